Source: an optimization exercise on an open RTL-to-GDS flow (aim: a short achievable clock period and few clock cycles per item). Production flows keep margins and buffers that such runs may drop.
RTL that was checked went through simulation tests only; none was proved equivalent to the original.
The runs stand in the order in which they began. Some may have run side by side, so a run need not build on the results above it, and the first need not be the original design.
Not every run is shown, and edits may drop behaviour that the tests do not exercise.
Only the layout flow was run in runs 2 to 4; the RTL was not checked for function there.
Power figures rest on the tool's default switching activity, not on a simulated workload.

==> design.v <==
`timescale 1ns/1ps
module word_fifo #(
    parameter int DEPTH = 64
) (
    input  logic        ctrl_aclk,
    input  logic        ctrl_aresetn,
    input  logic [31:0] wr_data,
    input  logic        wr_valid,
    output logic [31:0] rd_data,
    output logic        rd_valid,
    input  logic        rd_pop
);
    logic [31:0]    mem [DEPTH];
    logic [DEPTH:0] occ;
    logic           wr_en;
    assign rd_data  = mem[0];
    assign rd_valid = !occ[0];
    assign wr_en    = wr_valid && !(occ[DEPTH] && !rd_pop);
    always_ff @(posedge ctrl_aclk) begin
        for (int i = 0; i < DEPTH; i++) begin
            if (rd_pop) begin
                if (wr_valid && (i + 1 <= DEPTH) && occ[i + 1]) begin
                    mem[i] <= wr_data;
                end else if (i + 1 < DEPTH) begin
                    mem[i] <= mem[i + 1];
                end
            end else begin
                if (wr_valid && occ[i]) begin
                    mem[i] <= wr_data;
                end
            end
        end
    end
    always_ff @(posedge ctrl_aclk) begin
        if (!ctrl_aresetn) begin
            occ <= (DEPTH + 1)'(1);
        end else if (wr_en && !rd_pop) begin
            occ <= occ << 1;
        end else if (rd_pop && !wr_en) begin
            occ <= occ >> 1;
        end
    end
endmodule
`timescale 1ns/1ps
module udp_rx_parser (
    input  logic        ctrl_aclk,
    input  logic        ctrl_aresetn,
    input  logic [31:0] eth_rx_data,
    input  logic [3:0]  eth_rx_keep,
    input  logic        eth_rx_last,
    input  logic        eth_rx_valid,
    output logic        eth_rx_ready,
    output logic [31:0] payload_data,
    output logic [3:0]  payload_keep,
    output logic        payload_last,
    output logic        payload_valid,
    input  logic        payload_ready
);
    localparam logic [1:0] S_HDR = 2'd0, S_PAY = 2'd1, S_FLUSH = 2'd2, S_DRAIN = 2'd3;
    function automatic logic [3:0] keep_for(input logic [15:0] n);
        case (n)
            16'd0:   keep_for = 4'b0000;
            16'd1:   keep_for = 4'b0001;
            16'd2:   keep_for = 4'b0011;
            16'd3:   keep_for = 4'b0111;
            default: keep_for = 4'b1111;
        endcase
    endfunction
    logic [1:0]  state;
    logic [3:0]  beat;
    logic [31:0] rx_be;
    logic [47:0] dst_mac;
    logic [31:0] dst_ip;
    logic [15:0] ethertype;
    logic [7:0]  ver_ihl;
    logic [7:0]  proto;
    logic [15:0] udp_len;
    logic [15:0] rem;
    logic [15:0] hold;
    logic        accept;
    logic        rx_fire;
    assign rx_be   = {eth_rx_data[7:0], eth_rx_data[15:8], eth_rx_data[23:16], eth_rx_data[31:24]};
    assign udp_len = rx_be[15:0];
    assign accept = (dst_mac == 48'h02_00_00_00_00_01) && (dst_ip == 32'hc0_a8_00_01)
                 && (ethertype == 16'h0800) && (ver_ihl == 8'h45)
                 && (proto == 8'd17);
    always_comb begin
        case (state)
            S_PAY:   eth_rx_ready = (rem == '0) || payload_ready;
            S_FLUSH: eth_rx_ready = 1'b0;
            default: eth_rx_ready = 1'b1;
        endcase
    end
    assign rx_fire = eth_rx_valid && eth_rx_ready;
    assign payload_valid = (state == S_FLUSH)
                        || ((state == S_PAY) && eth_rx_valid && (rem != '0));
    assign payload_data  = (state == S_FLUSH) ? {16'h0000, hold} : {eth_rx_data[15:0], hold};
    assign payload_keep  = (state == S_FLUSH) ? keep_for((rem > 16'd2) ? 16'd2 : rem)
                                              : keep_for(rem);
    assign payload_last  = (state == S_FLUSH) || (rem <= 16'd4);
    always_ff @(posedge ctrl_aclk) begin
        if (!ctrl_aresetn) begin
            state <= S_HDR;
            beat  <= '0;
        end else begin
            case (state)
                S_HDR: begin
                    if (rx_fire) begin
                        beat <= beat + 4'd1;
                        if ((beat == 4'd9) && !accept) begin
                            state <= S_DRAIN;
                        end
                        if (beat == 4'd10) begin
                            state <= S_PAY;
                        end
                        if (eth_rx_last) begin
                            state <= ((beat == 4'd10) && (rem != '0)) ? S_FLUSH : S_HDR;
                        end
                    end
                end
                S_PAY: begin
                    if (rx_fire && eth_rx_last) begin
                        state <= (rem > 16'd4) ? S_FLUSH : S_HDR;
                    end
                end
                S_FLUSH: begin
                    if (payload_ready) begin
                        state <= S_HDR;
                    end
                end
                default: begin
                    if (rx_fire && eth_rx_last) begin
                        state <= S_HDR;
                    end
                end
            endcase
            if (rx_fire && eth_rx_last) begin
                beat <= '0;
            end
        end
    end
    always_ff @(posedge ctrl_aclk) begin
        if (rx_fire) begin
            if (state == S_HDR) begin
                case (beat)
                    4'd0: dst_mac[47:16] <= rx_be;
                    4'd1: dst_mac[15:0] <= rx_be[31:16];
                    4'd3: begin
                        ethertype <= rx_be[31:16];
                        ver_ihl   <= rx_be[15:8];
                    end
                    4'd5:  proto <= rx_be[7:0];
                    4'd7:  dst_ip[31:16] <= rx_be[15:0];
                    4'd8:  dst_ip[15:0] <= rx_be[31:16];
                    4'd9:  rem <= udp_len - 16'd8;
                    4'd10: hold <= eth_rx_data[31:16];
                    default: ;
                endcase
            end else if (state == S_PAY) begin
                hold <= eth_rx_data[31:16];
                rem  <= (rem > 16'd4) ? rem - 16'd4 : '0;
            end
        end
    end
endmodule
`timescale 1ns/1ps
module udp_tx_framer (
    input  logic        ctrl_aclk,
    input  logic        ctrl_aresetn,
    input  logic        tx_req_valid,
    output logic        tx_req_ready,
    input  logic [47:0] tx_req_dst_mac,
    input  logic [31:0] tx_req_dst_ip,
    input  logic [15:0] tx_req_src_port,
    input  logic [15:0] tx_req_dst_port,
    input  logic [15:0] tx_req_length,
    input  logic [31:0] tx_data_data,
    input  logic        tx_data_valid,
    output logic [31:0] eth_tx_data,
    output logic [3:0]  eth_tx_keep,
    output logic        eth_tx_last,
    output logic        eth_tx_valid,
    input  logic        eth_tx_ready
);
    localparam logic [47:0] SELF_MAC = 48'h02_00_00_00_00_01;
    localparam logic [31:0] SELF_IP  = 32'hc0_a8_00_01;
    function automatic logic [31:0] bswap(input logic [31:0] x);
        bswap = {x[7:0], x[15:8], x[23:16], x[31:24]};
    endfunction
    logic [47:0] r0_mac;
    logic [31:0] r0_ip;
    logic [15:0] r0_sport;
    logic [15:0] r0_dport;
    logic [15:0] r0_len;
    logic        r0_v;
    logic [47:0] nx_mac;
    logic [31:0] nx_ip;
    logic [15:0] nx_sport;
    logic [15:0] nx_dport;
    logic [15:0] nx_len;
    logic [15:0] nx_ip_len;
    logic [15:0] nx_udp_len;
    logic [15:0] nx_rem;
    logic        nx_v;
    logic [47:0] cu_mac;
    logic [31:0] cu_ip;
    logic [15:0] cu_sport;
    logic [15:0] cu_dport;
    logic [15:0] cu_ip_len;
    logic [15:0] cu_udp_len;
    logic        act;
    logic [10:0] wc;         
    logic [15:0] rem;        
    logic        lastf;      
    logic [15:0] pay_left;
    logic        plnz;       
    logic [15:0] hold;
    logic [16:0] ck_a;
    logic [16:0] ck_b;
    logic [17:0] ck_c;
    logic [16:0] ck_d;
    logic [15:0] csum;
    logic [15:0] ck_e;
    logic [31:0] s_data;
    logic        s_v;
    logic [31:0] pf_data;
    logic        pf_v;
    logic        pop;
    logic [31:0] sk_data;
    logic [3:0]  sk_keep;
    logic        sk_last;
    logic        sk_v;
    logic        need;
    logic        fire;
    logic        load;
    logic [31:0] w_data;
    logic [3:0]  w_keep;
    logic        r0_take;
    assign need = wc[10] && plnz;
    assign fire = act && !sk_v && (!need || pf_v);
    assign pop  = fire && need;
    assign load = nx_v && (!act || (fire && lastf));
    assign r0_take = tx_req_valid && tx_req_ready;
    always_ff @(posedge ctrl_aclk) begin
        r0_mac   <= tx_req_dst_mac;
        r0_ip    <= tx_req_dst_ip;
        r0_sport <= tx_req_src_port;
        r0_dport <= tx_req_dst_port;
        r0_len   <= tx_req_length;
        s_data   <= tx_data_data;
        if (!ctrl_aresetn) begin
            r0_v         <= 1'b0;
            s_v          <= 1'b0;
            tx_req_ready <= 1'b0;
            nx_v         <= 1'b0;
        end else begin
            r0_v         <= r0_take;
            s_v          <= tx_data_valid;
            nx_v         <= r0_v || (nx_v && !load);
            tx_req_ready <= !(r0_v || (nx_v && !load)) && !r0_take;
        end
    end
    always_ff @(posedge ctrl_aclk) begin
        if (r0_v) begin
            nx_mac     <= r0_mac;
            nx_ip      <= r0_ip;
            nx_sport   <= r0_sport;
            nx_dport   <= r0_dport;
            nx_len     <= r0_len;
            nx_ip_len  <= r0_len + 16'd28;
            nx_udp_len <= r0_len + 16'd8;
            nx_rem     <= r0_len + 16'd42;
        end
    end
    always_ff @(posedge ctrl_aclk) begin
        if (!ctrl_aresetn) begin
            act <= 1'b0;
        end else if (load) begin
            act <= 1'b1;
        end else if (fire && lastf) begin
            act <= 1'b0;
        end
    end
    always_ff @(posedge ctrl_aclk) begin
        if (load) begin
            cu_mac     <= nx_mac;
            cu_ip      <= nx_ip;
            cu_sport   <= nx_sport;
            cu_dport   <= nx_dport;
            cu_ip_len  <= nx_ip_len;
            cu_udp_len <= nx_udp_len;
            wc         <= 11'd1;
            rem        <= nx_rem;
            lastf      <= (nx_rem <= 16'd4);
            pay_left   <= nx_len;
            plnz       <= (nx_len != 16'd0);
            hold       <= 16'h0000;
        end else if (fire) begin
            if (!wc[10]) begin
                wc <= wc << 1;
            end
            rem   <= rem - 16'd4;
            lastf <= (rem <= 16'd8);
            if (need) begin
                hold     <= pf_data[31:16];
                pay_left <= pay_left - 16'd4;
                plnz     <= (pay_left > 16'd4);
            end
        end
    end
    always_ff @(posedge ctrl_aclk) begin
        ck_a <= {1'b0, cu_ip[31:16]} + {1'b0, cu_ip[15:0]};
        ck_b <= {1'b0, cu_ip_len} + 17'h085bb;
        ck_c <= {1'b0, ck_a} + {1'b0, ck_b};
        ck_d <= {1'b0, ck_c[15:0]} + {15'd0, ck_c[17:16]};
        csum <= ~ck_e;
    end
    assign ck_e = ck_d[15:0] + {15'd0, ck_d[16]};
    always_comb begin
        w_data = '0;
        if (wc[0]) w_data = w_data | bswap(cu_mac[47:16]);
        if (wc[1]) w_data = w_data | bswap({cu_mac[15:0], SELF_MAC[47:32]});
        if (wc[2]) w_data = w_data | bswap(SELF_MAC[31:0]);
        if (wc[3]) w_data = w_data | bswap({16'h0800, 8'h45, 8'h00});
        if (wc[4]) w_data = w_data | bswap({cu_ip_len, 16'h0000});
        if (wc[5]) w_data = w_data | bswap({16'h0000, 8'h80, 8'd17});
        if (wc[6]) w_data = w_data | bswap({csum, SELF_IP[31:16]});
        if (wc[7]) w_data = w_data | bswap({SELF_IP[15:0], cu_ip[31:16]});
        if (wc[8]) w_data = w_data | bswap({cu_ip[15:0], cu_sport});
        if (wc[9]) w_data = w_data | bswap({cu_dport, cu_udp_len});
        if (wc[10]) w_data = w_data | {(need ? pf_data[15:0] : 16'h0000), hold};
    end
    always_comb begin
        if (rem[15:2] != 14'd0) w_keep = 4'b1111;
        else begin
            case (rem[1:0])
                2'd0:    w_keep = 4'b0000;
                2'd1:    w_keep = 4'b0001;
                2'd2:    w_keep = 4'b0011;
                default: w_keep = 4'b0111;
            endcase
        end
    end
    always_ff @(posedge ctrl_aclk) begin
        if (!ctrl_aresetn) begin
            eth_tx_valid <= 1'b0;
            sk_v         <= 1'b0;
        end else if (!eth_tx_valid || eth_tx_ready) begin
            eth_tx_valid <= sk_v || fire;
            sk_v         <= 1'b0;
        end else if (fire) begin
            sk_v <= 1'b1;
        end
    end
    always_ff @(posedge ctrl_aclk) begin
        if (!eth_tx_valid || eth_tx_ready) begin
            eth_tx_data <= sk_v ? sk_data : w_data;
            eth_tx_keep <= sk_v ? sk_keep : w_keep;
            eth_tx_last <= sk_v ? sk_last : lastf;
        end
        if (fire) begin
            sk_data <= w_data;
            sk_keep <= w_keep;
            sk_last <= lastf;
        end
    end
    word_fifo #(.DEPTH(64)) pay_fifo (
        .ctrl_aclk    (ctrl_aclk),
        .ctrl_aresetn (ctrl_aresetn),
        .wr_data      (s_data),
        .wr_valid     (s_v),
        .rd_data      (pf_data),
        .rd_valid     (pf_v),
        .rd_pop       (pop)
    );
endmodule
`timescale 1ns/1ps
module udp_core_top (
    input  logic        ctrl_aclk,
    input  logic        ctrl_aresetn,
    input  logic [31:0] eth_rx_data,
    input  logic [3:0]  eth_rx_keep,
    input  logic        eth_rx_last,
    input  logic        eth_rx_valid,
    output logic        eth_rx_ready,
    output logic [31:0] eth_tx_data,
    output logic [3:0]  eth_tx_keep,
    output logic        eth_tx_last,
    output logic        eth_tx_valid,
    input  logic        eth_tx_ready,
    input  logic        tx_req_valid,
    output logic        tx_req_ready,
    input  logic [47:0] tx_req_dst_mac,
    input  logic [31:0] tx_req_dst_ip,
    input  logic [15:0] tx_req_src_port,
    input  logic [15:0] tx_req_dst_port,
    input  logic [15:0] tx_req_length,
    input  logic [31:0] tx_data_data,
    input  logic [3:0]  tx_data_keep,
    input  logic        tx_data_last,
    input  logic        tx_data_valid,
    output logic [31:0] rx_payload_data,
    output logic [3:0]  rx_payload_keep,
    output logic        rx_payload_last,
    output logic        rx_payload_valid,
    input  logic        rx_payload_ready
);
    logic [31:0] ri_data;
    logic        ri_last;
    logic        ri_v;
    logic [31:0] rs_data;
    logic        rs_last;
    logic        rs_v;
    logic        ri_ready;
    logic [31:0] rxp_data;
    logic [3:0]  rxp_keep;
    logic        rxp_last;
    logic        rxp_valid;
    logic        rxp_fire;
    logic [31:0] os_data;
    logic [3:0]  os_keep;
    logic        os_last;
    logic        os_v;
    assign eth_rx_ready = !rs_v;
    always_ff @(posedge ctrl_aclk) begin
        if (!ctrl_aresetn) begin
            ri_v <= 1'b0;
            rs_v <= 1'b0;
        end else if (!ri_v || ri_ready) begin
            ri_v <= rs_v || eth_rx_valid;
            rs_v <= 1'b0;
        end else if (eth_rx_valid && !rs_v) begin
            rs_v <= 1'b1;
        end
    end
    always_ff @(posedge ctrl_aclk) begin
        if (!ri_v || ri_ready) begin
            ri_data <= rs_v ? rs_data : eth_rx_data;
            ri_last <= rs_v ? rs_last : eth_rx_last;
        end
        if (!rs_v) begin
            rs_data <= eth_rx_data;
            rs_last <= eth_rx_last;
        end
    end
    udp_rx_parser rx_parser (
        .ctrl_aclk     (ctrl_aclk),
        .ctrl_aresetn  (ctrl_aresetn),
        .eth_rx_data   (ri_data),
        .eth_rx_keep   (4'b1111),
        .eth_rx_last   (ri_last),
        .eth_rx_valid  (ri_v),
        .eth_rx_ready  (ri_ready),
        .payload_data  (rxp_data),
        .payload_keep  (rxp_keep),
        .payload_last  (rxp_last),
        .payload_valid (rxp_valid),
        .payload_ready (!os_v)
    );
    assign rxp_fire = rxp_valid && !os_v;
    always_ff @(posedge ctrl_aclk) begin
        if (!ctrl_aresetn) begin
            rx_payload_valid <= 1'b0;
            os_v             <= 1'b0;
        end else if (!rx_payload_valid || rx_payload_ready) begin
            rx_payload_valid <= os_v || rxp_fire;
            os_v             <= 1'b0;
        end else if (rxp_fire) begin
            os_v <= 1'b1;
        end
    end
    always_ff @(posedge ctrl_aclk) begin
        if (!rx_payload_valid || rx_payload_ready) begin
            rx_payload_data <= os_v ? os_data : rxp_data;
            rx_payload_keep <= os_v ? os_keep : rxp_keep;
            rx_payload_last <= os_v ? os_last : rxp_last;
        end
        if (!os_v) begin
            os_data <= rxp_data;
            os_keep <= rxp_keep;
            os_last <= rxp_last;
        end
    end
    udp_tx_framer tx_framer (
        .ctrl_aclk       (ctrl_aclk),
        .ctrl_aresetn    (ctrl_aresetn),
        .tx_req_valid    (tx_req_valid),
        .tx_req_ready    (tx_req_ready),
        .tx_req_dst_mac  (tx_req_dst_mac),
        .tx_req_dst_ip   (tx_req_dst_ip),
        .tx_req_src_port (tx_req_src_port),
        .tx_req_dst_port (tx_req_dst_port),
        .tx_req_length   (tx_req_length),
        .tx_data_data    (tx_data_data),
        .tx_data_valid   (tx_data_valid),
        .eth_tx_data     (eth_tx_data),
        .eth_tx_keep     (eth_tx_keep),
        .eth_tx_last     (eth_tx_last),
        .eth_tx_valid    (eth_tx_valid),
        .eth_tx_ready    (eth_tx_ready)
    );
endmodule
==> run.sh <==
#!/bin/bash
# synth_recipe.tcl (not shown) runs the flow's synth.tcl, then flattens the netlist and writes it again
# the make line also repeats each setting of config.mk as NAME=value (left out here)
make -C /OpenROAD-flow-scripts/flow DESIGN_CONFIG=/design/flow/config.mk WORK_HOME=/design/flow/orfs CLKGATE_MAP_FILE= SYNTH_SCRIPT=/design/flow/synth_recipe.tcl finish
==> config.mk <==
export PLATFORM = sky130hd
export DESIGN_NAME = udp_core_top
export DESIGN_NICKNAME = udp_core_top
export VERILOG_FILES = /design/flow/design.v
export SDC_FILE = /design/flow/constraint.sdc
export NUM_CORES = 4
export LEC_CHECK = 0
export CAP_MARGIN = 20
export CORE_MARGIN = 2
export CORE_UTILIZATION = 40
export SLEW_MARGIN = 20
==> constraint.sdc <==
create_clock -name core_clock -period 10.0 [get_ports {ctrl_aclk}]
set_input_delay 2.0000 -clock core_clock [delete_from_list [all_inputs] [get_ports {ctrl_aclk}]]
set_output_delay 2.0000 -clock core_clock [all_outputs]
set_load 0.01 [all_outputs]
==> summary.txt, run 1 <==
CP startpoint=tx_framer.act; # H-tree levels=5; combinational group share of total power=0.026; adder-cell share of the synthesized area=0.00690; CP required=10790 ps; area leader, netlist=dfxtp_1; share of cells above drive strength 1=0.0682; syn avg cell area=between 9 and 10 um2; vias in the first global route=about 80000; # hold bufs at CTS=0; Unique masters post-synth=73; worst path arrival time=4960 ps; Pleak=52.4 nW; Core Region=approximately 280000 um2; Final min period=about 4200 ps; complex-gate fraction of the synthesized area=0.132; reg2reg path depth=10; Post-Route Skew=approximately 55 ps; largest family of logic cells by synthesized area=simple AND/OR/NAND/NOR gates; Slew @ Worst Pin=roughly 1200 ps; Min-Delay Path Class=flip-flop to flip-flop; die width=533 um; synthesized net count=approximately 12000; Post-Route WL=309000 um; Peak VDD IR=approximately 0.14 mV; Worst Path Class, Setup=flip-flop to flip-flop; GP Congestion=0.822; post-placement cell count=approximately 15000; Flop pwr share=0.508; fillers=approximately 25000; DRT iter0 DRCs=between 8000 and 9000; largest net degree at the start of global routing=around 140; Worst Setup EP=tx_framer.pay_fifo.occ[17]; switching pwr=between 5 and 6 mW; register area share after synthesis=0.617; gr usage total=0.207; Simple-Gate Fraction of Synth Area=0.176; fin crit share=0.417; Area contributors post-synth=dfxtp_1 43%, edfxtp_1 19%, nor2_1 14%, o22ai_1 11%, nand2_1 2.3%; most common cell in the netlist=nor2_1; post-synthesis xor/xnor area fraction=0.0113; number of I/O pins=roughly 290; clk slew on worst S/H paths=around 60 ps; Clk pwr share=0.466; CTS tree=built; deepest clock path buffer count=4; critical-path cell list=nand2b_4, nor3_4, buf_12, inv_6, a21boi_0, ha_4, buf_4, mux2i_1, o21ai_0, and2_1; post-CTS sizing=0; crit start category=flip-flop; CP max stage delay=between 600 and 700 ps; fin cells=between 15000 and 20000; root cell of the clock tree=clkbuf_16; Setup TNS Final=0 ps; fin nets=about 12000; Post-synth top cells=4062 x nor2_1, 2408 x dfxtp_1, 1991 x o22ai_1; Worst path slowest cell=buf_4; CP endpoint kind=flip-flop; Final Core Density=0.459; routed vias=~85000; status=finished clean; Post-synth EDFFs=about 700; initial antenna violation count=14; TritonRoute pass-1 iters=6; Int Pwr=slightly above 20 mW; Synth Flop Type=dfxtp_1; synthesis-stage register bit count=slightly above 3000; Clock Sink Count=~3100; drt drc=0; mux cell area share after synthesis=0.0208; Layout Area Growth over Synthesis=14.2%; count of final hold-check violations=0; chip height=533 um; worst reg2reg endpoint=tx_framer.pay_fifo.occ[17]; worst skew pair latency=910 ps; unrepaired setup endpoints after global routing=no; setup repair bufs after CTS=0; DR vias/cell=~5.5; Overflow after GRT=0; PD cells=205 nW/um2; Max transition margin=0.195; Initial Util=0.402; Max-cap violations=0; asr flop ratio synth=0; ANT nets after route=0; Slew Viols, Final=0; Yosys warnings=5; site row count=approximately 190; Max Clk Rate=240 MHz; first-pass GRT wire length=between 400000 and 500000 um; port bufs=between 200 and 300; mapped cell area=around 110000 um2; r2r startpoint=tx_framer.act; FF-to-FF setup slack=roughly 5800 ps; crit-path max FO=143; die area=roughly 280000 um2; sw frac=0.218; Avg WL per Cell=approximately 20 um; post-DP HPWL=around 190000 um; total CTS buffers=roughly 330; Setup Viol. Count Final=0; Syn Inst Count=~12000; share of the synthesized area in the top cell type=0.430
[sequential cells by signal (all words and copies together) (netlist names), 32 cells and up]
signal,count
tx_framer.sk_data,32
tx_framer.r0_ip,32
os_data,32
rx_parser.dst_ip,32
rx_payload_data,32
rx_parser.dst_mac,48
tx_framer.pay_fifo.occ,65
tx_framer.cu_mac,48
tx_framer.s_data,32
tx_framer.r0_mac,48
tx_framer.cu_ip,32
tx_framer.nx_ip,32
tx_framer.nx_mac,48
rs_data,32
ri_data,32
tx_framer.pay_fifo.mem,2048
tx_framer.eth_tx_data,32
[routing by layer]
| layer | wire (um) | GRT usage |
|---|---|---|
| met5 | 71 | 0 |
| met3 | 22600 | 0.0328 |
| met1 | 145000 | 0.304 |
| met4 | 8570 | 0.0623 |
| met2 | 133000 | 0.312 |
[worst min path at each step]
stage / cells past startpoint / slack [ps] / end / start
final: 0 / 400 / tx_framer.nx_mac[22] / tx_framer.r0_mac[22]
after global routing: 0 / 410 / tx_framer.nx_ip[12] / tx_framer.r0_ip[12]
after CTS: 0 / 400 / tx_framer.nx_mac[13] / tx_framer.r0_mac[13]
after detailed placement: 0 / 390 / tx_framer.nx_ip[11] / tx_framer.r0_ip[11]
after global placement: 0 / 390 / tx_framer.nx_mac[22] / tx_framer.r0_mac[22]
after floorplan: 0 / 390 / tx_framer.nx_dport[0] / tx_framer.r0_dport[0]
[logic make-up (layout without fill, tap and decap cells)]
family / count (synthesis) / in the layout
other: 0 / 8
buffers and inverters: 973 / 1012
muxes: 214 / 214
and+or+nand+nor: 5046 / 5046
adders and majority gates: 60 / 60
xor gates and xnor gates: 145 / 145
AOI/OAI and AO/OA: 2353 / 2353
DFF: 3106 / 3106
[critical path, delay by kind of cell (launching register included)]
family | cells | cell delay [ps]
adder cells (fa/ha/maj) | 1 | 550
buffers and inverters | 3 | 1300
AND/OR/NAND/NOR | 3 | 520
AO/OA/AOI/OAI | 2 | 480
flip-flops | 1 | 390
multiplexers | 1 | 260
[layout make-up]
cell class / instances / area (um2) / area share
flip-flops and latches: 3106 / 69300 / 0.542
multi-input cells: 7818 / 39100 / 0.305
clock buffers: 501 / 9850 / 0.0770
well taps: 3724 / 4660 / 0.0364
repair buffers: 369 / 3690 / 0.0289
clock inverters: 95 / 1110 / 0.00865
inverters: 47 / 189 / 0.00148
diodes: 8 / 20.0 / 0.000157
[power groups by stage]
stage / combinational [mW] / sequential (mW) / clock [mW]
3_5_place_dp: 0.657 / 13.6 / 0
4_1_cts: 0.661 / 13.3 / 12.4
2_1_floorplan: 0.381 / 13.4 / 0
5_1_grt: 0.734 / 13.3 / 12.9
3_3_place_gp: 0.644 / 13.6 / 0
6_report: 0.683 / 13.3 / 12.2
[cells in the final DEF, fill, tap and decap left out, types with 22 or more instances in the layout]
| cell type | count |
|---|---|
| nor2_1 | 4062 |
| dfxtp_1 | 2372 |
| o22ai_1 | 1991 |
| edfxtp_1 | 698 |
| nand2_1 | 623 |
| clkbuf_16 | 337 |
| clkdlybuf4s50_1 | 276 |
| o21ai_0 | 140 |
| mux2_2 | 89 |
| clkbuf_1 | 84 |
| xnor2_1 | 80 |
| clkbuf_8 | 80 |
| and2_1 | 79 |
| buf_4 | 71 |
| a21oi_1 | 67 |
| xor2_1 | 65 |
| mux2i_1 | 64 |
| nand2_2 | 61 |
| mux2_1 | 61 |
| ha_1 | 56 |
| clkinv_2 | 50 |
| nand3_1 | 48 |
| inv_1 | 45 |
| a22oi_1 | 42 |
| dfxtp_4 | 35 |
| nor4_1 | 33 |
| a222oi_1 | 24 |
| nand4_1 | 22 |
[per-stage QoR]
step | power [mW] | setup WS, ps | hold WS (ps) | instance area (um2)
6_report | 26.2 | 5830 | 399 | 128000
5_1_grt | 27.0 | 5650 | 407 | 128000
4_1_cts | 26.4 | 5960 | 399 | 127000
3_5_place_dp | 14.3 | 5970 | 389 | 117000
3_3_place_gp | 14.2 | 6110 | 390 | 116000
2_1_floorplan | 13.8 | 4150 | 386 | 112000
Testbench counts, summed over its fixed seeds: cycles 52,143, tx frames 1,200.
==> inputs of run 2 (changes only) <==
--- a/design.v
+++ b/design.v
@@ -10,34 +10,43 @@
     output logic        rd_valid,
     input  logic        rd_pop
 );
-    logic [31:0]    mem [DEPTH];
-    logic [DEPTH:0] occ;
-    logic           wr_en;
-    assign rd_data  = mem[0];
-    assign rd_valid = !occ[0];
+    logic [31:0]      mem [DEPTH];
+    logic [DEPTH-1:0] wr_oh;
+    logic [DEPTH-1:0] rd_oh;
+    logic [DEPTH:0]   occ;
+    logic             wr_en;
     assign wr_en    = wr_valid && !(occ[DEPTH] && !rd_pop);
+    assign rd_valid = !occ[0];
+    always_comb begin
+        rd_data = '0;
+        for (int i = 0; i < DEPTH; i++) begin
+            rd_data = rd_data | (mem[i] & {32{rd_oh[i]}});
+        end
+    end
     always_ff @(posedge ctrl_aclk) begin
         for (int i = 0; i < DEPTH; i++) begin
-            if (rd_pop) begin
-                if (wr_valid && (i + 1 <= DEPTH) && occ[i + 1]) begin
-                    mem[i] <= wr_data;
-                end else if (i + 1 < DEPTH) begin
-                    mem[i] <= mem[i + 1];
-                end
-            end else begin
-                if (wr_valid && occ[i]) begin
-                    mem[i] <= wr_data;
-                end
+            if (wr_valid && wr_oh[i]) begin
+                mem[i] <= wr_data;
             end
         end
     end
     always_ff @(posedge ctrl_aclk) begin
         if (!ctrl_aresetn) begin
-            occ <= (DEPTH + 1)'(1);
-        end else if (wr_en && !rd_pop) begin
-            occ <= occ << 1;
-        end else if (rd_pop && !wr_en) begin
-            occ <= occ >> 1;
+            wr_oh <= DEPTH'(1);
+            rd_oh <= DEPTH'(1);
+            occ   <= (DEPTH + 1)'(1);
+        end else begin
+            if (wr_en) begin
+                wr_oh <= {wr_oh[DEPTH-2:0], wr_oh[DEPTH-1]};
+            end
+            if (rd_pop) begin
+                rd_oh <= {rd_oh[DEPTH-2:0], rd_oh[DEPTH-1]};
+            end
+            if (wr_en && !rd_pop) begin
+                occ <= occ << 1;
+            end else if (rd_pop && !wr_en) begin
+                occ <= occ >> 1;
+            end
         end
     end
 endmodule
==> flow/run.sh (new file) <==
#!/bin/bash
# The standard layout, with timing repair asked to leave extra setup slack.
set -euo pipefail
export SETUP_SLACK_MARGIN=6.8
bash standard.sh > flow_make.log 2>&1
==> standard.sh (new file) <==
#!/bin/bash
# synth_recipe.tcl (not shown) runs the flow's synth.tcl, then flattens the netlist and writes it again
# the make line also repeats each setting of config.mk as NAME=value (left out here)
make -C /OpenROAD-flow-scripts/flow DESIGN_CONFIG=/design/flow/config.mk WORK_HOME=/design/flow/orfs CLKGATE_MAP_FILE= SYNTH_SCRIPT=/design/flow/synth_recipe.tcl "${@:-finish}"
removed: run.sh
==> run 2 against run 1 <==
Net effect: still clean on timing, DRC and antenna; design area rose by 5.6%; final cell count shrank 28%; sequential share of layout area up 14 points; sequential power rose by 13%; critical path depth is 9 lower; clock power barely moved; clock skew rose by 14 ps; synthesized cell count fell by 43%; die area increased by 2.5%; sequential cell count increased by 128; core utilization grew 1.4 points; combinational power down 14%.
==> summary.txt, run 2 <==
Post-synth top cells=2682 x edfxtp_1, 552 x dfxtp_1, 547 x a22oi_1; GP Congestion=0.829 (+0.86%); ANT nets after route=0 (unchanged); most common cell in the netlist=edfxtp_1; Buf+Inv Stages, Crit Path=1 (-2); met1 usage=0.375 (+0.0715); fillers=23900 (-6.1%); PD cells=208 nW/um2 (+1.4%); unrepaired setup endpoints after global routing=yes; CP required=8000 ps (-2790 ps); asr flop ratio synth=0 (unchanged); Overflow after GRT=0 (unchanged); root cell of the clock tree=clkbuf_16; DRT iter0 DRCs=14200 (+70%); clk slew on worst S/H paths=60 ps (about the same); Pleak=43.8 nW (-16%); # H-tree levels=5 (unchanged); Slew Viols, Final=0 (unchanged); worst reg2reg endpoint=tx_framer.eth_tx_data[31]; Avg WL per Cell=37.4 um (+90%); Synth Flop Type=edfxtp_1; deepest clock path buffer count=4 (unchanged); CP delay by family, top=flip-flops; Clock Sink Count=3234 (+4.1%); worst path arrival time=1630 ps (-3330 ps); drt drc=0 (unchanged); GRT busiest layer=met2; Initial Util=0.402 (+0.000575); Core Region=285000 um2 (+2.3%); worst skew pair latency=930 ps (+20 ps); Max Clk Rate=276 MHz (+15%); Yosys warnings=5 (unchanged); Unique masters post-synth=63 (-14%); Slew @ Worst Pin=1320 ps (+112 ps); Peak VDD IR=0.136 mV (-2.7%); CTS tree=built; status=finished clean; r2r startpoint=tx_framer.pay_fifo.rd_oh[26]; fin nets=7524 (-37%); count of final hold-check violations=0 (unchanged); Area contributors post-synth=edfxtp_1 70%, dfxtp_1 9.6%, a22oi_1 3.6%, a22o_1 2.0%, a221oi_1 1.9%; hold depth=0 (unchanged); Worst path depth=1 (-9); crit start category=flip-flop; met2 usage=0.423 (+0.110); fin cells=11300 (-28%); number of I/O pins=287 (unchanged); Max-cap violations=0 (unchanged); Reg with most FFs=tx_framer.pay_fifo.mem; vias in the first global route=66500 (-17%); reg2reg path depth=7 (-3); die width=540 um (+1.2%); die area=291000 um2 (+2.5%); register area share after synthesis=0.798 (+0.180); site row count=196 (+1.0%); routed vias=71700 (-16%); Syn Inst Count=6775 (-43%); FF-to-FF setup slack=6700 ps (+870 ps); Layout Area Growth over Synthesis=17.6%; most frequent cells in the layout=2682 x edfxtp_1, 547 x a22oi_1, 448 x dfxtp_1; worst hold start=tx_framer.r0_mac[32]; largest net degree at the start of global routing=164 (+14%); initial antenna violation count=25 (+11); CP max stage delay=520 ps (-150 ps); share of cells above drive strength 1=0.155 (+0.0864); Post-Route Skew=69.0 ps (+14.2 ps); gr usage total=0.281 (+0.0737); Max transition margin=0.120 (-0.0747); port bufs=277 (unchanged); synthesized net count=7044 (-42%); DR vias/cell=6.34 (+16%); area leader, netlist=edfxtp_1; first-pass GRT wire length=563000 um (+19%); post-DP HPWL=217000 um (+14%); worst hold endpoint=tx_framer.nx_mac[32]; Final min period=3630 ps (-542 ps); met3 Usage GRT=0.0710 (+0.0381); syn avg cell area=16.9 um2 (+80%); critical-path cell list=buf_2; Post-Route WL=423000 um (+37%); max FFs per register=2048 (unchanged); crit-path max FO=1 (-99%); Post-synth EDFFs=2682 (+280%); TritonRoute pass-1 iters=6 (unchanged); Min-Delay Path Class=flip-flop to flip-flop; Worst path slowest cell=edfxtp_1; commonest non-fill, non-tap cell in the layout=edfxtp_1; chip height=540 um (+1.2%); share of the synthesized area in the top cell type=0.701 (+0.271); post-placement cell count=10600 (-30%); Setup TNS Final=0 ps (unchanged); synthesis-stage register bit count=3234 (+4.1%); mapped cell area=115000 um2 (+2.5%); biggest regs=tx_framer.pay_fifo.mem (2048), tx_framer.pay_fifo.occ (65); Setup Viol. Count Final=0 (unchanged); fin crit share=0.363 (-0.0542); Worst Path Class, Setup=flip-flop to output port; CP endpoint kind=output port; total CTS buffers=332 (+1.5%)
-- run 2: cell count changes after synthesis, sizes merged, moves of 125 or more --
cell,previous run,this run
a21boi,8,133
clkbuf,491,302
nand4,22,154
a22o,2,262
a22oi,42,547
dfxtp,2408,552
edfxtp,698,2682
buf,435,100
nand2,684,448
nor2,4062,115
o22ai,1991,9
a221oi,9,262
-- run 2: timing repair --
action                                  CTS  global route
hold buffers                              0             0
endpoints found under the setup margin  422           201
gates resized for setup                 501            60
hold endpoints to repair                  0             0
setup buffers                            32            33
pin swaps                                16            21
cloned                                    8             3
-- run 2: kinds of logic after synthesis --
| kind of cell | count (synthesis) | synth area share |
|---|---|---|
| xor gates and xnor gates | 147 | 0.0112 |
| DFF | 3234 | 0.798 |
| buffers and inverters | 460 | 0.0155 |
| adders and majority gates | 60 | 0.00673 |
| AOI/OAI and AO/OA | 1512 | 0.102 |
| and+or+nand+nor | 1204 | 0.0519 |
| muxes | 158 | 0.0147 |
-- run 2: how the worst max path moves through the flow --
stage	start	end
2_1_floorplan	tx_framer.wc[10]	tx_framer.pay_fifo.occ[16]
3_3_place_gp	tx_framer.wc[10]	tx_framer.pay_fifo.occ[27]
3_5_place_dp	tx_framer.wc[10]	tx_framer.pay_fifo.occ[7]
4_1_cts	tx_framer.eth_tx_data[21]	eth_tx_data[21]
5_1_grt	tx_framer.eth_tx_data[21]	eth_tx_data[21]
6_report	tx_framer.eth_tx_data[21]	eth_tx_data[21]
-- run 2: where the power goes --
part           internal (mW)  leakage, nW  switching (mW)  total [mW]
sequential              14.8         28.9           0.258        15.0
clock                   7.21         5.32            5.23        12.4
combinational          0.260         9.54           0.325       0.585
total                   22.3         43.8            5.82        28.1
-- run 2: final cells by class --
cell class | instances | area, um2 | share of cell area
flip-flops and latches | 3234 | 91800 | 0.680
multi-input cells | 3082 | 21900 | 0.162
inverters | 57 | 248 | 0.00184
clock buffers | 464 | 9330 | 0.0691
repair buffers | 548 | 5410 | 0.0401
diodes | 14 | 35.0 | 0.000260
well taps | 3762 | 4710 | 0.0349
clock inverters | 145 | 1520 | 0.0113
-- run 2: per-stage QoR --
stage	total power, mW	cell area (um2)	util	setup WS [ps]	hold WS, ps
after floorplan	15.5	115000	-	6620	386
after global placement	15.9	122000	0.429	4180	386
after detailed placement	15.9	123000	0.429	4060	389
after CTS	28.1	134000	0.470	6290	386
after global routing	28.7	135000	0.473	6340	385
final	28.1	135000	0.473	6370	384
-- run 2: per-layer routing --
metal,vias up,share of wire
li1,28000,-
met1,36400,0.35
met5,-,0.00020
met2,5989,0.44
met4,12,0.065
met3,1261,0.14
==> inputs of run 3 (changes only) <==
--- a/config.mk
+++ b/config.mk
@@ -7,5 +7,8 @@
 export LEC_CHECK = 0
 export CAP_MARGIN = 20
 export CORE_MARGIN = 2
-export CORE_UTILIZATION = 40
+export CORE_UTILIZATION = 65
+export CTS_CLUSTER_DIAMETER = 80
+export CTS_CLUSTER_SIZE = 30
+export PLACE_DENSITY = 0.72
 export SLEW_MARGIN = 20
==> run 3 against run 2 <==
Net effect: sequential share of layout area grew 4.6 points; clock-buffer cell count shrank 265; sequential cell count is the same; worst setup slack gained 87 ps.
==> summary.txt, run 3 <==
Max Clk Rate=282 MHz (+2.4%); Simple-Gate Fraction of Synth Area=0.0519 (unchanged); DRT iter0 DRCs=15300 (+8.0%); first-pass GRT wire length=514000 um (-8.8%); biggest regs=tx_framer.pay_fifo.mem (2048), tx_framer.pay_fifo.occ (65); post-DP HPWL=201000 um (-7.4%); Max transition margin=0.118 (-0.00254); CP delay by family, top=flip-flops; worst skew pair latency=860 ps (-70 ps); worst path arrival time=1540 ps (-90 ps); root cell of the clock tree=clkbuf_16; unrepaired setup endpoints after global routing=yes; Post-synth top cells=2682 x edfxtp_1, 552 x dfxtp_1, 547 x a22oi_1; asr flop ratio synth=0 (unchanged); synthesis-stage register bit count=3234 (unchanged); CP max stage delay=500 ps (-20 ps); register area share after synthesis=0.798 (unchanged); largest net degree at the start of global routing=79 (-52%); Post-synth EDFFs=2682 (unchanged); mux cell area share after synthesis=0.0147 (unchanged); Final Power=22.7 mW (-19%); most frequent cells in the layout=2682 x edfxtp_1, 547 x a22oi_1, 455 x dfxtp_1; Layout Area Growth over Synthesis=10.1%; area leader, netlist=edfxtp_1; # H-tree levels=4 (-1); syn avg cell area=16.9 um2 (unchanged); adder-cell share of the synthesized area=0.00673 (unchanged); TritonRoute pass-1 iters=9 (+3); number of I/O pins=287 (unchanged); DR vias/cell=7.45 (+17%); routed vias=70600 (-1.5%); total CTS buffers=138 (-58%); port bufs=277 (unchanged); DP Area=121000 um2 (-1.5%); share of cells above drive strength 1=0.118 (-0.0362); post-placement cell count=9181 (-13%); Overflow after GRT=0 (unchanged); Final min period=3540 ps (-86.5 ps); deepest clock path buffer count=3 (-1); site row count=154 (-21%); Area contributors post-synth=edfxtp_1 70%, dfxtp_1 9.6%, a22oi_1 3.6%, a22o_1 2.0%, a221oi_1 1.9%; PD cells=180 nW/um2 (-14%); CP required=8000 ps (about the same); die width=424 um (-21%); Initial Util=0.653 (+0.250); count of final hold-check violations=0 (unchanged); status=finished clean; Avg WL per Cell=40.5 um (+8.1%); CP endpoint kind=output port; Clock Sink Count=3234 (unchanged); Synth Flop Type=edfxtp_1; fin cells=9484 (-16%); Setup Viol. Count Final=0 (unchanged); final setup margin=6460 ps (+86.5 ps); fin nets=7301 (-3.0%); Peak VDD IR=0.202 mV (+49%); Syn Inst Count=6775 (unchanged); post-place setup slack=5350 ps (+1290 ps); largest family of logic cells by synthesized area=compound AO/OA/AOI/OAI gates; CTS tree=built; synthesized net count=7044 (unchanged); Post-Layout Inst Area=126000 um2 (-6.4%); Min-Delay Path Class=flip-flop to flip-flop; drt drc=0 (unchanged); critical-path cell list=buf_2; crit-path max FO=1 (unchanged); most common cell in the netlist=edfxtp_1; vias in the first global route=65100 (-2.2%); complex-gate fraction of the synthesized area=0.102 (unchanged); Pleak=40.4 nW (-7.7%); Reg with most FFs=tx_framer.pay_fifo.mem; initial antenna violation count=21 (-16%); crit start category=flip-flop; Core Region=176000 um2 (-38%); Post-Route WL=384000 um (-9.3%); Yosys warnings=5 (unchanged); die area=180000 um2 (-38%); gr usage total=0.421 (+0.140); post-synthesis xor/xnor area fraction=0.0112 (unchanged); fillers=10800 (-55%); chip height=424 um (-21%); Final Core Density=0.718 (+0.245); GP Congestion=0.859 (+3.6%); Worst path slowest cell=edfxtp_1; fin crit share=0.354 (-0.00865); mapped cell area=115000 um2 (unchanged); max FFs per register=2048 (unchanged); Setup TNS Final=0 ps (unchanged); Buf+Inv Stages, Crit Path=1 (unchanged); Worst Path Class, Setup=flip-flop to output port; Max-cap violations=0 (unchanged); Unique masters post-synth=63 (unchanged); ANT nets after route=0 (unchanged); Hold Slack=394 ps (+10.2 ps); Slew @ Worst Pin=1320 ps (+3.81 ps); Slew Viols, Final=0 (unchanged); clk slew on worst S/H paths=110 ps (+50 ps); commonest non-fill, non-tap cell in the layout=edfxtp_1; share of the synthesized area in the top cell type=0.701 (unchanged); FF-to-FF setup slack=6690 ps (about the same); Post-Route Skew=48.0 ps (-21.0 ps)
## run 3: cell counts after synthesis
No cell type changed its count.
## run 3: path summary, 6_finish.rpt
path / startpoint / to / cells past startpoint
min: tx_framer.r0_mac[25] / tx_framer.nx_mac[25] / 0
min reg2reg: tx_framer.r0_mac[25] / tx_framer.nx_mac[25] / 0
max: tx_framer.eth_tx_data[20] / eth_tx_data[20] / 1
max reg2reg: tx_framer.pay_fifo.rd_oh[0] / tx_framer.eth_tx_data[16] / 7
## run 3: timing repair
item | in CTS | in global routing
hold buffers | 0 | 0
endpoints found under the hold margin | 0 | 0
cloned | 4 | 4
gates resized for setup | 469 | 67
setup buffers | 19 | 21
pin swaps | 14 | 15
setup endpoints to repair | 325 | 274
## run 3: logic make-up after synthesis
| family | count (synthesis) |
|---|---|
| AO/OA/AOI/OAI | 1512 |
| XOR/XNOR | 147 |
| adder cells (fa/ha/maj) | 60 |
| buffers and inverters | 460 |
| flip-flops | 3234 |
| multiplexers | 158 |
| AND/OR/NAND/NOR | 1204 |
## run 3: layout make-up
| type | count | area (um2) | share of cell area |
|---|---|---|---|
| antenna | 5 | 12.5 | 0.0000990 |
| clock inverter | 48 | 567 | 0.00449 |
| sequential | 3234 | 91800 | 0.727 |
| inverter | 57 | 230 | 0.00182 |
| tap | 2340 | 2930 | 0.0232 |
| multi-input combinational | 3082 | 21900 | 0.173 |
| clock buffer | 199 | 3990 | 0.0315 |
| timing repair buffer | 519 | 4920 | 0.0389 |
## run 3: report_power, final
part	internal, mW	switching [mW]	leakage, nW
logic	0.254	0.333	9.26
clock network	3.02	4.09	2.21
registers	14.8	0.227	28.9
## run 3: per-layer routing
layer	up-vias	global-route usage	wire, um
li1	27300	-	-
met1	34500	0.571	125000
met2	7154	0.591	158000
met3	1581	0.154	69900
met4	22	0.247	30200
met5	-	0	264
==> inputs of run 4 (changes only) <==
--- a/design.v
+++ b/design.v
@@ -12,15 +12,18 @@
 );
     logic [31:0]      mem [DEPTH];
     logic [DEPTH-1:0] wr_oh;
-    logic [DEPTH-1:0] rd_oh;
+    logic [DEPTH-1:0] nx_oh;
     logic [DEPTH:0]   occ;
     logic             wr_en;
+    logic [31:0]      head;
+    logic [31:0]      after;
     assign wr_en    = wr_valid && !(occ[DEPTH] && !rd_pop);
     assign rd_valid = !occ[0];
+    assign rd_data  = head;
     always_comb begin
-        rd_data = '0;
+        after = '0;
         for (int i = 0; i < DEPTH; i++) begin
-            rd_data = rd_data | (mem[i] & {32{rd_oh[i]}});
+            after = after | (mem[i] & {32{nx_oh[i]}});
         end
     end
     always_ff @(posedge ctrl_aclk) begin
@@ -29,18 +32,23 @@
                 mem[i] <= wr_data;
             end
         end
+        if (rd_pop) begin
+            head <= occ[1] ? wr_data : after;
+        end else if (occ[0]) begin
+            head <= wr_data;
+        end
     end
     always_ff @(posedge ctrl_aclk) begin
         if (!ctrl_aresetn) begin
             wr_oh <= DEPTH'(1);
-            rd_oh <= DEPTH'(1);
+            nx_oh <= DEPTH'(2);
             occ   <= (DEPTH + 1)'(1);
         end else begin
             if (wr_en) begin
                 wr_oh <= {wr_oh[DEPTH-2:0], wr_oh[DEPTH-1]};
             end
             if (rd_pop) begin
-                rd_oh <= {rd_oh[DEPTH-2:0], rd_oh[DEPTH-1]};
+                nx_oh <= {nx_oh[DEPTH-2:0], nx_oh[DEPTH-1]};
             end
             if (wr_en && !rd_pop) begin
                 occ <= occ << 1;
@@ -245,6 +253,8 @@
     logic [31:0] w_data;
     logic [3:0]  w_keep;
     logic        r0_take;
+    logic        o_en;
+    logic [36:0] o_new;
     assign need = wc[10] && plnz;
     assign fire = act && !sk_v && (!need || pf_v);
     assign pop  = fire && need;
@@ -361,12 +371,11 @@
             sk_v <= 1'b1;
         end
     end
+    assign o_en  = !eth_tx_valid || eth_tx_ready;
+    assign o_new = sk_v ? {sk_last, sk_keep, sk_data} : {lastf, w_keep, w_data};
     always_ff @(posedge ctrl_aclk) begin
-        if (!eth_tx_valid || eth_tx_ready) begin
-            eth_tx_data <= sk_v ? sk_data : w_data;
-            eth_tx_keep <= sk_v ? sk_keep : w_keep;
-            eth_tx_last <= sk_v ? sk_last : lastf;
-        end
+        {eth_tx_last, eth_tx_keep, eth_tx_data} <= (o_new & {37{o_en}})
+                                                 | ({eth_tx_last, eth_tx_keep, eth_tx_data} & {37{!o_en}});
         if (fire) begin
             sk_data <= w_data;
             sk_keep <= w_keep;
@@ -430,6 +439,8 @@
     logic [3:0]  os_keep;
     logic        os_last;
     logic        os_v;
+    logic        o_en;
+    logic [36:0] o_new;
     assign eth_rx_ready = !rs_v;
     always_ff @(posedge ctrl_aclk) begin
         if (!ctrl_aresetn) begin
@@ -478,12 +489,11 @@
             os_v <= 1'b1;
         end
     end
+    assign o_en  = !rx_payload_valid || rx_payload_ready;
+    assign o_new = os_v ? {os_last, os_keep, os_data} : {rxp_last, rxp_keep, rxp_data};
     always_ff @(posedge ctrl_aclk) begin
-        if (!rx_payload_valid || rx_payload_ready) begin
-            rx_payload_data <= os_v ? os_data : rxp_data;
-            rx_payload_keep <= os_v ? os_keep : rxp_keep;
-            rx_payload_last <= os_v ? os_last : rxp_last;
-        end
+        {rx_payload_last, rx_payload_keep, rx_payload_data} <= (o_new & {37{o_en}})
+            | ({rx_payload_last, rx_payload_keep, rx_payload_data} & {37{!o_en}});
         if (!os_v) begin
             os_data <= rxp_data;
             os_keep <= rxp_keep;
--- a/config.mk
+++ b/config.mk
@@ -7,8 +7,5 @@
 export LEC_CHECK = 0
 export CAP_MARGIN = 20
 export CORE_MARGIN = 2
-export CORE_UTILIZATION = 65
-export CTS_CLUSTER_DIAMETER = 80
-export CTS_CLUSTER_SIZE = 30
-export PLACE_DENSITY = 0.72
+export CORE_UTILIZATION = 40
 export SLEW_MARGIN = 20
==> run 4 against run 3 <==
Net effect: critical path depth unchanged; clock power up 81%; sequential cell count up 32; non-clock buffer count down 49; sequential power about the same; worst setup slack worse by 62 ps; clock skew up 51 ps; critical endpoint is now eth_tx_data[21].
==> summary.txt, run 4 <==
register area share after synthesis=0.801 (+0.00313); FF-to-FF setup slack=6720 ps (+30 ps); fin crit share=0.360 (+0.00617); ANT nets after route=0 (unchanged); Worst path slowest cell=edfxtp_1; biggest regs=tx_framer.pay_fifo.mem (2048), tx_framer.pay_fifo.occ (65); PD cells=213 nW/um2 (+19%); reg2reg path depth=6 (-1); Final min period=3600 ps (+61.7 ps); Worst path depth=1 (unchanged); first-pass GRT wire length=564000 um (+9.8%); Clk pwr share=0.447 (+0.133); routed vias=72700 (+2.9%); site row count=197 (+28%); Post-synth EDFFs=2751 (+2.6%); CP max stage delay=470 ps (-30 ps); total CTS buffers=338 (+140%); Pleak=43.8 nW (+8.3%); CTS tree=built; fin nets=7472 (+2.3%); area leader, netlist=edfxtp_1; Slew @ Worst Pin=1350 ps (+23.9 ps); DP Area=124000 um2 (+2.4%); Int Pwr=22.7 mW (+26%); initial antenna violation count=29 (+38%); CP endpoint kind=output port; post-place setup slack=4600 ps (-750 ps); fin cells=11300 (+19%); Worst Path Class, Setup=flip-flop to output port; Yosys warnings=5 (unchanged); die width=543 um (+28%); CP delay by family, top=flip-flops; Setup TNS Final=0 ps (unchanged); root cell of the clock tree=clkbuf_16; M1 wire length=153000 um (+22%); Post-Route WL=426000 um (+11%); clk slew on worst S/H paths=60 ps (-50 ps); Peak VDD IR=0.188 mV (-7.1%); Area contributors post-synth=edfxtp_1 71%, dfxtp_1 8.9%, a221oi_1 3.7%, a22o_1 3.6%, nand2_1 1.3%; vias in the first global route=66200 (+1.8%); most frequent cells in the layout=2751 x edfxtp_1, 487 x a221oi_1, 478 x a22o_1; crit start category=flip-flop; worst path arrival time=1600 ps (+60 ps); Max-cap violations=0 (unchanged); post-placement cell count=10600 (+16%); TritonRoute pass-1 iters=7 (-2); Synth Flop Type=edfxtp_1; DRT iter0 DRCs=14500 (-5.1%); Slew Viols, Final=0 (unchanged); status=finished clean; Min-Delay Path Class=flip-flop to flip-flop; uppermost layer routed=met5; Overflow after GRT=0 (unchanged); Initial Util=0.402 (-0.250); synthesis-stage register bit count=3266 (+0.99%); Avg WL per Cell=37.8 um (-6.6%); Reg with most FFs=tx_framer.pay_fifo.mem; switching pwr=6.16 mW (+32%); share of cells above drive strength 1=0.143 (+0.0244); combinational group share of total power=0.022 (-0.004); Setup Viol. Count Final=0 (unchanged); Post-Route Skew=98.5 ps (+50.5 ps); post-DP HPWL=219000 um (+8.9%); commonest non-fill, non-tap cell in the layout=edfxtp_1; Unique masters post-synth=60 (-4.8%); port bufs=277 (unchanged); deepest clock path buffer count=4 (+1); GP Congestion=0.847 (-1.4%); Hold Slack=368 ps (-26.0 ps); Layout Area Growth over Synthesis=16.5%; Buf+Inv Stages, Crit Path=1 (unchanged); Max Clk Rate=278 MHz (-1.7%); Flop pwr share=0.531 (-0.129); largest net degree at the start of global routing=156 (+97%); critical-path cell list=buf_2; Post-synth top cells=2751 x edfxtp_1, 515 x dfxtp_1, 487 x a221oi_1; gr usage total=0.280 (-0.141); syn avg cell area=17.1 um2 (+0.74%); worst skew pair latency=1010 ps (+150 ps); drt drc=0 (unchanged); hold depth=0 (unchanged); Post-Layout Inst Area=135000 um2 (+6.9%); unrepaired setup endpoints after global routing=yes; most common cell in the netlist=edfxtp_1; DR WL met3=69200 um (-1.0%); # H-tree levels=5 (+1); number of I/O pins=287 (unchanged); Max transition margin=0.102 (-0.0159); DR vias/cell=6.44 (-14%); max FFs per register=2048 (unchanged); # hold bufs at CTS=0 (unchanged); Clock Sink Count=3266 (+0.99%); die area=294000 um2 (+64%); mapped cell area=116000 um2 (+1.1%); chip height=543 um (+28%); CP required=8000 ps (about the same); final setup margin=6400 ps (-61.7 ps); DR WL met2=181000 um (+15%); Syn Inst Count=6796 (+0.31%); asr flop ratio synth=0 (unchanged); Core Region=288000 um2 (+64%); sw frac=0.214 (+0.00876); count of final hold-check violations=0 (unchanged); synthesized net count=7065 (+0.30%); fillers=24200 (+120%); crit-path max FO=1 (unchanged); share of the synthesized area in the top cell type=0.712 (+0.0105)
==> run 4: final cells by class <==
| class | instances | area (um2) | share of cell area |
|---|---|---|---|
| antenna | 13 | 32.5 | 0.000241 |
| clock buffer | 439 | 9160 | 0.0678 |
| clock inverter | 184 | 2200 | 0.0163 |
| inverter | 57 | 254 | 0.00188 |
| multi-input combinational | 3068 | 21500 | 0.159 |
| sequential | 3266 | 93100 | 0.689 |
| tap | 3781 | 4730 | 0.0350 |
| timing repair buffer | 470 | 4150 | 0.0307 |
| timing repair inverter | 2 | 10.0 | 0.0000741 |
==> run 4: path summary, 6_finish.rpt <==
| kind | startpoint | endpoint |
|---|---|---|
| max | flip-flop | eth_tx_data[21] |
| min | tx_framer.r0_dport[4] | tx_framer.nx_dport[4] |
| max reg2reg | tx_framer.pay_fifo.nx_oh[26] | tx_framer.pay_fifo.head[27] |
| min reg2reg | tx_framer.r0_dport[4] | tx_framer.nx_dport[4] |
==> run 4: layer usage <==
layer  vias to the layer above  track usage
met1                     36800        0.378
met5                         -            0
met4                        16        0.129
met2                      6584        0.409
li1                      28000            -
met3                      1199       0.0938
==> run 4: timing repair <==
item	CTS	global route
setup buffers	10	2
pin swaps	5	1
gates resized for setup	345	16
gates cloned	4	2
setup endpoints to repair	422	265
==> run 4: cell families (layout without fill, tap and decap cells) <==
kind of cell             Yosys count  in the layout  synth area share
other                              0             13                 0
XOR/XNOR                         147            147            0.0111
flip-flops                      3266           3266             0.801
buffers and inverters            464           1152            0.0151
multiplexers                     177            177            0.0164
adder cells (fa/ha/maj)           60             60           0.00666
AO/OA/AOI/OAI                   1503           1503             0.101
AND/OR/NAND/NOR                 1179           1181            0.0487
==> run 4: power by group through the flow <==
stage	registers, mW	clock network, mW	logic [mW]
2_1_floorplan	15.5	0	0.315
3_3_place_gp	15.6	0	0.654
3_5_place_dp	15.6	0	0.661
4_1_cts	15.3	12.9	0.636
5_1_grt	15.3	13.5	0.695
6_report	15.3	12.9	0.646
==> run 4: through the flow <==
stage | utilization | total power, mW
global placement | 0.428 | 16.2
global route | 0.468 | 29.5
floorplan | - | 15.8
CTS | 0.468 | 28.9
finish | 0.469 | 28.8
detailed placement | 0.429 | 16.2
==> inputs of run 5 (changes only) <==
--- a/design.v
+++ b/design.v
@@ -10,49 +10,101 @@
     output logic        rd_valid,
     input  logic        rd_pop
 );
-    logic [31:0]      mem [DEPTH];
-    logic [DEPTH-1:0] wr_oh;
-    logic [DEPTH-1:0] nx_oh;
-    logic [DEPTH:0]   occ;
-    logic             wr_en;
-    logic [31:0]      head;
-    logic [31:0]      after;
-    assign wr_en    = wr_valid && !(occ[DEPTH] && !rd_pop);
+    localparam int BD = DEPTH / 2;
+    logic [31:0]    mem0 [BD];
+    logic [31:0]    mem1 [BD];
+    logic [BD-1:0]  wr0_oh;
+    logic [BD-1:0]  wr1_oh;
+    logic [BD-1:0]  nx0_oh;
+    logic [BD-1:0]  nx1_oh;
+    logic           wb;         
+    logic           rb;         
+    logic [31:0]    w2_data;
+    logic           w2_v;
+    logic           w2_b;
+    logic [DEPTH:0] occ;
+    logic [31:0]    head0;
+    logic [31:0]    head1;
+    logic [31:0]    pre0;
+    logic [31:0]    pre1;
+    logic [31:0]    after0;
+    logic [31:0]    after1;
+    logic           pop0;
+    logic           pop1;
+    logic           ge3;
+    logic           ge4;
+    logic           le1;
     assign rd_valid = !occ[0];
-    assign rd_data  = head;
+    assign rd_data  = rb ? head1 : head0;
+    assign pop0     = rd_pop && !rb;
+    assign pop1     = rd_pop && rb;
+    assign ge3      = !(occ[0] || occ[1] || occ[2]);
+    assign ge4      = ge3 && !occ[3];
+    assign le1      = occ[0] || occ[1];
     always_comb begin
-        after = '0;
-        for (int i = 0; i < DEPTH; i++) begin
-            after = after | (mem[i] & {32{nx_oh[i]}});
+        after0 = '0;
+        after1 = '0;
+        for (int i = 0; i < BD; i++) begin
+            after0 = after0 | (mem0[i] & {32{nx0_oh[i]}});
+            after1 = after1 | (mem1[i] & {32{nx1_oh[i]}});
         end
     end
     always_ff @(posedge ctrl_aclk) begin
-        for (int i = 0; i < DEPTH; i++) begin
-            if (wr_valid && wr_oh[i]) begin
-                mem[i] <= wr_data;
+        for (int i = 0; i < BD; i++) begin
+            if (wr_valid && !wb && wr0_oh[i]) begin
+                mem0[i] <= wr_data;
+            end
+            if (wr_valid && wb && wr1_oh[i]) begin
+                mem1[i] <= wr_data;
             end
         end
-        if (rd_pop) begin
-            head <= occ[1] ? wr_data : after;
-        end else if (occ[0]) begin
-            head <= wr_data;
+        w2_data <= wr_data;
+        w2_b    <= wb;
+        pre0    <= after0;
+        pre1    <= after1;
+        if (pop0) begin
+            head0 <= (rb ? ge4 : ge3) ? pre0 : w2_data;
+        end else if (rb ? le1 : occ[0]) begin
+            head0 <= w2_data;
+        end
+        if (pop1) begin
+            head1 <= (rb ? ge3 : ge4) ? pre1 : w2_data;
+        end else if (rb ? occ[0] : le1) begin
+            head1 <= w2_data;
         end
     end
     always_ff @(posedge ctrl_aclk) begin
         if (!ctrl_aresetn) begin
-            wr_oh <= DEPTH'(1);
-            nx_oh <= DEPTH'(2);
-            occ   <= (DEPTH + 1)'(1);
+            wr0_oh <= BD'(1);
+            wr1_oh <= BD'(1);
+            nx0_oh <= BD'(2);
+            nx1_oh <= BD'(2);
+            wb     <= 1'b0;
+            rb     <= 1'b0;
+            w2_v   <= 1'b0;
+            occ    <= (DEPTH + 1)'(1);
         end else begin
-            if (wr_en) begin
-                wr_oh <= {wr_oh[DEPTH-2:0], wr_oh[DEPTH-1]};
+            w2_v <= wr_valid;
+            if (wr_valid) begin
+                wb <= !wb;
+                if (wb) begin
+                    wr1_oh <= {wr1_oh[BD-2:0], wr1_oh[BD-1]};
+                end else begin
+                    wr0_oh <= {wr0_oh[BD-2:0], wr0_oh[BD-1]};
+                end
             end
             if (rd_pop) begin
-                nx_oh <= {nx_oh[DEPTH-2:0], nx_oh[DEPTH-1]};
+                rb <= !rb;
+            end
+            if (pop0) begin
+                nx0_oh <= {nx0_oh[BD-2:0], nx0_oh[BD-1]};
+            end
+            if (pop1) begin
+                nx1_oh <= {nx1_oh[BD-2:0], nx1_oh[BD-1]};
             end
-            if (wr_en && !rd_pop) begin
+            if (w2_v && !rd_pop) begin
                 occ <= occ << 1;
-            end else if (rd_pop && !wr_en) begin
+            end else if (rd_pop && !w2_v) begin
                 occ <= occ >> 1;
             end
         end
@@ -255,6 +307,7 @@
     logic        r0_take;
     logic        o_en;
     logic [36:0] o_new;
+    logic [36:0] o_cpy;
     assign need = wc[10] && plnz;
     assign fire = act && !sk_v && (!need || pf_v);
     assign pop  = fire && need;
@@ -374,8 +427,8 @@
     assign o_en  = !eth_tx_valid || eth_tx_ready;
     assign o_new = sk_v ? {sk_last, sk_keep, sk_data} : {lastf, w_keep, w_data};
     always_ff @(posedge ctrl_aclk) begin
-        {eth_tx_last, eth_tx_keep, eth_tx_data} <= (o_new & {37{o_en}})
-                                                 | ({eth_tx_last, eth_tx_keep, eth_tx_data} & {37{!o_en}});
+        {eth_tx_last, eth_tx_keep, eth_tx_data} <= o_en ? o_new : o_cpy;
+        o_cpy <= o_en ? o_new : {eth_tx_last, eth_tx_keep, eth_tx_data};
         if (fire) begin
             sk_data <= w_data;
             sk_keep <= w_keep;
@@ -441,6 +494,7 @@
     logic        os_v;
     logic        o_en;
     logic [36:0] o_new;
+    logic [36:0] o_cpy;
     assign eth_rx_ready = !rs_v;
     always_ff @(posedge ctrl_aclk) begin
         if (!ctrl_aresetn) begin
@@ -492,8 +546,8 @@
     assign o_en  = !rx_payload_valid || rx_payload_ready;
     assign o_new = os_v ? {os_last, os_keep, os_data} : {rxp_last, rxp_keep, rxp_data};
     always_ff @(posedge ctrl_aclk) begin
-        {rx_payload_last, rx_payload_keep, rx_payload_data} <= (o_new & {37{o_en}})
-            | ({rx_payload_last, rx_payload_keep, rx_payload_data} & {37{!o_en}});
+        {rx_payload_last, rx_payload_keep, rx_payload_data} <= o_en ? o_new : o_cpy;
+        o_cpy <= o_en ? o_new : {rx_payload_last, rx_payload_keep, rx_payload_data};
         if (!os_v) begin
             os_data <= rxp_data;
             os_keep <= rxp_keep;
==> run 5 against run 4 <==
Net effect: global-route usage decreased by 5.1 points; synthesized cell count up 8.8%; largest power group unchanged; maximum frequency rose by 3.6%; die area rose by 5.3%; worst hold slack better by 29 ps; non-clock buffer count decreased by 9; wire length down 14%; largest cell class unchanged; sequential share of layout area fell by 0.92 points; clock skew fell by 25 ps; critical path depth rose by 2.
==> summary.txt, run 5 <==
status=finished clean; Setup Viol. Count Final=0 (unchanged); initial antenna violation count=22 (-24%); TritonRoute pass-1 iters=10 (+3); CP required=8000 ps (about the same); asr flop ratio synth=0 (unchanged); # hold bufs at CTS=0 (unchanged); Min-Delay Path Class=flip-flop to flip-flop; largest family of logic cells by synthesized area=compound AO/OA/AOI/OAI gates; DRT iter0 DRCs=9793 (-33%); Area contributors post-synth=edfxtp_1 67%, dfxtp_1 12%, a22oi_1 4.9%, nand2_1 1.3%, clkbuf_1 1.2%; Core Region=304000 um2 (+5.3%); Max Clk Rate=288 MHz (+3.6%); Max transition margin=0.210 (+0.108); fin nets=8055 (+7.8%); vias in the first global route=68200 (+3.0%); Slew @ Worst Pin=1180 ps (-164 ps); biggest regs=tx_framer.pay_fifo.mem0 (1024), tx_framer.pay_fifo.mem1 (1024), tx_framer.pay_fifo.occ (65); Synth Flop Type=edfxtp_1; Int Pwr=23.8 mW (+5.0%); ANT nets after route=0 (unchanged); GP Congestion=0.843 (-0.40%); count of final hold-check violations=0 (unchanged); share of cells above drive strength 1=0.133 (-0.00949); met2 usage=0.359 (-0.0499); CTS tree=built; most common cell in the netlist=edfxtp_1; fin crit share=0.348 (-0.0126); CP endpoint kind=output port; Max-cap violations=0 (unchanged); adder-cell share of the synthesized area=0.00632 (-0.000339); Pleak=46.7 nW (+6.8%); area of the multi-input gates=24100 um2 (+12%); Unique masters post-synth=73 (+22%); Post-synth EDFFs=2709 (-1.5%); sw frac=0.213 (-0.00131); share of the synthesized area in the top cell type=0.665 (-0.0466); Simple-Gate Fraction of Synth Area=0.0581 (+0.00946); number of I/O pins=287 (unchanged); post-synthesis xor/xnor area fraction=0.0101 (-0.000995); clk slew on worst S/H paths=60 ps (about the same); Syn Inst Count=7393 (+8.8%); met3 Usage GRT=0.0497 (-0.0441); switching pwr=6.42 mW (+4.2%); crit-path max FO=2 (+1); drt drc=0 (unchanged); die width=557 um (+2.6%); deepest clock path buffer count=4 (unchanged); unrepaired setup endpoints after global routing=yes; PD cells=212 nW/um2 (-0.57%); DR vias/cell=5.80 (-10%); most frequent cells in the layout=2709 x edfxtp_1, 798 x a22oi_1, 613 x dfxtp_1; syn avg cell area=16.5 um2 (-3.1%); commonest non-fill, non-tap cell in the layout=edfxtp_1; Overflow after GRT=0 (unchanged); total area of sequential cells=96900 um2 (+4.1%); Flop pwr share=0.532 (about the same); routed vias=70700 (-2.7%); Hold Slack=397 ps (+28.9 ps); worst path arrival time=1480 ps (-120 ps); synthesized net count=7662 (+8.5%); die area=310000 um2 (+5.3%); Initial Util=0.403 (+0.000429); Clock Sink Count=3471 (+6.3%); complex-gate fraction of the synthesized area=0.0999 (-0.00123); Avg WL per Cell=30.0 um (-21%); area leader, netlist=edfxtp_1; Post-synth top cells=2709 x edfxtp_1, 798 x a22oi_1, 762 x dfxtp_1; mapped cell area=122000 um2 (+5.4%); Post-Route Skew=73.3 ps (-25.2 ps); Post-Route WL=366000 um (-14%); worst skew pair latency=940 ps (-70 ps); first-pass GRT wire length=506000 um (-10%); root cell of the clock tree=clkbuf_16; met1 usage=0.318 (-0.0597); Layout Area Growth over Synthesis=16.6% (about the same); largest net degree at the start of global routing=154 (-1.3%); crit start category=flip-flop; Final min period=3480 ps (-126 ps); post-DP HPWL=195000 um (-11%); Setup TNS Final=0 ps (unchanged); Yosys warnings=6 (+1); mux cell area share after synthesis=0.0205 (+0.00403); Peak VDD IR=0.142 mV (-24%); register area share after synthesis=0.790 (-0.0107); site row count=202 (+2.5%); total CTS buffers=360 (+6.5%); GRT busiest layer=met2; port bufs=277 (unchanged); Clk pwr share=0.439 (-0.008); chip height=557 um (+2.6%); Slew Viols, Final=0 (unchanged); synthesis-stage register bit count=3471 (+6.3%); Worst Path Class, Setup=flip-flop to output port; # H-tree levels=5 (unchanged); gr usage total=0.229 (-0.0513); fillers=25400 (+5.3%); combinational group share of total power=0.029 (+0.007)
==> run 5: cell types whose count changed in the layout (fill, tap and decap cells not counted), moves of 133 or more <==
cell / before / now
dfxtp_1: 413 / 613
a22o_1: 478 / 136
a22oi_1: 115 / 798
a221oi_1: 487 / 137
a21oi_1: 279 / 52
o21a_1: 8 / 141
==> run 5: worst paths after layout <==
check	slack, ps	start	to	depth (start not counted)
worst max-delay path	6520	rs_v	eth_rx_ready	3
worst min-delay path	400	tx_framer.o_cpy[24]	tx_framer.eth_tx_data[24]	2
worst max register to register	6880	tx_framer.plnz	tx_framer.pay_fifo.head0[30]	6
worst min register to register	400	tx_framer.o_cpy[24]	tx_framer.eth_tx_data[24]	2
==> run 5: critical path, cell delays in order (launching register included) <==
cell and delay, ps:
dfxtp_2 350, buf_12 110, inv_4 30, buf_6 100
==> run 5: cells by family after synthesis <==
family | after synthesis
flops | 3471
compound gates | 1628
simple gates | 1374
buf+inv | 481
mux | 238
xor+xnor | 141
fa+ha+maj | 60
==> run 5: metal layers <==
layer | part of all wire | up-vias
li1 | - | 29900
met1 | 0.40 | 36300
met2 | 0.46 | 3964
met3 | 0.11 | 593
met4 | 0.032 | 4
met5 | 0.000068 | -
==> run 5: stage by stage <==
stage	power, mW	setup WS [ps]	cell area (um2)	cells	util
after floorplan	16.7	6830	122000	7393	-
after global placement	17.2	5170	130000	11500	0.428
after detailed placement	17.2	5650	130000	11500	0.428
after CTS	30.4	6460	142000	12200	0.469
after global routing	31.0	6470	142000	12200	0.469
final	30.2	6520	143000	12200	0.469
==> run 5: final cells by class <==
type | instances | share of cell area
clock buffer | 469 | 0.0695
tap | 4080 | 0.0358
timing repair inverter | 1 | 0.0000790
antenna | 20 | 0.000351
clock inverter | 201 | 0.0133
inverter | 46 | 0.00142
sequential | 3471 | 0.680
multi-input combinational | 3445 | 0.169
timing repair buffer | 461 | 0.0307
==> run 5: power by group through the flow <==
stage	Sequential, mW	Combinational [mW]	Clock, mW
CTS	16.1	0.881	13.4
global placement	16.3	0.835	0
finish	16.1	0.886	13.3
global route	16.1	0.952	14.0
detailed placement	16.3	0.856	0
floorplan	16.3	0.356	0
==> run 5: repair_timing <==
item / in CTS / in global routing
setup buffers: 20 / 7
pin swaps: 2 / 1
cloned: 4 / 2
setup endpoints to repair: 475 / 326
gates resized for setup: 510 / 12
Testbench counts for the RTL of run 5, summed over its fixed seeds: cycles 52,143, tx frames 1,200.
==> inputs of run 6 (changes only) <==
--- a/design.v
+++ b/design.v
@@ -483,6 +483,7 @@
     logic        rs_last;
     logic        rs_v;
     logic        ri_ready;
+    logic        rs_v_n;
     logic [31:0] rxp_data;
     logic [3:0]  rxp_keep;
     logic        rxp_last;
@@ -495,16 +496,24 @@
     logic        o_en;
     logic [36:0] o_new;
     logic [36:0] o_cpy;
-    assign eth_rx_ready = !rs_v;
+    always_comb begin
+        if (!ri_v || ri_ready) begin
+            rs_v_n = 1'b0;
+        end else begin
+            rs_v_n = rs_v || eth_rx_valid;
+        end
+    end
     always_ff @(posedge ctrl_aclk) begin
         if (!ctrl_aresetn) begin
-            ri_v <= 1'b0;
-            rs_v <= 1'b0;
-        end else if (!ri_v || ri_ready) begin
-            ri_v <= rs_v || eth_rx_valid;
-            rs_v <= 1'b0;
-        end else if (eth_rx_valid && !rs_v) begin
-            rs_v <= 1'b1;
+            ri_v         <= 1'b0;
+            rs_v         <= 1'b0;
+            eth_rx_ready <= 1'b1;
+        end else begin
+            if (!ri_v || ri_ready) begin
+                ri_v <= rs_v || eth_rx_valid;
+            end
+            rs_v         <= rs_v_n;
+            eth_rx_ready <= !rs_v_n;
         end
     end
     always_ff @(posedge ctrl_aclk) begin
--- a/config.mk
+++ b/config.mk
@@ -7,5 +7,8 @@
 export LEC_CHECK = 0
 export CAP_MARGIN = 20
 export CORE_MARGIN = 2
-export CORE_UTILIZATION = 40
+export CORE_UTILIZATION = 50
+export CTS_CLUSTER_DIAMETER = 80
+export CTS_CLUSTER_SIZE = 30
+export PLACE_DENSITY = 0.65
 export SLEW_MARGIN = 20
==> run 6 against run 5 <==
Net effect: still clean; clock-buffer cell count down 253; non-clock buffer count down 46; core utilization up 8.2 points; sequential share of layout area up 4.4 points; via count down 0.64%; die area down 20%; maximum frequency up 1.9%; synthesized cell count down 0.31%; global-route usage up 5.3 points; sequential cell count up 1; register-to-register slack worse by 110 ps; design area down 5.9%.
==> summary.txt, run 6 <==
Clock Sink Count=3472 (+0.029%); Post-synth top cells=2709 x edfxtp_1, 798 x a22oi_1, 763 x dfxtp_1; Min-Delay Path Class=flip-flop to flip-flop; post-DP HPWL=191000 um (-2.0%); # hold bufs at CTS=0 (unchanged); CTS tree=built; commonest non-fill, non-tap cell in the layout=edfxtp_1; # H-tree levels=4 (-1); Initial Util=0.503 (+0.100); Unique masters post-synth=72 (-1.4%); CP delay by family, top=flip-flops; DRT iter0 DRCs=12400 (+26%); share of the synthesized area in the top cell type=0.665 (about the same); fin nets=7770 (-3.5%); Setup Viol. Count Final=0 (unchanged); crit start category=flip-flop; Slew Viols, Final=0 (unchanged); die width=499 um (-10%); Avg WL per Cell=33.3 um (+11%); status=finished clean; CP required=8000 ps (about the same); PD cells=181 nW/um2 (-14%); fillers=18800 (-26%); ANT nets after route=0 (unchanged); root cell of the clock tree=clkbuf_16; site row count=181 (-10%); critical-path cell list=buf_6; synthesis-stage register bit count=3472 (+0.029%); gr usage total=0.282 (+0.0529); Overflow after GRT=0 (unchanged); Area contributors post-synth=edfxtp_1 66%, dfxtp_1 12%, a22oi_1 4.9%, nand2_1 1.2%, clkbuf_1 1.1%; asr flop ratio synth=0 (unchanged); mapped cell area=122000 um2 (about the same); share of cells above drive strength 1=0.103 (-0.0301); Post-Route Skew=52.5 ps (-20.8 ps); clk slew on worst S/H paths=110 ps (+50 ps); deepest clock path buffer count=3 (-1); Final min period=3410 ps (-64.0 ps); Max Clk Rate=293 MHz (+1.9%); routed vias=70300 (-0.64%); syn avg cell area=16.6 um2 (+0.39%); crit-path max FO=2 (unchanged); most frequent cells in the layout=2709 x edfxtp_1, 798 x a22oi_1, 585 x dfxtp_1; CP max stage delay=420 ps (+70 ps); TritonRoute pass-1 iters=6 (-4); GP Congestion=0.855 (+1.4%); Buf+Inv Stages, Crit Path=1 (-2); Layout Area Growth over Synthesis=9.56%; die area=249000 um2 (-20%); worst skew pair latency=890 ps (-50 ps); Core Region=243000 um2 (-20%); Syn Inst Count=7370 (-0.31%); Yosys warnings=6 (unchanged); area leader, netlist=edfxtp_1; chip height=499 um (-10%); count of final hold-check violations=0 (unchanged); DP Area=129000 um2 (-1.0%); Worst path slowest cell=dfxtp_4; drt drc=0 (unchanged); fin crit share=0.341 (-0.00640); initial antenna violation count=20 (-9.1%); register area share after synthesis=0.790 (about the same); biggest regs=tx_framer.pay_fifo.mem0 (1024), tx_framer.pay_fifo.mem1 (1024), tx_framer.pay_fifo.occ (65); Max-cap violations=0 (unchanged); first-pass GRT wire length=497000 um (-1.8%); largest net degree at the start of global routing=143 (-7.1%); vias in the first global route=65700 (-3.7%); Worst Path Class, Setup=flip-flop to output port; port bufs=277 (unchanged); unrepaired setup endpoints after global routing=yes; Setup TNS Final=0 ps (unchanged); CP endpoint kind=output port; Peak VDD IR=0.212 mV (+49%); Pleak=43.2 nW (-7.6%); worst path arrival time=1410 ps (-70 ps); Post-synth EDFFs=2709 (unchanged); Max transition margin=0.230 (+0.0203); Post-Layout Inst Area=134000 um2 (-5.9%); DR vias/cell=6.49 (+12%); most common cell in the netlist=edfxtp_1; Slew @ Worst Pin=1120 ps (-60.9 ps); Post-Route WL=360000 um (-1.6%); synthesized net count=7639 (-0.30%); Synth Flop Type=edfxtp_1; number of I/O pins=287 (unchanged); total CTS buffers=146 (-59%)
[run 6: changes by cell type after synthesis, sizes merged, moves of 4 or more]
cell    before  now
clkbuf     407  374
buf         28   59
nand2b      40   27
nand2      415  403
nand3      187  195
nand4      153  145
xor2        57   65
nor3        32   25
a211oi      20   25
inv         46   51
or3         12    7
o21a       141  137
[run 6: layer usage]
layer	part of all wire	GRT usage	vias up	routed length (um)
met2	0.45	0.432	4806	163000
met4	0.031	0.0786	6	11200
met3	0.13	0.0552	520	46000
met5	0.00011	0	-	41
li1	-	-	29000	-
met1	0.39	0.413	35900	140000
[run 6: worst paths after layout]
path                          endpoint                 startpoint  slack [ps]  depth (start not counted)
max                    eth_tx_data[10]  tx_framer.eth_tx_data[10]        6590                          1
min             tx_framer.cu_ip_len[4]     tx_framer.nx_ip_len[4]         390                          0
max reg2reg  tx_framer.eth_tx_data[26]      tx_framer.pay_fifo.rb        6770                          6
min reg2reg     tx_framer.cu_ip_len[4]     tx_framer.nx_ip_len[4]         390                          0
[run 6: area by class of cell]
| cell class | count | area [um2] | area share |
|---|---|---|---|
| sequential | 3472 | 97000 | 0.724 |
| timing repair buffer | 415 | 4000 | 0.0298 |
| antenna | 4 | 10.0 | 0.0000747 |
| clock inverter | 53 | 638 | 0.00476 |
| clock buffer | 216 | 4080 | 0.0304 |
| tap | 3202 | 4010 | 0.0299 |
| multi-input combinational | 3415 | 24100 | 0.180 |
| inverter | 51 | 204 | 0.00152 |
[run 6: what timing repair did]
item,CTS,global route
setup buffers,19,8
pin swaps,2,1
resized for setup,516,14
setup endpoints to repair,428,324
gates cloned,1,0
[run 6: logic make-up (layout without fill, tap and decap cells)]
group	count (synthesis)	in the layout	synth area share
flip-flops	3472	3472	0.790
AO/OA/AOI/OAI	1630	1630	0.100
AND/OR/NAND/NOR	1337	1338	0.0566
buffers and inverters	484	735	0.0153
multiplexers	237	237	0.0213
XOR/XNOR	150	150	0.0107
adder cells (fa/ha/maj)	60	60	0.00632
other	0	4	0
[run 6: metrics by stage]
step | instances | setup slack [ps] | total power, mW | hold slack, ps | utilization
after CTS | 10800 | 6530 | 24.4 | 389 | 0.550
after global routing | 10800 | 6530 | 24.9 | 409 | 0.551
after detailed placement | 10500 | 5420 | 17.1 | 389 | 0.529
final | 10800 | 6590 | 24.3 | 391 | 0.551
after global placement | 10500 | 5450 | 17.0 | 388 | 0.529
after floorplan | 7370 | 6930 | 16.6 | 386 | -
[run 6: where the power goes]
part           internal, mW  total [mW]  switching (mW)
combinational         0.312       0.675           0.364
clock                  3.02        7.52            4.50
sequential             15.8        16.1           0.317
Testbench counts for the RTL of run 6, summed over its fixed seeds: cycles 52,143, tx frames 1,200.
==> inputs of run 7 (changes only) <==
--- a/design.v
+++ b/design.v
@@ -307,7 +307,7 @@
     logic        r0_take;
     logic        o_en;
     logic [36:0] o_new;
-    logic [36:0] o_cpy;
+    logic [36:0] o_cpy_n;
     assign need = wc[10] && plnz;
     assign fire = act && !sk_v && (!need || pf_v);
     assign pop  = fire && need;
@@ -427,8 +427,10 @@
     assign o_en  = !eth_tx_valid || eth_tx_ready;
     assign o_new = sk_v ? {sk_last, sk_keep, sk_data} : {lastf, w_keep, w_data};
     always_ff @(posedge ctrl_aclk) begin
-        {eth_tx_last, eth_tx_keep, eth_tx_data} <= o_en ? o_new : o_cpy;
-        o_cpy <= o_en ? o_new : {eth_tx_last, eth_tx_keep, eth_tx_data};
+        {eth_tx_last, eth_tx_keep, eth_tx_data} <= o_en ? o_new : ~o_cpy_n;
+        if (o_en) begin
+            o_cpy_n <= ~o_new;
+        end
         if (fire) begin
             sk_data <= w_data;
             sk_keep <= w_keep;
@@ -495,7 +497,7 @@
     logic        os_v;
     logic        o_en;
     logic [36:0] o_new;
-    logic [36:0] o_cpy;
+    logic [36:0] o_cpy_n;
     always_comb begin
         if (!ri_v || ri_ready) begin
             rs_v_n = 1'b0;
@@ -555,8 +557,10 @@
     assign o_en  = !rx_payload_valid || rx_payload_ready;
     assign o_new = os_v ? {os_last, os_keep, os_data} : {rxp_last, rxp_keep, rxp_data};
     always_ff @(posedge ctrl_aclk) begin
-        {rx_payload_last, rx_payload_keep, rx_payload_data} <= o_en ? o_new : o_cpy;
-        o_cpy <= o_en ? o_new : {rx_payload_last, rx_payload_keep, rx_payload_data};
+        {rx_payload_last, rx_payload_keep, rx_payload_data} <= o_en ? o_new : ~o_cpy_n;
+        if (o_en) begin
+            o_cpy_n <= ~o_new;
+        end
         if (!os_v) begin
             os_data <= rxp_data;
             os_keep <= rxp_keep;
==> flow/run.sh (replaced) <==
#!/bin/bash
# The standard layout, with timing repair asked to leave extra setup slack.
set -euo pipefail
export SETUP_SLACK_MARGIN=7.0
bash standard.sh > flow_make.log 2>&1
==> run 7 against run 6 <==
Net effect: maximum frequency increased by 1.4%; combinational power increased by 3.1%; sequential cell count unchanged; synthesized cell count decreased by 1.8%; global-route usage decreased by 0.33 points; non-clock buffer count increased by 22; still clean; critical endpoint is now eth_tx_keep[3]; die area decreased by 0.46%; critical path type unchanged.
==> summary.txt, run 7 <==
most frequent cells in the layout=2783 x edfxtp_1, 798 x a22oi_1, 553 x dfxtp_1; die area=248000 um2 (-0.46%); share of the synthesized area in the top cell type=0.686 (+0.0213); worst skew pair latency=870 ps (-20 ps); Post-synth EDFFs=2783 (+2.7%); fillers=18800 (-0.44%); syn avg cell area=16.8 um2 (+1.4%); CP max stage delay=410 ps (about the same); worst hold start=tx_framer.r0_mac[27]; Max transition margin=0.234 (+0.00451); Layout Area Growth over Synthesis=9.47% (about the same); Peak VDD IR=0.189 mV (-11%); Worst path slowest cell=dfxtp_4; CP endpoint kind=output port; synthesized net count=7506 (-1.7%); synthesis-stage register bit count=3472 (unchanged); Hold Slack=405 ps (+14.1 ps); area leader, netlist=edfxtp_1; crit start category=flip-flop; reg2reg path depth=5 (-1); fin nets=7682 (-1.1%); Unique masters post-synth=68 (-5.6%); status=finished clean; total CTS buffers=145 (-0.68%); Slew @ Worst Pin=1150 ps (+25.4 ps); largest net degree at the start of global routing=144 (+0.70%); sw frac=0.211 (-0.00178); Min-Delay Path Class=flip-flop to flip-flop; die width=498 um (-0.23%); number of I/O pins=287 (unchanged); Clk pwr share=0.309 (about the same); Worst Path Class, Setup=flip-flop to output port; FF-to-FF setup slack=7040 ps (+270 ps); met2 usage=0.428 (-0.00334); Core Region=243000 um2 (-0.19%); DRT iter0 DRCs=11500 (-6.7%); Post-Route WL=355000 um (-1.6%); CTS tree=built; # H-tree levels=4 (unchanged); Area contributors post-synth=edfxtp_1 69%, dfxtp_1 11%, a22oi_1 4.9%, mux2i_1 2.0%, clkbuf_1 1.1%; Int Pwr=19.3 mW (+0.80%); CP startpoint=tx_framer.eth_tx_keep[3]; Syn Inst Count=7237 (-1.8%); Setup Viol. Count Final=0 (unchanged); Max-cap violations=0 (unchanged); # hold bufs at CTS=0 (unchanged); post-DP HPWL=186000 um (-2.6%); Setup TNS Final=0 ps (unchanged); CP required=8000 ps (about the same); share of cells above drive strength 1=0.103 (+0.000149); combinational group share of total power=0.028 (about the same); unrepaired setup endpoints after global routing=yes; site row count=181 (unchanged); Final min period=3360 ps (-48.4 ps); worst reg2reg endpoint=tx_framer.pay_fifo.mem0[16][18]; Post-synth top cells=2783 x edfxtp_1, 798 x a22oi_1, 689 x dfxtp_1; biggest regs=tx_framer.pay_fifo.mem0 (1024), tx_framer.pay_fifo.mem1 (1024), tx_framer.pay_fifo.occ (65); routed vias=69900 (-0.59%); Flop pwr share=0.662 (about the same); chip height=498 um (-0.23%); Max Clk Rate=297 MHz (+1.4%); Slew Viols, Final=0 (unchanged); Avg WL per Cell=33.0 um (-0.68%); clk slew on worst S/H paths=110 ps (about the same); Pleak=43.5 nW (+0.70%); most common cell in the netlist=edfxtp_1; fin crit share=0.336 (-0.00484); Buf+Inv Stages, Crit Path=1 (unchanged); critical-path cell list=buf_6; gr usage total=0.279 (-0.00328); Yosys warnings=6 (unchanged); PD cells=183 nW/um2 (+1.1%); GRT busiest layer=met2; mapped cell area=122000 um2 (-0.46%); initial antenna violation count=20 (unchanged); Clock Sink Count=3472 (unchanged); vias in the first global route=64900 (-1.2%); ANT nets after route=0 (unchanged); met3 Usage GRT=0.0537 (-0.00150); Initial Util=0.502 (-0.00138); met1 usage=0.404 (-0.00859); crit-path max FO=1 (-1); TritonRoute pass-1 iters=8 (+2); port bufs=277 (unchanged); Synth Flop Type=edfxtp_1; deepest clock path buffer count=3 (unchanged); commonest non-fill, non-tap cell in the layout=edfxtp_1; switching pwr=5.17 mW (-0.27%); hold depth=0 (unchanged); GP Congestion=0.840 (-1.7%); root cell of the clock tree=clkbuf_16; first-pass GRT wire length=491000 um (-1.1%); drt drc=0 (unchanged); DR vias/cell=6.51 (+0.29%); Post-Route Skew=55.7 ps (+3.14 ps); worst hold endpoint=tx_framer.nx_mac[27]; r2r startpoint=tx_framer.s_v; count of final hold-check violations=0 (unchanged); register area share after synthesis=0.799 (+0.00973); CP delay by family, top=flip-flops; worst path arrival time=1360 ps (-50 ps); asr flop ratio synth=0 (unchanged); Overflow after GRT=0 (unchanged)
-- run 7: cell families (layout without fill, tap and decap cells) --
family,count (synthesis),count (layout),synth area share
buffers and inverters,533,818,0.0166
multiplexers,344,344,0.0293
other,0,7,0
XOR/XNOR,147,147,0.0106
AO/OA/AOI/OAI,1500,1500,0.0898
adder cells (fa/ha/maj),60,60,0.00635
flip-flops,3472,3472,0.799
AND/OR/NAND/NOR,1181,1183,0.0480
-- run 7: worst max-delay path by stage --
stage / to / slack [ps] / depth (start not counted)
2_1_floorplan: tx_framer.o_cpy_n[0] / 7010 / 3
3_3_place_gp: tx_framer.pay_fifo.nx1_oh[2] / 5370 / 5
3_5_place_dp: tx_framer.pay_fifo.nx1_oh[22] / 5310 / 5
4_1_cts: eth_tx_keep[3] / 6540 / 1
5_1_grt: eth_tx_keep[3] / 6570 / 1
6_report: eth_tx_keep[3] / 6640 / 1
-- run 7: metrics by stage --
step / total power [mW] / worst slack [ps] / cells / instance area (um2) / util
after detailed placement: 17.2 / 5310 / 10500 / 128000 / 0.529
after CTS: 24.5 / 6540 / 10700 / 133000 / 0.548
final: 24.4 / 6640 / 10700 / 133000 / 0.549
after global routing: 25.1 / 6570 / 10700 / 133000 / 0.549
after floorplan: 16.7 / 7010 / 7237 / 122000 / -
after global placement: 17.2 / 5370 / 10500 / 128000 / 0.529
-- run 7: final cells by class --
| type | count | area [um2] | area share |
|---|---|---|---|
| Antenna cell | 7 | 17.5 | 0.000131 |
| Tap cell | 3202 | 4010 | 0.0301 |
| Timing Repair inverter | 1 | 11.3 | 0.0000845 |
| Sequential cell | 3472 | 97600 | 0.732 |
| Timing Repair Buffer | 437 | 3900 | 0.0292 |
| Clock inverter | 49 | 702 | 0.00527 |
| Clock buffer | 209 | 4050 | 0.0304 |
| Multi-Input combinational cell | 3234 | 22500 | 0.169 |
| Inverter | 122 | 503 | 0.00377 |
-- run 7: power groups by stage --
stage	clock, mW	sequential (mW)	combinational, mW
after CTS	7.63	16.2	0.687
after global routing	8.09	16.2	0.750
after detailed placement	0	16.5	0.706
after floorplan	0	16.4	0.338
final	7.56	16.2	0.696
after global placement	0	16.5	0.693
-- run 7: per-layer routing --
layer  vias up  wire, um
li1      28700         -
met1     35800    139000
met2      4795    160000
met3       596     43700
met4         6     11900
met5         -        34
-- run 7: repair_timing --
| action | CTS | global route |
|---|---|---|
| resized for setup | 393 | 34 |
| pin swaps | 3 | 0 |
| setup buffers | 3 | 0 |
| gates cloned | 2 | 1 |
| setup endpoints to repair | 924 | 505 |
Testbench counts for the RTL of run 7, summed over its fixed seeds: cycles 52,143, tx frames 1,200.
==> inputs of run 8 (changes only) <==
--- a/config.mk
+++ b/config.mk
@@ -7,8 +7,8 @@
 export LEC_CHECK = 0
 export CAP_MARGIN = 20
 export CORE_MARGIN = 2
-export CORE_UTILIZATION = 50
+export CORE_UTILIZATION = 60
 export CTS_CLUSTER_DIAMETER = 80
 export CTS_CLUSTER_SIZE = 30
-export PLACE_DENSITY = 0.65
+export PLACE_DENSITY = 0.7
 export SLEW_MARGIN = 20
==> run 8 against run 7 <==
Net effect: critical endpoint is now eth_tx_data[31]; via count rose by 0.31%; non-clock buffer count rose by 9; still clean on timing, DRC and antenna; largest power group unchanged; area after synthesis did not move.
==> summary.txt, run 8 <==
status=finished clean; Yosys warnings=6 (unchanged); drt drc=0 (unchanged); Max transition margin=0.202 (-0.0320); Setup Viol. Count Final=0 (unchanged); total CTS buffers=143 (-1.4%); syn avg cell area=16.8 um2 (unchanged); CP max stage delay=410 ps (about the same); area of the multi-input gates=22500 um2 (about the same); register area share after synthesis=0.799 (unchanged); Syn Inst Count=7237 (unchanged); gr usage total=0.331 (+0.0525); Max-cap violations=0 (unchanged); CP delay by family, top=flip-flops; unrepaired setup endpoints after global routing=yes; Unique masters post-synth=68 (unchanged); FF-to-FF setup slack=7040 ps (about the same); chip height=455 um (-8.6%); switching pwr=5.06 mW (-2.0%); Post-synth top cells=2783 x edfxtp_1, 798 x a22oi_1, 689 x dfxtp_1; worst skew pair latency=870 ps (about the same); Peak VDD IR=0.178 mV (-5.6%); Overflow after GRT=0 (unchanged); Worst path depth=1 (unchanged); total area of sequential cells=97600 um2 (about the same); biggest regs=tx_framer.pay_fifo.mem0 (1024), tx_framer.pay_fifo.mem1 (1024), tx_framer.pay_fifo.occ (65); root cell of the clock tree=clkbuf_16; Worst Setup EP=eth_tx_data[31]; die width=455 um (-8.6%); largest net degree at the start of global routing=147 (+2.1%); # H-tree levels=4 (unchanged); sw frac=0.208 (-0.00391); CTS tree=built; Clock Sink Count=3472 (unchanged); fin nets=7687 (+0.065%); synthesized net count=7506 (unchanged); Avg WL per Cell=34.0 um (+2.9%); Worst Path Class, Setup=flip-flop to output port; Initial Util=0.603 (+0.102); combinational group share of total power=0.028 (about the same); most frequent cells in the layout=2783 x edfxtp_1, 798 x a22oi_1, 545 x dfxtp_1; Post-synth EDFFs=2783 (unchanged); CP endpoint kind=output port; TritonRoute pass-1 iters=9 (+1); clk slew on worst S/H paths=110 ps (about the same); CP required=8000 ps (about the same); Slew @ Worst Pin=1190 ps (+46.4 ps); crit-path max FO=1 (unchanged); share of cells above drive strength 1=0.105 (+0.00124); synthesis-stage register bit count=3472 (unchanged); CP startpoint=tx_framer.eth_tx_data[31]; Int Pwr=19.3 mW (+0.32%); Slew Viols, Final=0 (unchanged); Min-Delay Path Class=flip-flop to flip-flop; die area=207000 um2 (-17%); mapped cell area=122000 um2 (unchanged); port bufs=277 (unchanged); fin crit share=0.338 (+0.00126); Core Region=202000 um2 (-17%); asr flop ratio synth=0 (unchanged); first-pass GRT wire length=479000 um (-2.5%); Clk pwr share=0.308 (about the same); routed vias=70100 (+0.31%); Buf+Inv Stages, Crit Path=1 (unchanged); Layout Area Growth over Synthesis=9.04%; count of final hold-check violations=0 (unchanged); ANT nets after route=0 (unchanged); fillers=13700 (-27%); post-placement cell count=9932 (-5.1%); Post-Route Skew=38.3 ps (-17.4 ps); Final min period=3380 ps (+12.6 ps); share of the synthesized area in the top cell type=0.686 (unchanged); DRT iter0 DRCs=12800 (+11%); Synth Flop Type=edfxtp_1; DR vias/cell=6.86 (+5.3%); Flop pwr share=0.664 (+0.002); number of I/O pins=287 (unchanged); Post-Route WL=348000 um (-2.0%); vias in the first global route=64900 (+0.074%); Worst path slowest cell=dfxtp_4; fin cells=10200 (-4.8%); most common cell in the netlist=edfxtp_1; worst reg2reg endpoint=tx_framer.eth_tx_data[30]; area leader, netlist=edfxtp_1; initial antenna violation count=10 (-50%); commonest non-fill, non-tap cell in the layout=edfxtp_1; critical-path cell list=buf_6; site row count=165 (-8.8%); Post-Layout Inst Area=133000 um2 (-0.39%); Pleak=43.5 nW (about the same); Area contributors post-synth=edfxtp_1 69%, dfxtp_1 11%, a22oi_1 4.9%, mux2i_1 2.0%, clkbuf_1 1.1%; reg2reg path depth=5 (unchanged); post-DP HPWL=178000 um (-4.5%); crit start category=flip-flop; PD cells=184 nW/um2 (+0.22%); r2r startpoint=tx_framer.pay_fifo.rb; GP Congestion=0.838 (-0.24%); worst path arrival time=1380 ps (+20 ps); Max Clk Rate=296 MHz (-0.37%); Setup TNS Final=0 ps (unchanged); DP Area=128000 um2 (-0.51%); deepest clock path buffer count=3 (unchanged)
==> run 8: changes by cell type in the layout (fill, tap and decap cells not counted), moves of 6 or more <==
cell       change
buf_6         +10
clkbuf_1      +13
dfxtp_4        +7
dfxtp_1        -8
buf_2         -10
buf_4          +7
clkbuf_16      +6
==> run 8: worst min path at each step <==
stage / from / to / slack, ps / cells after the start
global route: tx_framer.r0_sport[3] / tx_framer.nx_sport[3] / 420 / 0
global placement: tx_framer.r0_mac[16] / tx_framer.nx_mac[16] / 390 / 0
CTS: tx_framer.r0_ip[11] / tx_framer.nx_ip[11] / 410 / 0
finish: tx_framer.r0_sport[6] / tx_framer.nx_sport[6] / 400 / 0
floorplan: tx_framer.r0_dport[0] / tx_framer.nx_dport[0] / 390 / 0
detailed placement: tx_framer.r0_ip[10] / tx_framer.nx_ip[10] / 390 / 0
==> run 8: metrics by stage <==
| step | total power, mW | util | setup slack (ps) | hold WS, ps |
|---|---|---|---|---|
| after global routing | 25.0 | 0.658 | 6590 | 418 |
| final | 24.4 | 0.658 | 6620 | 404 |
| after detailed placement | 17.2 | 0.632 | 5460 | 389 |
| after floorplan | 16.7 | - | 7010 | 386 |
| after CTS | 24.4 | 0.656 | 6580 | 406 |
| after global placement | 17.2 | 0.632 | 5510 | 389 |
==> run 8: layout make-up <==
class / count / area share
inverter: 122 / 0.00370
clock inverter: 43 / 0.00397
timing repair buffer: 446 / 0.0306
clock buffer: 224 / 0.0316
antenna: 10 / 0.000188
sequential: 3472 / 0.735
multi-input combinational: 3233 / 0.169
tap: 2672 / 0.0252
==> run 8: timing repair <==
item / in CTS / in global routing
gates cloned: 1 / 0
setup buffers: 7 / 5
hold buffers: 0 / 0
pin swaps: 3 / 3
endpoints found under the setup margin: 542 / 325
resized for setup: 418 / 31
==> run 8: per-layer routing <==
| metal | part of all wire | vias up | GRT usage |
|---|---|---|---|
| met3 | 0.14 | 740 | 0.0724 |
| met1 | 0.36 | 35300 | 0.473 |
| met4 | 0.047 | 8 | 0.128 |
| met2 | 0.45 | 5318 | 0.504 |
| li1 | - | 28700 | - |
| met5 | 0.00016 | - | 0 |
==> run 8: power groups by stage <==
stage	registers (mW)	logic, mW	clock network, mW
floorplan	16.4	0.338	0
global placement	16.5	0.671	0
detailed placement	16.5	0.688	0
CTS	16.2	0.683	7.55
global route	16.2	0.746	8.02
finish	16.2	0.690	7.51
==> run 8: cell families after synthesis <==
group / after synthesis / share of synthesized area
flops: 3472 / 0.799
compound gates: 1500 / 0.0898
simple gates: 1181 / 0.0480
buf+inv: 533 / 0.0166
mux: 344 / 0.0293
xor+xnor: 147 / 0.0106
fa+ha+maj: 60 / 0.00635
==> inputs of run 9 (changes only) <==
--- a/config.mk
+++ b/config.mk
@@ -7,8 +7,8 @@
 export LEC_CHECK = 0
 export CAP_MARGIN = 20
 export CORE_MARGIN = 2
-export CORE_UTILIZATION = 60
-export CTS_CLUSTER_DIAMETER = 80
+export CORE_UTILIZATION = 50
+export CTS_CLUSTER_DIAMETER = 55
 export CTS_CLUSTER_SIZE = 30
-export PLACE_DENSITY = 0.7
+export PLACE_DENSITY = 0.65
 export SLEW_MARGIN = 20
==> run 9 against run 8 <==
Net effect: register-to-register slack improved by 20 ps; clock skew up 36 ps; wire length increased by 2.6%; still clean; critical path type unchanged; via count is 0.38% higher.
==> summary.txt, run 9 <==
Setup Viol. Count Final=0 (unchanged); biggest regs=tx_framer.pay_fifo.mem0 (1024), tx_framer.pay_fifo.mem1 (1024), tx_framer.pay_fifo.occ (65); hold depth=0 (unchanged); most common cell in the netlist=edfxtp_1; worst hold endpoint=tx_framer.cu_mac[16]; FF-to-FF setup slack=7060 ps (+20 ps); Initial Util=0.502 (-0.102); ANT nets after route=0 (unchanged); first-pass GRT wire length=496000 um (+3.5%); gr usage total=0.281 (-0.0499); vias in the first global route=65900 (+1.5%); die width=498 um (+9.5%); drt drc=0 (unchanged); clk slew on worst S/H paths=100 ps (about the same); crit start category=flip-flop; register area share after synthesis=0.799 (unchanged); Pleak=45.3 nW (+4.0%); site row count=181 (+9.7%); unrepaired setup endpoints after global routing=yes; CP delay by family, top=flip-flops; fin cells=10900 (+6.6%); most frequent cells in the layout=2783 x edfxtp_1, 798 x a22oi_1, 553 x dfxtp_1; syn avg cell area=16.8 um2 (unchanged); root cell of the clock tree=clkbuf_16; # hold bufs at CTS=0 (unchanged); DRT iter0 DRCs=11300 (-12%); CP max stage delay=400 ps (about the same); fin nets=7757 (+0.91%); PD cells=200 nW/um2 (+8.9%); Slew @ Worst Pin=1160 ps (-34.7 ps); Buf+Inv Stages, Crit Path=1 (unchanged); worst reg2reg endpoint=tx_framer.pay_fifo.mem0[16][30]; crit-path max FO=1 (unchanged); Synth Flop Type=edfxtp_1; total CTS buffers=220 (+54%); DR vias/cell=6.45 (-5.8%); Unique masters post-synth=68 (unchanged); status=finished clean; synthesis-stage register bit count=3472 (unchanged); Worst Path Class, Setup=flip-flop to output port; GP Congestion=0.840 (+0.24%); Peak VDD IR=0.191 mV (+7.3%); share of cells above drive strength 1=0.129 (+0.0245); fillers=18400 (+34%); Overflow after GRT=0 (unchanged); Max Clk Rate=293 MHz (-1.2%); worst hold start=tx_framer.nx_mac[16]; largest net degree at the start of global routing=144 (-2.0%); Worst path slowest cell=dfxtp_4; Post-synth top cells=2783 x edfxtp_1, 798 x a22oi_1, 689 x dfxtp_1; Max transition margin=0.204 (+0.00206); die area=248000 um2 (+20%); post-place setup slack=5310 ps (-156 ps); Layout Area Growth over Synthesis=12.6%; worst skew pair latency=940 ps (+70 ps); final setup margin=6580 ps (-41.6 ps); Post-Layout Inst Area=137000 um2 (+3.3%); Max-cap violations=0 (unchanged); post-DP HPWL=186000 um (+4.7%); DP Area=128000 um2 (+0.51%); Avg WL per Cell=32.7 um (-3.8%); Min-Delay Path Class=flip-flop to flip-flop; chip height=498 um (+9.5%); asr flop ratio synth=0 (unchanged); critical-path cell list=buf_6; Slew Viols, Final=0 (unchanged); CP endpoint kind=output port; # H-tree levels=4 (unchanged); share of the synthesized area in the top cell type=0.686 (unchanged); Final min period=3420 ps (+41.6 ps); count of final hold-check violations=0 (unchanged); Yosys warnings=6 (unchanged); synthesized net count=7506 (unchanged); number of I/O pins=287 (unchanged); area leader, netlist=edfxtp_1; Post-Route Skew=74.5 ps (+36.3 ps); CTS tree=built; fin crit share=0.342 (+0.00416); routed vias=70300 (+0.38%); post-placement cell count=10500 (+5.3%); CP required=8000 ps (about the same); commonest non-fill, non-tap cell in the layout=edfxtp_1; Setup TNS Final=0 ps (unchanged); worst path arrival time=1420 ps (+40 ps); Clock Sink Count=3472 (unchanged); Area contributors post-synth=edfxtp_1 69%, dfxtp_1 11%, a22oi_1 4.9%, mux2i_1 2.0%, clkbuf_1 1.1%; r2r startpoint=tx_framer.s_v; TritonRoute pass-1 iters=6 (-3); Post-Route WL=357000 um (+2.6%); deepest clock path buffer count=3 (unchanged); Syn Inst Count=7237 (unchanged); Post-synth EDFFs=2783 (unchanged); initial antenna violation count=20 (+10); Core Region=243000 um2 (+20%); port bufs=277 (unchanged); mapped cell area=122000 um2 (unchanged); reg2reg path depth=5 (unchanged)
[run 9: how the worst max path moves through the flow]
stage / startpoint / end / slack, ps / depth (start not counted)
CTS: tx_framer.eth_tx_keep[3] / eth_tx_keep[3] / 6490 / 1
floorplan: eth_tx_ready / tx_framer.o_cpy_n[0] / 7010 / 3
global route: tx_framer.eth_tx_keep[3] / eth_tx_keep[3] / 6520 / 1
finish: tx_framer.eth_tx_keep[3] / eth_tx_keep[3] / 6580 / 1
global placement: ctrl_aresetn / tx_framer.pay_fifo.nx1_oh[2] / 5370 / 5
detailed placement: ctrl_aresetn / tx_framer.pay_fifo.nx1_oh[22] / 5310 / 5
[run 9: cell type report]
| class | instances | area (um2) | area share |
|---|---|---|---|
| sequential | 3472 | 97600 | 0.712 |
| multi-input combinational | 3235 | 22500 | 0.164 |
| clock buffer | 230 | 5670 | 0.0413 |
| tap | 3202 | 4010 | 0.0292 |
| timing repair buffer | 437 | 3880 | 0.0283 |
| clock inverter | 192 | 2920 | 0.0213 |
| inverter | 122 | 489 | 0.00357 |
| antenna | 8 | 20.0 | 0.000146 |
[run 9: layer usage]
| layer | share of wire | vias to the layer above | GRT usage |
|---|---|---|---|
| met3 | 0.13 | 646 | 0.0599 |
| li1 | - | 29000 | - |
| met2 | 0.45 | 4877 | 0.428 |
| met4 | 0.036 | 6 | 0.0926 |
| met1 | 0.39 | 35800 | 0.405 |
| met5 | 0.00015 | - | 0.00116 |
[run 9: worst register-to-register path, stage by stage, from the launching register on]
cell,delay [ps]
dfxtp_1,720
nor2b_2,260
buf_4,350
nand2_1,190
inv_2,550
buf_4,510
[run 9: power breakdown]
part           total (mW)  leakage, nW  switching [mW]  internal [mW]
logic               0.695         10.0           0.404          0.291
clock network        10.6         4.08            5.71           4.86
registers            16.2         31.1           0.304           15.9
total                27.4         45.3            6.42           21.0
[run 9: stage by stage]
step	hold WS, ps	total power [mW]	utilization
after floorplan	386	16.7	-
after global placement	387	17.2	0.529
after detailed placement	391	17.2	0.529
after CTS	393	27.5	0.564
after global routing	401	28.2	0.565
final	393	27.4	0.565
[run 9: kinds of logic (layout without fill, tap and decap cells)]
logic type,Yosys count,in the layout,share of synthesized area
AOI/OAI and AO/OA,1500,1500,0.0898
xor gates and xnor gates,147,147,0.0106
adders and majority gates,60,60,0.00635
buffers and inverters,533,981,0.0166
DFF,3472,3472,0.799
muxes,344,344,0.0293
other,0,8,0
and+or+nand+nor,1181,1184,0.0480
[run 9: timing repair]
action	CTS	global route
setup buffers	2	1
gates cloned	3	0
endpoints found under the hold margin	0	0
gates resized for setup	382	38
pin swaps	2	1
setup endpoints to repair	649	399
==> inputs of run 10 (changes only) <==
--- a/config.mk
+++ b/config.mk
@@ -8,7 +8,7 @@
 export CAP_MARGIN = 20
 export CORE_MARGIN = 2
 export CORE_UTILIZATION = 50
-export CTS_CLUSTER_DIAMETER = 55
+export CTS_CLUSTER_DIAMETER = 80
 export CTS_CLUSTER_SIZE = 30
-export PLACE_DENSITY = 0.65
+export PLACE_DENSITY = 0.78
 export SLEW_MARGIN = 20
==> run 10 against run 9 <==
Net effect: sequential power is essentially flat; sequential cell count did not move; largest cell class unchanged; via count up 0.75%; largest power group unchanged; design area shrank 2.6%; synthesized cell count did not move; final cell count down 1.4%; wire length shrank 2.8%; die area unchanged; first-iteration DRC count grew 24%; clock skew down 7.9 ps; clock power shrank 28%; power down 11%.
==> summary.txt, run 10 <==
Final min period=3340 ps (-75.3 ps); Syn Inst Count=7237 (unchanged); count of final hold-check violations=0 (unchanged); Worst path slowest cell=dfxtp_2; fin crit share=0.334 (-0.00753); Min-Delay Path Class=flip-flop to flip-flop; CP max stage delay=330 ps (-70 ps); deepest clock path buffer count=3 (unchanged); worst path arrival time=1340 ps (-80 ps); number of I/O pins=287 (unchanged); sw frac=0.211 (-0.0227); M1 wire length=122000 um (-11%); area leader, netlist=edfxtp_1; switching pwr=5.17 mW (-19%); CP endpoint kind=output port; Final Core Density=0.550 (-0.0146); DR WL met2=153000 um (-4.5%); commonest non-fill, non-tap cell in the layout=edfxtp_1; CP startpoint=tx_framer.eth_tx_data[6]; post-DP HPWL=180000 um (-3.0%); gr usage total=0.270 (-0.0110); r2r startpoint=tx_framer.pay_fifo.rb; Final Power=24.5 mW (-11%); most common cell in the netlist=edfxtp_1; synthesis-stage register bit count=3472 (unchanged); Slew @ Worst Pin=1190 ps (+25.2 ps); port bufs=277 (unchanged); chip height=498 um (unchanged); most frequent cells in the layout=2783 x edfxtp_1, 798 x a22oi_1, 542 x dfxtp_1; root cell of the clock tree=clkbuf_16; Post-Route WL=347000 um (-2.8%); register area share after synthesis=0.799 (unchanged); clk slew on worst S/H paths=120 ps (+20 ps); Yosys warnings=6 (unchanged); biggest regs=tx_framer.pay_fifo.mem0 (1024), tx_framer.pay_fifo.mem1 (1024), tx_framer.pay_fifo.occ (65); TritonRoute pass-1 iters=8 (+2); worst skew pair latency=880 ps (-60 ps); drt drc=0 (unchanged); post-place setup slack=4570 ps (-737 ps); Max transition margin=0.187 (-0.0173); Post-synth top cells=2783 x edfxtp_1, 798 x a22oi_1, 689 x dfxtp_1; ANT nets after route=0 (unchanged); mapped cell area=122000 um2 (unchanged); Max Clk Rate=299 MHz (+2.3%); crit-path max FO=1 (unchanged); CP delay by family, top=flip-flops; DR WL met3=55100 um (+19%); fin nets=7682 (-0.97%); final setup margin=6660 ps (+75.3 ps); Pleak=43.5 nW (-3.8%); Area contributors post-synth=edfxtp_1 69%, dfxtp_1 11%, a22oi_1 4.9%, mux2i_1 2.0%, clkbuf_1 1.1%; Flop pwr share=0.662 (+0.072); synthesized net count=7506 (unchanged); status=finished clean; combinational group share of total power=0.028 (+0.003); Initial Util=0.502 (unchanged); worst hold start=tx_framer.r0_mac[21]; Peak VDD IR=0.212 mV (+11%); Max-cap violations=0 (unchanged); total CTS buffers=147 (-33%); PD cells=183 nW/um2 (-8.4%); Post-synth EDFFs=2783 (unchanged); asr flop ratio synth=0 (unchanged); # H-tree levels=4 (unchanged); Post-Route Skew=66.6 ps (-7.88 ps); Layout Area Growth over Synthesis=9.68%; Clock Sink Count=3472 (unchanged); DRT iter0 DRCs=14000 (+24%); CP required=8000 ps (about the same); largest net degree at the start of global routing=133 (-7.6%); die area=248000 um2 (unchanged); first-pass GRT wire length=480000 um (-3.1%); Buf+Inv Stages, Crit Path=1 (unchanged); die width=498 um (unchanged); Post-Layout Inst Area=134000 um2 (-2.6%); vias in the first global route=66700 (+1.1%); Clk pwr share=0.310 (-0.075); Avg WL per Cell=32.3 um (-1.4%); Core Region=243000 um2 (unchanged); Synth Flop Type=edfxtp_1; Setup TNS Final=0 ps (unchanged); uppermost layer routed=met5; unrepaired setup endpoints after global routing=yes; DP Area=128000 um2 (about the same); Unique masters post-synth=68 (unchanged); share of cells above drive strength 1=0.104 (-0.0250); critical-path cell list=buf_2; share of the synthesized area in the top cell type=0.686 (unchanged); Int Pwr=19.3 mW (-8.1%); crit start category=flip-flop; Setup Viol. Count Final=0 (unchanged); CTS tree=built; Slew Viols, Final=0 (unchanged); DR vias/cell=6.60 (+2.2%); site row count=181 (unchanged); routed vias=70900 (+0.75%); Worst Path Class, Setup=flip-flop to output port; GP Congestion=0.860 (+2.3%); Overflow after GRT=0 (unchanged); syn avg cell area=16.8 um2 (unchanged); initial antenna violation count=16 (-20%)
run 10: power groups by stage:
stage | logic, mW | registers [mW] | clock network, mW
after floorplan | 0.338 | 16.4 | 0
after CTS | 0.657 | 16.2 | 7.63
after global routing | 0.724 | 16.3 | 8.10
final | 0.676 | 16.2 | 7.60
after global placement | 0.651 | 16.5 | 0
after detailed placement | 0.667 | 16.5 | 0
run 10: area by class of cell:
| class | count | area, um2 |
|---|---|---|
| fillers | 17900 | 109000 |
| diodes | 5 | 12.5 |
| inverters | 122 | 505 |
| repair buffers | 433 | 3970 |
| flip-flops and latches | 3472 | 97600 |
| clock buffers | 220 | 4100 |
| clock inverters | 49 | 778 |
| well taps | 3202 | 4010 |
| repair inverters | 1 | 8.76 |
| multi-input cells | 3236 | 22600 |
run 10: through the flow:
step	hold slack (ps)	instances
3_5_place_dp	389	10500
5_1_grt	395	10700
3_3_place_gp	389	10500
4_1_cts	387	10700
6_report	388	10700
2_1_floorplan	386	7237
run 10: worst paths after layout:
check / to / slack [ps] / depth (start not counted)
max: eth_tx_data[6] / 6660 / 1
min: tx_framer.nx_mac[21] / 390 / 0
max reg2reg: tx_framer.eth_tx_data[26] / 7000 / 5
min reg2reg: tx_framer.nx_mac[21] / 390 / 0
run 10: routing by layer:
layer,up-vias,global-route usage
met3,881,0.0802
met5,-,0
li1,28700,-
met1,35000,0.370
met2,6296,0.404
met4,8,0.113
run 10: kinds of logic after synthesis:
family	after synthesis	synth area share
compound gates	1500	0.0898
xor+xnor	147	0.0106
fa+ha+maj	60	0.00635
buf+inv	533	0.0166
flops	3472	0.799
mux	344	0.0293
simple gates	1181	0.0480
run 10: repair_timing:
action	4_1_cts	5_1_grt
setup endpoints to repair	2518	392
pin swaps	4	2
setup buffers	6	1
resized for setup	400	56
cloned	3	2
hold buffers	0	0
==> inputs of run 11 (changes only) <==
--- a/config.mk
+++ b/config.mk
@@ -10,5 +10,5 @@
 export CORE_UTILIZATION = 50
 export CTS_CLUSTER_DIAMETER = 80
 export CTS_CLUSTER_SIZE = 30
-export PLACE_DENSITY = 0.78
+export PLACE_DENSITY = 0.88
 export SLEW_MARGIN = 20
==> run 11 against run 10 <==
Net effect: global-route usage increased by 0.75 points; first-iteration DRC count increased by 9.5%; clock-buffer cell count increased by 8; clock power decreased by 3.7%; sequential share of layout area increased by 0.14 points; wire length increased by 3.6%; final cell count increased by 0.12%; area after synthesis unchanged.
==> summary.txt, run 11 <==
total area of sequential cells=97600 um2 (about the same); Buf+Inv Stages, Crit Path=1 (unchanged); gr usage total=0.278 (+0.00746); r2r startpoint=tx_framer.pay_fifo.rb; hold depth=0 (unchanged); Max-cap violations=0 (unchanged); ANT nets after route=0 (unchanged); Unique masters post-synth=68 (unchanged); DR vias/cell=6.84 (+3.7%); Final Power=24.3 mW (-0.95%); Layout Area Growth over Synthesis=9.42%; fin crit share=0.335 (about the same); vias in the first global route=70200 (+5.3%); syn avg cell area=16.8 um2 (unchanged); Initial Util=0.502 (unchanged); Post-Route WL=359000 um (+3.6%); PD cells=182 nW/um2 (-0.71%); area leader, netlist=edfxtp_1; area of the multi-input gates=22500 um2 (-0.29%); worst reg2reg endpoint=tx_framer.eth_tx_data[19]; worst hold endpoint=tx_framer.cu_ip[6]; root cell of the clock tree=clkbuf_16; most common cell in the netlist=edfxtp_1; synthesized net count=7506 (unchanged); drt drc=0 (unchanged); largest net degree at the start of global routing=131 (-1.5%); worst skew pair latency=870 ps (about the same); GP Congestion=0.882 (+2.6%); CP max stage delay=370 ps (+40 ps); fin nets=7690 (+0.10%); Post-synth top cells=2783 x edfxtp_1, 798 x a22oi_1, 689 x dfxtp_1; worst hold start=tx_framer.nx_ip[6]; # H-tree levels=4 (unchanged); Setup TNS Final=0 ps (unchanged); Post-Route Skew=66.5 ps (-0.151 ps); Core Region=243000 um2 (unchanged); site row count=181 (unchanged); Overflow after GRT=0 (unchanged); Worst path slowest cell=dfxtp_4; clk slew on worst S/H paths=110 ps (about the same); deepest clock path buffer count=3 (unchanged); Avg WL per Cell=33.4 um (+3.5%); TritonRoute pass-1 iters=14 (+6); Setup Viol. Count Final=0 (unchanged); Pleak=43.2 nW (-0.78%); Min-Delay Path Class=flip-flop to flip-flop; most frequent cells in the layout=2783 x edfxtp_1, 798 x a22oi_1, 582 x dfxtp_1; initial antenna violation count=20 (+4); Clock Sink Count=3472 (unchanged); biggest regs=tx_framer.pay_fifo.mem0 (1024), tx_framer.pay_fifo.mem1 (1024), tx_framer.pay_fifo.occ (65); critical-path cell list=buf_6; Max transition margin=0.207 (+0.0199); CTS tree=built; Synth Flop Type=edfxtp_1; die area=248000 um2 (unchanged); chip height=498 um (unchanged); mapped cell area=122000 um2 (unchanged); synthesis-stage register bit count=3472 (unchanged); Final min period=3350 ps (+2.39 ps); asr flop ratio synth=0 (unchanged); Slew Viols, Final=0 (unchanged); number of I/O pins=287 (unchanged); Post-Layout Inst Area=133000 um2 (-0.24%); first-pass GRT wire length=497000 um (+3.4%); Yosys warnings=6 (unchanged); fillers=17200 (-4.0%); CP endpoint kind=output port; share of cells above drive strength 1=0.0915 (-0.0127); count of final hold-check violations=0 (unchanged); FF-to-FF setup slack=6850 ps (-150 ps); status=finished clean; register area share after synthesis=0.799 (unchanged); Post-synth EDFFs=2783 (unchanged); share of the synthesized area in the top cell type=0.686 (unchanged); Max Clk Rate=299 MHz (about the same); CP required=8000 ps (about the same); reg2reg path depth=5 (unchanged); commonest non-fill, non-tap cell in the layout=edfxtp_1; crit-path max FO=1 (unchanged); Worst Path Class, Setup=flip-flop to output port; worst path arrival time=1350 ps (about the same); DP Area=128000 um2 (about the same); total CTS buffers=141 (-4.1%); routed vias=73600 (+3.8%); port bufs=277 (unchanged); post-DP HPWL=192000 um (+6.6%); crit start category=flip-flop; unrepaired setup endpoints after global routing=yes; DRT iter0 DRCs=15300 (+9.5%); Area contributors post-synth=edfxtp_1 69%, dfxtp_1 11%, a22oi_1 4.9%, mux2i_1 2.0%, clkbuf_1 1.1%; CP delay by family, top=flip-flops; die width=498 um (unchanged); Syn Inst Count=7237 (unchanged); Peak VDD IR=0.166 mV (-22%); Slew @ Worst Pin=1190 ps (+2.44 ps)
run 11: cell count changes in the layout (fill, tap and decap cells not counted), moves of 4 or more:
cell / change
buf_4: +12
inv_12: -5
clkbuf_1: +16
clkinv_1: +44
buf_6: +7
inv_2: -46
diode_2: +5
dfxtp_1: +40
dfxtp_2: -42
clkbuf_16: -6
clkinv_8: -4
run 11: cell type report:
cell class | count | share of cell area
Timing Repair Buffer | 451 | 0.0312
Sequential cell | 3472 | 0.732
Antenna cell | 10 | 0.000188
Clock buffer | 228 | 0.0298
Tap cell | 3202 | 0.0301
Clock inverter | 35 | 0.00396
Inverter | 122 | 0.00363
Multi-Input combinational cell | 3233 | 0.169
run 11: how the worst max path moves through the flow:
stage / start / to / slack (ps) / cells after the start
2_1_floorplan: eth_tx_ready / tx_framer.o_cpy_n[0] / 7010 / 3
3_3_place_gp: ctrl_aresetn / tx_framer.pay_fifo.occ[61] / 5770 / 5
3_5_place_dp: ctrl_aresetn / tx_framer.pay_fifo.occ[63] / 5720 / 5
4_1_cts: tx_framer.eth_tx_data[16] / eth_tx_data[16] / 6600 / 1
5_1_grt: tx_framer.eth_tx_data[16] / eth_tx_data[16] / 6620 / 1
6_report: tx_framer.eth_tx_data[16] / eth_tx_data[16] / 6650 / 1
run 11: stage by stage:
step | std cells | setup WS, ps | util | hold WS [ps]
2_1_floorplan | 7237 | 7010 | - | 386
3_3_place_gp | 10500 | 5770 | 0.529 | 391
3_5_place_dp | 10500 | 5720 | 0.529 | 389
4_1_cts | 10700 | 6600 | 0.547 | 389
5_1_grt | 10700 | 6620 | 0.549 | 404
6_report | 10800 | 6650 | 0.549 | 384
run 11: logic make-up after synthesis:
logic type,Yosys count,synth area share
simple gates,1181,0.0480
buf+inv,533,0.0166
flops,3472,0.799
mux,344,0.0293
fa+ha+maj,60,0.00635
xor+xnor,147,0.0106
compound gates,1500,0.0898
run 11: where the power goes:
group	internal, mW	switching (mW)	leakage (nW)
sequential	15.9	0.332	31.1
combinational	0.304	0.418	9.94
clock	2.94	4.38	2.14
total	19.1	5.13	43.2
run 11: metal layers:
metal  part of all wire  track usage  vias to the layer above
met1               0.31        0.347                    35100
li1                   -            -                    28700
met3               0.18       0.0967                     1794
met5            0.00075     0.000386                        -
met2               0.43        0.417                     8014
met4              0.078        0.170                       22
run 11: what timing repair did:
action | 4_1_cts | 5_1_grt
pin swaps | 3 | 0
gates resized for setup | 406 | 47
gates cloned | 1 | 1
endpoints found under the setup margin | 579 | 1350
setup buffers | 8 | 0
hold buffers | 0 | 0
==> inputs of run 12 (changes only) <==
==> flow/run.sh (replaced) <==
#!/bin/bash
# The standard layout, with timing repair asked to leave extra setup slack.
set -euo pipefail
export SETUP_SLACK_MARGIN=7.3
bash standard.sh > flow_make.log 2>&1
--- a/config.mk
+++ b/config.mk
@@ -10,5 +10,5 @@
 export CORE_UTILIZATION = 50
 export CTS_CLUSTER_DIAMETER = 80
 export CTS_CLUSTER_SIZE = 30
-export PLACE_DENSITY = 0.88
+export PLACE_DENSITY = 0.78
 export SLEW_MARGIN = 20
==> run 12 against run 11 <==
Net effect: still clean on timing, DRC and antenna; power shrank 0.24%; non-clock buffer count grew 11; global-route usage shrank 0.78 points; core utilization grew 0.13 points.
==> summary.txt, run 12 <==
status=finished clean; TritonRoute pass-1 iters=12 (-2); Initial Util=0.502 (unchanged); syn avg cell area=16.8 um2 (unchanged); fin crit share=0.334 (-0.000805); Min-Delay Path Class=flip-flop to flip-flop; drt drc=0 (unchanged); port bufs=277 (unchanged); final setup margin=6660 ps (+8.05 ps); unrepaired setup endpoints after global routing=yes; most frequent cells in the layout=2783 x edfxtp_1, 798 x a22oi_1, 555 x dfxtp_1; chip height=498 um (unchanged); Post-synth top cells=2783 x edfxtp_1, 798 x a22oi_1, 689 x dfxtp_1; Simple-Gate Fraction of Synth Area=0.0480 (unchanged); register area share after synthesis=0.799 (unchanged); Setup Viol. Count Final=0 (unchanged); mapped cell area=122000 um2 (unchanged); PD cells=181 nW/um2 (-0.48%); Post-Route WL=346000 um (-3.8%); post-place setup slack=5410 ps (-314 ps); die width=498 um (unchanged); Clock Sink Count=3472 (unchanged); GP Congestion=0.862 (-2.3%); Final Power=24.2 mW (-0.24%); Max-cap violations=0 (unchanged); initial antenna violation count=16 (-20%); most common cell in the netlist=edfxtp_1; root cell of the clock tree=clkbuf_16; mux cell area share after synthesis=0.0293 (unchanged); Max transition margin=0.213 (+0.00626); worst path arrival time=1340 ps (about the same); crit-path max FO=1 (unchanged); biggest regs=tx_framer.pay_fifo.mem0 (1024), tx_framer.pay_fifo.mem1 (1024), tx_framer.pay_fifo.occ (65); gr usage total=0.270 (-0.00784); # H-tree levels=4 (unchanged); Area contributors post-synth=edfxtp_1 69%, dfxtp_1 11%, a22oi_1 4.9%, mux2i_1 2.0%, clkbuf_1 1.1%; Pleak=43.5 nW (+0.82%); Max Clk Rate=300 MHz (+0.24%); CP delay by family, top=flip-flops; deepest clock path buffer count=3 (unchanged); Slew Viols, Final=0 (unchanged); synthesized net count=7506 (unchanged); first-pass GRT wire length=482000 um (-3.0%); Final min period=3340 ps (-8.05 ps); largest family of logic cells by synthesized area=compound AO/OA/AOI/OAI gates; DR vias/cell=6.60 (-3.6%); Syn Inst Count=7237 (unchanged); Synth Flop Type=edfxtp_1; Slew @ Worst Pin=1180 ps (-7.76 ps); worst skew pair latency=890 ps (+20 ps); commonest non-fill, non-tap cell in the layout=edfxtp_1; site row count=181 (unchanged); CP required=8000 ps (about the same); CP max stage delay=370 ps (about the same); complex-gate fraction of the synthesized area=0.0898 (unchanged); Peak VDD IR=0.188 mV (+13%); share of the synthesized area in the top cell type=0.686 (unchanged); Worst path slowest cell=dfxtp_2; largest net degree at the start of global routing=123 (-6.1%); Hold Slack=372 ps (-12.4 ps); clk slew on worst S/H paths=110 ps (about the same); die area=248000 um2 (unchanged); crit start category=flip-flop; DRT iter0 DRCs=13800 (-9.7%); # hold bufs at CTS=0 (unchanged); synthesis-stage register bit count=3472 (unchanged); fin nets=7707 (+0.22%); Avg WL per Cell=32.1 um (-3.9%); Setup TNS Final=0 ps (unchanged); ANT nets after route=0 (unchanged); Layout Area Growth over Synthesis=9.69%; vias in the first global route=67500 (-3.8%); critical-path cell list=buf_6; met1 usage=0.353 (+0.00628); routed vias=71000 (-3.5%); total CTS buffers=143 (+1.4%); adder-cell share of the synthesized area=0.00635 (unchanged); area leader, netlist=edfxtp_1; GRT busiest layer=met2; Core Region=243000 um2 (unchanged); CTS tree=built; met2 usage=0.426 (+0.00988); post-synthesis xor/xnor area fraction=0.0106 (unchanged); number of I/O pins=287 (unchanged); asr flop ratio synth=0 (unchanged); post-DP HPWL=182000 um (-5.5%); fillers=18000 (+4.7%); Post-Route Skew=62.2 ps (-4.29 ps); Worst Path Class, Setup=flip-flop to output port; count of final hold-check violations=0 (unchanged); met3 Usage GRT=0.0707 (-0.0260); Buf+Inv Stages, Crit Path=1 (unchanged); Overflow after GRT=0 (unchanged); Unique masters post-synth=68 (unchanged); Yosys warnings=6 (unchanged); share of cells above drive strength 1=0.104 (+0.0125); Post-synth EDFFs=2783 (unchanged); CP endpoint kind=output port
-- run 12: cell counts after synthesis --
No cell type changed its count.
-- run 12: routing by layer --
layer  wire, um  part of all wire
met5         52           0.00015
met4      17700             0.051
met3      51900              0.15
met2     158000              0.46
met1     118000              0.34
-- run 12: where the power goes --
part	internal [mW]	leakage (nW)	switching [mW]	total (mW)
clock	2.91	2.18	4.42	7.32
combinational	0.299	10.2	0.404	0.704
sequential	15.9	31.1	0.294	16.2
-- run 12: worst paths after layout --
check / startpoint / to / slack (ps) / depth (start not counted)
max: tx_framer.eth_tx_data[22] / eth_tx_data[22] / 6660 / 1
min reg2reg: tx_framer.r0_dport[2] / tx_framer.nx_dport[2] / 370 / 0
max reg2reg: rx_parser.rem[7] / rx_payload_keep[0] / 7340 / 8
min: tx_framer.r0_dport[2] / tx_framer.nx_dport[2] / 370 / 0
-- run 12: what timing repair did --
action                      CTS  global route
gates resized for setup     407            53
setup endpoints to repair  1604           287
setup buffers                13            10
pin swaps                     7             5
cloned                        5             3
-- run 12: layout make-up --
class	instances	area [um2]	area share
Sequential cell	3472	97600	0.731
Multi-Input combinational cell	3235	22600	0.169
Timing Repair Buffer	462	4240	0.0317
Tap cell	3202	4010	0.0300
Clock buffer	230	3990	0.0299
Clock inverter	35	616	0.00461
Inverter	122	524	0.00392
Timing Repair inverter	2	17.5	0.000131
Antenna cell	6	15.0	0.000112
-- run 12: logic make-up (layout without fill, tap and decap cells) --
| group | after synthesis | count (layout) |
|---|---|---|
| DFF | 3472 | 3472 |
| AOI/OAI and AO/OA | 1500 | 1500 |
| and+or+nand+nor | 1181 | 1184 |
| buffers and inverters | 533 | 851 |
| muxes | 344 | 344 |
| xor gates and xnor gates | 147 | 147 |
| adders and majority gates | 60 | 60 |
| other | 0 | 6 |
-- run 12: stage by stage --
step	cell area, um2	instances	util
5_1_grt	134000	10800	0.550
6_report	134000	10800	0.550
3_5_place_dp	128000	10500	0.529
3_3_place_gp	128000	10500	0.529
4_1_cts	133000	10700	0.549
2_1_floorplan	122000	7237	-

static timing again, ports no longer ideal:
How much do the figures lean on ideal ports? The routed layouts below were timed once more, with nothing changed but the port constraints. Step 1, drivers: a clkbuf_16 drives ctrl_aclk and a buf_2 each remaining input, both assumed. Step 2, shift: input delay + t, output delay - t, t = (earliest + latest rising clock arrival at the registers) / 2. This alone moves slack from input paths to output paths. Slacks: ideal ports / drivers / drivers and shift; pairs: ideal ports / drivers.
run	t, ns	slack for setup (ns)	worst hold slack (ns)	clock arrival spread, ns	pins driven straight from the clock port
run 1	0.978	5.830 / 5.830 / 5.830	0.399 / 0.399 / 0.399	0.056 / 0.055	1
run 2	0.991	6.372 / 6.276 / 5.957	0.384 / 0.384 / 0.384	0.075 / 0.076	1
run 3	0.931	6.458 / 6.368 / 6.193	0.394 / 0.394 / 0.394	0.049 / 0.049	1
run 4	1.053	6.397 / 6.304 / 5.922	0.368 / 0.368 / 0.368	0.099 / 0.098	1
run 5	1.009	6.523 / 6.419 / 6.125	0.397 / 0.397 / 0.397	0.081 / 0.082	1
run 6	0.958	6.587 / 6.492 / 6.052	0.391 / 0.391 / 0.391	0.060 / 0.060	1
run 7	0.951	6.636 / 6.531 / 6.091	0.405 / 0.405 / 0.405	0.058 / 0.058	1
run 8	0.935	6.623 / 6.534 / 6.204	0.404 / 0.404 / 0.404	0.039 / 0.039	1
run 9	1.003	6.581 / 6.476 / 6.115	0.393 / 0.393 / 0.393	0.084 / 0.084	1
run 10	0.940	6.657 / 6.565 / 6.170	0.388 / 0.388 / 0.388	0.069 / 0.069	1
run 11	0.934	6.654 / 6.559 / 6.168	0.384 / 0.384 / 0.384	0.079 / 0.078	1
run 12	0.960	6.662 / 6.558 / 6.392	0.372 / 0.372 / 0.372	0.063 / 0.064	1
After both steps setup and hold are still met in every run listed. For run 7, which loses most, drivers alone change the setup slack by -0.105 ns; drivers and shift together by -0.545 ns.
